Source: an optimization exercise on an open RTL-to-GDS flow (aim: small area and a short achievable clock period). Production flows keep margins and buffers that such runs may drop. RTL that was checked went through simulation tests only; none was proved equivalent to the original. Runs are listed by start time; runs that overlapped did not see each other's results, and the first one shown may already differ from the original design. The series may have gaps, and a smaller design here may also do less where the tests do not look. No functional check of the RTL was part of run 2.

==> design/flow/design.v <==
`default_nettype none
`default_nettype wire
`default_nettype none
package md5_pkg;
    typedef logic [32-1:0] word_t;
    typedef struct packed {
        word_t d;
        word_t c;
        word_t b;
        word_t a;
    } state_t;
    typedef logic [512-1:0] block_t;               
    typedef logic [$clog2(16)-1:0] step_t;
    typedef enum logic [1:0] {
        RND_F,
        RND_G,
        RND_H,
        RND_I
    } round_e;
    typedef enum logic {
        ST_IDLE,
        ST_RUN
    } stage_state_e;
endpackage
`default_nettype wire
`timescale 1ns/1ns
`default_nettype none
module md5_const_rom
#(
    parameter logic [1:0] ROUND = md5_pkg::RND_F
)
(
    input  md5_pkg::step_t       i_step,
    output md5_pkg::word_t       o_k,
    output logic [4:0]  o_shift,
    output md5_pkg::step_t       o_word_idx
);
    localparam logic [511:0] K_F = {
        32'hd76aa478, 32'he8c7b756, 32'h242070db, 32'hc1bdceee,
        32'hf57c0faf, 32'h4787c62a, 32'ha8304613, 32'hfd469501,
        32'h698098d8, 32'h8b44f7af, 32'hffff5bb1, 32'h895cd7be,
        32'h6b901122, 32'hfd987193, 32'ha679438e, 32'h49b40821
    };
    localparam logic [511:0] K_G = {
        32'hf61e2562, 32'hc040b340, 32'h265e5a51, 32'he9b6c7aa,
        32'hd62f105d, 32'h02441453, 32'hd8a1e681, 32'he7d3fbc8,
        32'h21e1cde6, 32'hc33707d6, 32'hf4d50d87, 32'h455a14ed,
        32'ha9e3e905, 32'hfcefa3f8, 32'h676f02d9, 32'h8d2a4c8a
    };
    localparam logic [511:0] K_H = {
        32'hfffa3942, 32'h8771f681, 32'h6d9d6122, 32'hfde5380c,
        32'ha4beea44, 32'h4bdecfa9, 32'hf6bb4b60, 32'hbebfbc70,
        32'h289b7ec6, 32'heaa127fa, 32'hd4ef3085, 32'h04881d05,
        32'hd9d4d039, 32'he6db99e5, 32'h1fa27cf8, 32'hc4ac5665
    };
    localparam logic [511:0] K_I = {
        32'hf4292244, 32'h432aff97, 32'hab9423a7, 32'hfc93a039,
        32'h655b59c3, 32'h8f0ccc92, 32'hffeff47d, 32'h85845dd1,
        32'h6fa87e4f, 32'hfe2ce6e0, 32'ha3014314, 32'h4e0811a1,
        32'hf7537e82, 32'hbd3af235, 32'h2ad7d2bb, 32'heb86d391
    };
    localparam logic [19:0] S_F = {5'd7, 5'd12, 5'd17, 5'd22};
    localparam logic [19:0] S_G = {5'd5, 5'd9,  5'd14, 5'd20};
    localparam logic [19:0] S_H = {5'd4, 5'd11, 5'd16, 5'd23};
    localparam logic [19:0] S_I = {5'd6, 5'd10, 5'd15, 5'd21};
    always_comb
    begin
        unique case (ROUND)
            md5_pkg::RND_F:
            begin
                o_k        = K_F[511 - 32 * i_step -: 32];
                o_shift    = S_F[19 - 5 * i_step[1:0] -: 5];
                o_word_idx = i_step;
            end
            md5_pkg::RND_G:
            begin
                o_k        = K_G[511 - 32 * i_step -: 32];
                o_shift    = S_G[19 - 5 * i_step[1:0] -: 5];
                o_word_idx = md5_pkg::step_t'(4'd1 + 4'd5 * i_step);    
            end
            md5_pkg::RND_H:
            begin
                o_k        = K_H[511 - 32 * i_step -: 32];
                o_shift    = S_H[19 - 5 * i_step[1:0] -: 5];
                o_word_idx = md5_pkg::step_t'(4'd5 + 4'd3 * i_step);
            end
            md5_pkg::RND_I:
            begin
                o_k        = K_I[511 - 32 * i_step -: 32];
                o_shift    = S_I[19 - 5 * i_step[1:0] -: 5];
                o_word_idx = md5_pkg::step_t'(4'd7 * i_step);
            end
        endcase
    end
endmodule
`default_nettype wire
`timescale 1ns/1ns
`default_nettype none
module md5_round_stage
#(
    parameter logic [1:0] ROUND = md5_pkg::RND_F
)
(
    input  wire logic   Clk,
    input  wire logic   Rst_n,
    input  wire logic   i_valid,
    input  md5_pkg::state_t      i_state,
    input  md5_pkg::block_t      i_block,
    input  md5_pkg::state_t      i_chain,
    output logic        o_valid,
    output md5_pkg::state_t      o_state,
    output md5_pkg::block_t      o_block,
    output md5_pkg::state_t      o_chain
);
    md5_pkg::stage_state_e st_q;
    md5_pkg::step_t        step_q;
    md5_pkg::state_t       work_q;        
    md5_pkg::block_t       block_q;
    md5_pkg::state_t       chain_q;
    md5_pkg::word_t        k_val;
    logic [4:0]   shift;
    md5_pkg::step_t        word_idx;
    md5_pkg::word_t        f_val;
    md5_pkg::word_t        m_val;
    md5_pkg::word_t        sum;
    logic [2*32-1:0] rot_dbl;
    md5_pkg::word_t        step_res;
    md5_pkg::state_t       work_nxt;
    logic         last_step;
    md5_const_rom #(
        .ROUND      (ROUND)
    ) u_rom (
        .i_step     (step_q),
        .o_k        (k_val),
        .o_shift    (shift),
        .o_word_idx (word_idx)
    );
    always_comb
    begin
        unique case (ROUND)
            md5_pkg::RND_F: f_val = (work_q.b & work_q.c) | (~work_q.b & work_q.d);
            md5_pkg::RND_G: f_val = (work_q.b & work_q.d) | (work_q.c & ~work_q.d);
            md5_pkg::RND_H: f_val = work_q.b ^ work_q.c ^ work_q.d;
            md5_pkg::RND_I: f_val = work_q.c ^ (work_q.b | ~work_q.d);
        endcase
    end
    assign m_val    = block_q[word_idx*32 +: 32];
    assign sum      = work_q.a + f_val + k_val + m_val;
    assign rot_dbl  = {sum, sum} << shift;                   
    assign step_res = work_q.b + rot_dbl[2*32-1 -: 32];
    always_comb
    begin
        work_nxt.a = work_q.d;
        work_nxt.b = step_res;
        work_nxt.c = work_q.b;
        work_nxt.d = work_q.c;
    end
    assign last_step = (st_q == md5_pkg::ST_RUN) && (step_q == md5_pkg::step_t'(16 - 1));
    always_ff @(posedge Clk or posedge Rst_n)
    begin
        if (Rst_n)
        begin
            st_q    <= md5_pkg::ST_IDLE;
            step_q  <= '0;
            o_valid <= 1'b0;
        end
        else
        begin
            o_valid <= last_step;                            
            unique case (st_q)
                md5_pkg::ST_IDLE:
                begin
                    step_q <= '0;
                    if (i_valid)
                        st_q <= md5_pkg::ST_RUN;
                end
                md5_pkg::ST_RUN:
                begin
                    step_q <= step_q + 1'b1;
                    if (last_step)
                        st_q <= md5_pkg::ST_IDLE;
                end
            endcase
        end
    end
    always_ff @(posedge Clk)
    begin
        if (st_q == md5_pkg::ST_IDLE && i_valid)
        begin
            work_q  <= i_state;
            block_q <= i_block;
            chain_q <= i_chain;
        end
        else if (st_q == md5_pkg::ST_RUN)
            work_q <= work_nxt;
        if (last_step)
        begin
            o_state <= work_nxt;
            o_block <= block_q;
            o_chain <= chain_q;
        end
    end
endmodule
`default_nettype wire
`timescale 1ns/1ns
`default_nettype none
module md5_digest_stage
(
    input  wire logic   Clk,
    input  wire logic   Rst_n,
    input  wire logic   i_valid,
    input  md5_pkg::state_t      i_state,
    input  md5_pkg::state_t      i_chain,
    output logic        o_valid,
    output md5_pkg::state_t      o_digest
);
    always_ff @(posedge Clk or posedge Rst_n)
    begin
        if (Rst_n)
            o_valid <= 1'b0;
        else
            o_valid <= i_valid;
    end
    always_ff @(posedge Clk)
    begin
        if (i_valid)
        begin
            o_digest.a <= i_state.a + i_chain.a;
            o_digest.b <= i_state.b + i_chain.b;
            o_digest.c <= i_state.c + i_chain.c;
            o_digest.d <= i_state.d + i_chain.d;
        end
    end
endmodule
`default_nettype wire
`timescale 1ns/1ns
`default_nettype none
module md5_core
(
    input  wire logic   Clk,
    input  wire logic   Rst_n,
    input  wire logic   i_valid,
    input  md5_pkg::block_t      i_block,
    input  md5_pkg::state_t      i_chain,
    output logic        o_valid,
    output md5_pkg::state_t      o_digest
);
    logic   rnd_valid_0, rnd_valid_1, rnd_valid_2, rnd_valid_3;
    md5_pkg::state_t rnd_state_0, rnd_state_1, rnd_state_2, rnd_state_3;
    md5_pkg::block_t rnd_block_0, rnd_block_1, rnd_block_2;      
    md5_pkg::state_t rnd_chain_0, rnd_chain_1, rnd_chain_2, rnd_chain_3;
    md5_round_stage #(.ROUND(md5_pkg::RND_F)) u_rnd_f (
        .Clk     (Clk),
        .Rst_n   (Rst_n),
        .i_valid (i_valid),
        .i_state (i_chain),
        .i_block (i_block),
        .i_chain (i_chain),
        .o_valid (rnd_valid_0),
        .o_state (rnd_state_0),
        .o_block (rnd_block_0),
        .o_chain (rnd_chain_0)
    );
    md5_round_stage #(.ROUND(md5_pkg::RND_G)) u_rnd_g (
        .Clk     (Clk),
        .Rst_n   (Rst_n),
        .i_valid (rnd_valid_0),
        .i_state (rnd_state_0),
        .i_block (rnd_block_0),
        .i_chain (rnd_chain_0),
        .o_valid (rnd_valid_1),
        .o_state (rnd_state_1),
        .o_block (rnd_block_1),
        .o_chain (rnd_chain_1)
    );
    md5_round_stage #(.ROUND(md5_pkg::RND_H)) u_rnd_h (
        .Clk     (Clk),
        .Rst_n   (Rst_n),
        .i_valid (rnd_valid_1),
        .i_state (rnd_state_1),
        .i_block (rnd_block_1),
        .i_chain (rnd_chain_1),
        .o_valid (rnd_valid_2),
        .o_state (rnd_state_2),
        .o_block (rnd_block_2),
        .o_chain (rnd_chain_2)
    );
    md5_round_stage #(.ROUND(md5_pkg::RND_I)) u_rnd_i (
        .Clk     (Clk),
        .Rst_n   (Rst_n),
        .i_valid (rnd_valid_2),
        .i_state (rnd_state_2),
        .i_block (rnd_block_2),
        .i_chain (rnd_chain_2),
        .o_valid (rnd_valid_3),
        .o_state (rnd_state_3),
        .o_block (),
        .o_chain (rnd_chain_3)
    );
    md5_digest_stage u_digest (
        .Clk      (Clk),
        .Rst_n    (Rst_n),
        .i_valid  (rnd_valid_3),
        .i_state  (rnd_state_3),
        .i_chain  (rnd_chain_3),
        .o_valid  (o_valid),
        .o_digest (o_digest)
    );
endmodule
`default_nettype wire
==> design/flow/run.sh <==
#!/bin/bash
# synth_recipe.tcl (not shown) runs the flow's synth.tcl, then flattens the netlist and writes it again
# the make line also repeats each setting of config.mk as NAME=value (left out here)
make -C /OpenROAD-flow-scripts/flow DESIGN_CONFIG=/design/flow/config.mk WORK_HOME=/design/flow/orfs CLKGATE_MAP_FILE= SYNTH_SCRIPT=/design/flow/synth_recipe.tcl finish
==> design/flow/config.mk <==
export PLATFORM = sky130hd
export DESIGN_NAME = md5_core
export DESIGN_NICKNAME = md5_core
export VERILOG_FILES = /design/flow/design.v
export SDC_FILE = /design/flow/constraint.sdc
export NUM_CORES = 4
export LEC_CHECK = 0
export CAP_MARGIN = 20
export CORE_MARGIN = 2
export CORE_UTILIZATION = 40
export SLEW_MARGIN = 20
==> design/flow/constraint.sdc <==
create_clock -name core_clock -period 11.0 [get_ports {Clk}]
set_input_delay 2.2000 -clock core_clock [delete_from_list [all_inputs] [get_ports {Clk}]]
set_output_delay 2.2000 -clock core_clock [all_outputs]
set_load 0.01 [all_outputs]
==> impl_metrics.json, run 1 <==
{
  "status": "finished clean",
  "area_delta_synth_final_pct": 17.1,
  "crit_type": "reg2reg",
  "gp_congestion": 0.936,
  "grt_start_max_net_pins": 184,
  "ant_nets": 0,
  "crit_required_ns": 11.85,
  "first_iter_violations": 12600,
  "synth.most_common_cell": "edfxtp_1",
  "synthCells": 13300,
  "synthTopCellsByCount": "edfxtp_1, nand2_1, mux4_2, inv_1, nor2_1",
  "clock_path_buffers": 4,
  "fin_skew_ns": 0.0877,
  "cp_top_family": "compound AO/OA/AOI/OAI gates",
  "ys_top_cells_by_area": "edfxtp_1, mux4_2, nand2_1",
  "critPathMaxStageDelay_ns": 0.59,
  "antenna_found_initial": 68,
  "holdBufCountCts": 0,
  "io_pins": 772,
  "setup_viol": 0,
  "wl_per_cell_um": 28.9,
  "grt.total_usage": 0.221,
  "crit_arrival_ns": 11.51,
  "synth.largest_area_cell": "edfxtp_1",
  "nets": 16000,
  "clk_pin_slew_ns": 0.06,
  "cap_viol_max_count": 0,
  "setup.worst_path.start_class": "flip-flop",
  "ys.flop_type": "edfxtp_1",
  "detailedPlace.worstSlack_ns": 0.0567,
  "endpoint_kind": "flip-flop",
  "drv_slew": 0,
  "drive_gt1_frac": 0.160,
  "hold_viol": 0,
  "clkSinkCount": 5785,
  "dpl.hpwl_um": 505000,
  "fin_crit_sh": 0.969,
  "path_buf_inv": 6,
  "drc_errors": 0,
  "cts.htree.levels": 6,
  "yosys_warnings": 9,
  "cp_slowest_cell": "mux4_2",
  "grt_pass1_vias": 119000,
  "synth.ff_latch_count": 5785,
  "synthArstFlopShare": 0.00432,
  "cts_buffers": 595,
  "critPathMaxFanout": 11,
  "core_area_um2": 582000,
  "synth_area_um2": 234000,
  "synth_top_area_share": 0.739,
  "synth_cell_types": 116,
  "start_util": 0.402,
  "tritoncts": "done",
  "min_period_ns": 10.66,
  "placementRows": 280,
  "die_width_um": 769,
  "die_y_um": 769,
  "finalWirelength_um": 665000,
  "fin_area_um2": 274000,
  "cts_root_buffer": "clkbuf_16",
  "slew_headroom": 0.192,
  "yosysSeqAreaShare": 0.742,
  "fin_util": 0.471,
  "synth_edf_count": 5760,
  "grt.overflow.total": 0,
  "fmax_mhz": 93.8,
  "avgSynthCellArea_um2": 17.7,
  "grt_pass1_wl_um": 919000,
  "via_per_inst": 5.26,
  "worstSkewPairLatency_ns": 1.10,
  "holdCritPathClass": "reg2reg",
  "worst_pin_slew_ns": 1.18,
  "port-buffer-count": 771,
  "dr.pass1.iters": 8,
  "syn_nets": 14600,
  "num_vias": 121000,
  "reg2reg_slack_ns": 0.34,
  "finalWorstSetupSlack_ns": 0.340,
  "place_area_um2": 254000,
  "dieArea_um2": 591000
}
[registers in the layout, indices dropped and copies added, names as in the netlist, 512 cells and up]
register and flops:
u_rnd_h.block_q 512, u_rnd_g.block_q 512, u_rnd_h.o_block 512, u_rnd_i.block_q 512, u_rnd_f.block_q 512, u_rnd_g.o_block 512
u_rnd_f.o_block 512
[logic make-up after synthesis]
family                     synth area share
adders and majority gates            0.0449
xor gates and xnor gates             0.0173
AOI/OAI and AO/OA                    0.0425
and+or+nand+nor                      0.0454
DFF                                   0.742
muxes                                0.0903
buffers and inverters                0.0174
[what timing repair did]
item                                   in CTS  in global routing
endpoints found under the hold margin       0                  0
setup buffers                               0                 16
resized for setup                           1                 51
setup endpoints to repair                   1                 61
pin swaps                                   0                  9
[routing by layer]
layer	global-route usage	part of all wire
met5	0	0.00026
met1	0.296	0.41
met3	0.0305	0.059
met2	0.364	0.48
met4	0.0889	0.047
[layout by cell type (no fill, tap or decap), types with 50 or more instances in the layout]
master              n
edfxtp_1         5760
nand2_1          1494
clkdlybuf4s50_1   771
mux4_2            689
inv_1             606
clkbuf_16         603
nor2_1            475
buf_4             468
a21oi_1           426
ha_1              420
xnor2_1           332
o21ai_0           314
mux2i_1           285
fa_1              257
mux2_2            241
a21o_1            167
clkinv_1          139
clkbuf_1          125
xor2_1            109
nor3_1             91
nand3_1            90
o21a_1             89
clkinv_2           85
nor2b_1            80
a31oi_1            67
buf_12             58
and2_1             52
a211oi_1           50
[metrics by stage]
stage | cells | hold slack (ns) | setup TNS (ns)
after floorplan | 13300 | 0.400 | -
after global placement | 21800 | 0.400 | 0
after detailed placement | 21800 | 0.405 | 0
after CTS | 22900 | 0.357 | 0
after global routing | 23000 | 0.372 | -0.137
final | 23000 | 0.352 | 0
[layout make-up]
| class | instances | area (um^2) |
|---|---|---|
| Antenna cell | 32 | 80.1 |
| Clock buffer | 728 | 15500 |
| Clock inverter | 353 | 3460 |
| Fill cell | 49100 | 308000 |
| Inverter | 629 | 2410 |
| Multi-Input combinational cell | 6393 | 56600 |
| Sequential cell | 5785 | 174000 |
| Tap cell | 7755 | 9700 |
| Timing Repair Buffer | 1303 | 12500 |
[path summary, 6_finish.rpt]
check                                          from             endpoint  cells after the start
max in group asynchronous                     Rst_n    u_rnd_f.step_q[0]                      3
worst max-delay path              u_rnd_i.step_q[0]   u_rnd_i.work_q[62]                     40
worst min register to register  u_rnd_f.o_chain[31]  u_rnd_g.chain_q[31]                      0
worst max register to register    u_rnd_i.step_q[0]   u_rnd_i.work_q[62]                     40
worst min-delay path            u_rnd_f.o_chain[31]  u_rnd_g.chain_q[31]                      0
min in group asynchronous                     Rst_n    u_rnd_h.step_q[1]                      3
Power of run 1 is not shown: default switching activity piles up to over one toggle a cycle in this logic, so the estimate is an artifact.
==> inputs of run 2 (changes only) <==
==> design/flow/design.v (replaced) <==
`default_nettype none
`default_nettype wire
`default_nettype none
package md5_pkg;
    typedef logic [32-1:0] word_t;
    typedef struct packed {
        word_t d;
        word_t c;
        word_t b;
        word_t a;
    } state_t;
    typedef logic [512-1:0] block_t;               
    typedef logic [$clog2(16)-1:0] step_t;
    typedef enum logic [1:0] {
        RND_F,
        RND_G,
        RND_H,
        RND_I
    } round_e;
    typedef enum logic {
        ST_IDLE,
        ST_RUN
    } stage_state_e;
endpackage
`default_nettype wire
`timescale 1ns/1ns
`default_nettype none
module md5_const_rom
#(
    parameter logic [1:0] ROUND = md5_pkg::RND_F
)
(
    input  logic [3:0]  i_step,
    output logic [31:0] o_k_next,
    output logic [4:0]  o_shift
);
    localparam logic [2047:0] K_ALL = {
        32'hd76aa478, 32'he8c7b756, 32'h242070db, 32'hc1bdceee,
        32'hf57c0faf, 32'h4787c62a, 32'ha8304613, 32'hfd469501,
        32'h698098d8, 32'h8b44f7af, 32'hffff5bb1, 32'h895cd7be,
        32'h6b901122, 32'hfd987193, 32'ha679438e, 32'h49b40821,
        32'hf61e2562, 32'hc040b340, 32'h265e5a51, 32'he9b6c7aa,
        32'hd62f105d, 32'h02441453, 32'hd8a1e681, 32'he7d3fbc8,
        32'h21e1cde6, 32'hc33707d6, 32'hf4d50d87, 32'h455a14ed,
        32'ha9e3e905, 32'hfcefa3f8, 32'h676f02d9, 32'h8d2a4c8a,
        32'hfffa3942, 32'h8771f681, 32'h6d9d6122, 32'hfde5380c,
        32'ha4beea44, 32'h4bdecfa9, 32'hf6bb4b60, 32'hbebfbc70,
        32'h289b7ec6, 32'heaa127fa, 32'hd4ef3085, 32'h04881d05,
        32'hd9d4d039, 32'he6db99e5, 32'h1fa27cf8, 32'hc4ac5665,
        32'hf4292244, 32'h432aff97, 32'hab9423a7, 32'hfc93a039,
        32'h655b59c3, 32'h8f0ccc92, 32'hffeff47d, 32'h85845dd1,
        32'h6fa87e4f, 32'hfe2ce6e0, 32'ha3014314, 32'h4e0811a1,
        32'hf7537e82, 32'hbd3af235, 32'h2ad7d2bb, 32'heb86d391
    };
    localparam logic [79:0] S_ALL = {
        5'd7, 5'd12, 5'd17, 5'd22,
        5'd5, 5'd9,  5'd14, 5'd20,
        5'd4, 5'd11, 5'd16, 5'd23,
        5'd6, 5'd10, 5'd15, 5'd21
    };
    logic [5:0] k_idx;
    assign k_idx = {ROUND, 4'd0} + {2'd0, i_step} + 6'd1;
    always_comb
    begin
        o_k_next = K_ALL[2047 - 32 * k_idx -: 32];
        o_shift  = S_ALL[79 - 20 * ROUND - 5 * i_step[1:0] -: 5];
    end
endmodule
`default_nettype wire
`timescale 1ns/1ns
`default_nettype none
module md5_round_stage
#(
    parameter logic [1:0] ROUND = md5_pkg::RND_F
)
(
    input  wire logic   Clk,
    input  wire logic   Rst_n,
    input  wire logic   i_load,
    input  md5_pkg::state_t      i_work,
    input  md5_pkg::block_t      i_msg,       
    input  md5_pkg::state_t      i_chain,
    input  md5_pkg::word_t       i_x,         
    output logic        o_done,
    output md5_pkg::state_t      o_work,      
    output md5_pkg::block_t      o_msg,       
    output md5_pkg::state_t      o_chain,
    output md5_pkg::word_t       o_x,         
    output md5_pkg::state_t      o_work_q,
    output md5_pkg::word_t       o_rot
);
    function automatic integer sig(input integer r, input integer t);
        case (r)
            0:       sig = t % 16;
            1:       sig = (1 + 5 * t) % 16;
            2:       sig = (5 + 3 * t) % 16;
            default: sig = (7 * t) % 16;
        endcase
    endfunction
    function automatic integer sig_inv(input integer r, input integer w);
        case (r)
            0:       sig_inv = w % 16;
            1:       sig_inv = (13 * (w + 15)) % 16;
            2:       sig_inv = (11 * (w + 11)) % 16;
            default: sig_inv = (7 * w) % 16;
        endcase
    endfunction
    localparam integer R = ROUND;
    logic                  act_q;
    logic                  last_q;
    logic [3:0]            cnt_q;
    md5_pkg::state_t       work_q;
    md5_pkg::block_t       msg_q;
    md5_pkg::state_t       chain_q;
    md5_pkg::word_t        x_q;
    md5_pkg::word_t        k_next;
    logic [4:0]            shift;
    md5_pkg::word_t        f_val;
    md5_pkg::word_t        sum;
    md5_pkg::word_t        rot;
    md5_pkg::word_t        m_next;
    md5_pkg::block_t       msg_rot;
    md5_pkg::block_t       msg_out;
    md5_const_rom #(
        .ROUND    (ROUND)
    ) u_rom (
        .i_step   (cnt_q),
        .o_k_next (k_next),
        .o_shift  (shift)
    );
    always_comb
    begin
        unique case (ROUND)
            md5_pkg::RND_F: f_val = (work_q.b & work_q.c) | (~work_q.b & work_q.d);
            md5_pkg::RND_G: f_val = (work_q.b & work_q.d) | (work_q.c & ~work_q.d);
            md5_pkg::RND_H: f_val = work_q.b ^ work_q.c ^ work_q.d;
            md5_pkg::RND_I: f_val = work_q.c ^ (work_q.b | ~work_q.d);
        endcase
    end
    assign sum     = f_val + x_q;
    localparam integer S0 = (R == 0) ? 7  : (R == 1) ? 5  : (R == 2) ? 4  : 6;
    localparam integer S1 = (R == 0) ? 12 : (R == 1) ? 9  : (R == 2) ? 11 : 10;
    localparam integer S2 = (R == 0) ? 17 : (R == 1) ? 14 : (R == 2) ? 16 : 15;
    localparam integer S3 = (R == 0) ? 22 : (R == 1) ? 20 : (R == 2) ? 23 : 21;
    always_comb
    begin
        unique case (cnt_q[1:0])
            2'd0: rot = (sum << S0) | (sum >> (32 - S0));
            2'd1: rot = (sum << S1) | (sum >> (32 - S1));
            2'd2: rot = (sum << S2) | (sum >> (32 - S2));
            2'd3: rot = (sum << S3) | (sum >> (32 - S3));
        endcase
    end
    assign o_work.a = work_q.d;
    assign o_work.b = work_q.b + rot;
    assign o_work.c = work_q.b;
    assign o_work.d = work_q.c;
    genvar p;
    generate
        for (p = 0; p < 16; p = p + 1)
        begin : g_word
            assign msg_rot[32 * p +: 32] = msg_q[32 * ((p + 1) % 16) +: 32];
            assign msg_out[32 * p +: 32] =
                msg_q[32 * ((sig_inv(R, sig((R + 1) % 4, p)) + 1) % 16) +: 32];
        end
    endgenerate
    localparam integer P_NEXT0 = (sig_inv(R, sig((R + 1) % 4, 0)) + 1) % 16;
    assign o_done = last_q;
    assign m_next = last_q ? msg_q[32 * P_NEXT0 +: 32] : msg_q[32 +: 32];
    assign o_x    = work_q.d + k_next + m_next;
    assign o_msg    = msg_out;
    assign o_chain  = chain_q;
    assign o_work_q = work_q;
    assign o_rot    = rot;
    always_ff @(posedge Clk or posedge Rst_n)
    begin
        if (Rst_n)
        begin
            act_q  <= 1'b0;
            last_q <= 1'b0;
            cnt_q  <= '0;
        end
        else if (i_load)
        begin
            act_q  <= 1'b1;
            last_q <= 1'b0;
            cnt_q  <= '0;
        end
        else
        begin
            cnt_q  <= cnt_q + 1'b1;
            last_q <= act_q && (cnt_q == 4'd14);
            if (cnt_q == 4'd15)
                act_q <= 1'b0;
        end
    end
    always_ff @(posedge Clk)
    begin
        if (i_load)
        begin
            work_q  <= i_work;
            msg_q   <= i_msg;
            chain_q <= i_chain;
            x_q     <= i_x;
        end
        else
        begin
            work_q  <= o_work;
            msg_q   <= msg_rot;
            x_q     <= o_x;
        end
    end
endmodule
`default_nettype wire
`timescale 1ns/1ns
`default_nettype none
module md5_digest_stage
(
    input  md5_pkg::state_t      i_state,
    input  md5_pkg::state_t      i_chain,
    output md5_pkg::state_t      o_digest
);
    assign o_digest.a = i_state.a + i_chain.a;
    assign o_digest.b = i_state.b + i_chain.b;
    assign o_digest.c = i_state.c + i_chain.c;
    assign o_digest.d = i_state.d + i_chain.d;
endmodule
`default_nettype wire
`timescale 1ns/1ns
`default_nettype none
module md5_core
(
    input  wire logic   Clk,
    input  wire logic   Rst_n,
    input  wire logic   i_valid,
    input  md5_pkg::block_t      i_block,
    input  md5_pkg::state_t      i_chain,
    output logic        o_valid,
    output md5_pkg::state_t      o_digest
);
    logic            done_0, done_1, done_2, done_3;
    md5_pkg::state_t work_0, work_1, work_2, work_3;
    md5_pkg::block_t msg_0, msg_1, msg_2;
    md5_pkg::state_t chain_0, chain_1, chain_2, chain_3;
    md5_pkg::word_t  x_0, x_1, x_2;
    md5_pkg::word_t  x_in;
    md5_pkg::state_t work_q_3;
    md5_pkg::word_t  rot_3;
    md5_pkg::state_t digest;
    assign x_in = i_chain.a + 32'hd76aa478 + i_block[31:0];
    md5_round_stage #(.ROUND(md5_pkg::RND_F)) u_rnd_f (
        .Clk      (Clk),
        .Rst_n    (Rst_n),
        .i_load   (i_valid),
        .i_work   (i_chain),
        .i_msg    (i_block),
        .i_chain  (i_chain),
        .i_x      (x_in),
        .o_done   (done_0),
        .o_work   (work_0),
        .o_msg    (msg_0),
        .o_chain  (chain_0),
        .o_x      (x_0),
        .o_work_q (),
        .o_rot    ()
    );
    md5_round_stage #(.ROUND(md5_pkg::RND_G)) u_rnd_g (
        .Clk      (Clk),
        .Rst_n    (Rst_n),
        .i_load   (done_0),
        .i_work   (work_0),
        .i_msg    (msg_0),
        .i_chain  (chain_0),
        .i_x      (x_0),
        .o_done   (done_1),
        .o_work   (work_1),
        .o_msg    (msg_1),
        .o_chain  (chain_1),
        .o_x      (x_1),
        .o_work_q (),
        .o_rot    ()
    );
    md5_round_stage #(.ROUND(md5_pkg::RND_H)) u_rnd_h (
        .Clk      (Clk),
        .Rst_n    (Rst_n),
        .i_load   (done_1),
        .i_work   (work_1),
        .i_msg    (msg_1),
        .i_chain  (chain_1),
        .i_x      (x_1),
        .o_done   (done_2),
        .o_work   (work_2),
        .o_msg    (msg_2),
        .o_chain  (chain_2),
        .o_x      (x_2),
        .o_work_q (),
        .o_rot    ()
    );
    md5_round_stage #(.ROUND(md5_pkg::RND_I)) u_rnd_i (
        .Clk      (Clk),
        .Rst_n    (Rst_n),
        .i_load   (done_2),
        .i_work   (work_2),
        .i_msg    (msg_2),
        .i_chain  (chain_2),
        .i_x      (x_2),
        .o_done   (done_3),
        .o_work   (work_3),
        .o_msg    (),
        .o_chain  (chain_3),
        .o_x      (),
        .o_work_q (work_q_3),
        .o_rot    (rot_3)
    );
    md5_digest_stage u_digest (
        .i_state  (work_q_3),
        .i_chain  (chain_3),
        .o_digest (digest)
    );
    logic fin_q;
    always_ff @(posedge Clk or posedge Rst_n)
    begin
        if (Rst_n)
        begin
            fin_q   <= 1'b0;
            o_valid <= 1'b0;
        end
        else
        begin
            fin_q   <= done_3;
            o_valid <= fin_q;
        end
    end
    always_ff @(posedge Clk)
        o_digest <= digest;
endmodule
`default_nettype wire
==> impl_metrics.json, run 2 <==
{
  "drive_gt1_frac": 0.228,
  "status": "finished clean",
  "synth_cell_types": 104,
  "holdBufCountCts": 0,
  "core_area_um2": 368000,
  "synth.largest_area_cell": "dfxtp_1",
  "min_period_ns": 8.73,
  "endpoint_kind": "flip-flop",
  "die_y_um": 612,
  "holdCritPathClass": "reg2reg",
  "postCtsSetupRepairBufs": 0,
  "ant_nets": 0,
  "synthTopCellsByCount": "dfxtp_1, mux2_2, nand2_1, a21oi_1, nor2_1",
  "drc_errors": 0,
  "clk_pin_slew_ns": 0.07,
  "port-buffer-count": 771,
  "placementRows": 223,
  "setup.worst_path.start_class": "flip-flop",
  "first_iter_violations": 12000,
  "clock_path_buffers": 4,
  "ys.flop_type": "dfxtp_1",
  "fin_util": 0.469,
  "dpl.hpwl_um": 452000,
  "dr.pass1.iters": 7,
  "rsz0062_at_grt": "no",
  "worstSkewPairLatency_ns": 0.98,
  "ys_top_cells_by_area": "dfxtp_1, mux2_2, edfxtp_1",
  "grt.total_usage": 0.294,
  "antenna_found_initial": 143,
  "nets": 15500,
  "gp_congestion": 1.02,
  "tns_ns": 0,
  "synthCells": 13500,
  "die_width_um": 612,
  "finalWirelength_um": 570000,
  "crit_type": "reg2reg",
  "grt.overflow.total": 0,
  "worst_pin_slew_ns": 1.35,
  "io_pins": 772,
  "holdWs_ns": 0.337,
  "grt_start_max_net_pins": 175,
  "slew_headroom": 0.100,
  "grt_pass1_vias": 102000,
  "crit_required_ns": 11.85,
  "detailedPlace.worstSlack_ns": 2.62,
  "synth.most_common_cell": "dfxtp_1",
  "synth.ff_latch_count": 3258,
  "critPathMaxFanout": 46,
  "dieArea_um2": 374000,
  "setup_viol": 0,
  "yosysSeqAreaShare": 0.477,
  "ctsResizeCount": 0,
  "start_util": 0.401,
  "layout_commonest_cell": "dfxtp_1",
  "cap_viol_max_count": 0,
  "fin_skew_ns": 0.0645,
  "layout_common_cells": "dfxtp_1, mux2_2, nand2_1",
  "cts_buffers": 342,
  "num_vias": 109000,
  "finalWorstSetupSlack_ns": 2.27,
  "fin_crit_sh": 0.794,
  "hold_viol": 0,
  "crit_arrival_ns": 9.59,
  "via_per_inst": 5.65,
  "synth_edf_count": 512,
  "yosys_warnings": 9,
  "cts_root_buffer": "clkbuf_16",
  "synth_area_um2": 148000,
  "syn_nets": 14900,
  "area_delta_synth_final_pct": 16.8,
  "fill_cells": 34300,
  "synth_top_area_share": 0.368,
  "clkSinkCount": 3258,
  "avgSynthCellArea_um2": 11.0,
  "wl_per_cell_um": 29.6,
  "tritoncts": "done",
  "grt_pass1_wl_um": 785000,
  "fmax_mhz": 114,
  "cts.htree.levels": 5,
  "drv_slew": 0,
  "synthArstFlopShare": 0.00798
}
-- run 2: changes by cell type after synthesis, moves of 113 or more --
| cell | previous run | this run |
|---|---|---|
| nand2_1 | 1494 | 840 |
| edfxtp_1 | 5760 | 512 |
| clkbuf_1 | 330 | 602 |
| mux4_2 | 689 | 1 |
| a221oi_1 | 15 | 128 |
| o21ai_0 | 322 | 644 |
| fa_1 | 258 | 141 |
| a21oi_1 | 437 | 815 |
| mux2_2 | 241 | 2438 |
| dfxtp_1 | 0 | 2720 |
| ha_1 | 426 | 633 |
| nor2_1 | 475 | 653 |
| mux2i_1 | 287 | 112 |
-- run 2: cell families (layout without fill, tap and decap cells) --
| logic type | after synthesis | in the layout | share of synthesized area |
|---|---|---|---|
| DFF | 3258 | 3258 | 0.477 |
| buffers and inverters | 1285 | 2190 | 0.0328 |
| adders and majority gates | 774 | 774 | 0.0727 |
| AOI/OAI and AO/OA | 2811 | 2811 | 0.122 |
| other | 0 | 50 | 0 |
| muxes | 2551 | 2551 | 0.194 |
| and+or+nand+nor | 2196 | 2196 | 0.0657 |
| xor gates and xnor gates | 598 | 598 | 0.0360 |
-- run 2: layout make-up --
type / instances / area [um^2] / share of cell area
Multi-Input combinational cell: 8930 / 72600 / 0.421
Sequential cell: 3258 / 70500 / 0.408
Clock buffer: 491 / 10100 / 0.0587
Timing Repair Buffer: 954 / 9230 / 0.0534
Tap cell: 4837 / 6050 / 0.0350
Inverter: 607 / 2280 / 0.0132
Clock inverter: 138 / 1750 / 0.0101
Antenna cell: 50 / 125 / 0.000725
-- run 2: final timing paths --
| path | start | end | slack, ns | depth (start not counted) |
|---|---|---|---|---|
| setup / recovery | u_rnd_h.cnt_q[0] | u_rnd_h.x_q[30] | 2.27 | 26 |
| hold / removal | u_rnd_i.last_q | fin_q | 0.34 | 0 |
| setup reg to reg | u_rnd_h.cnt_q[0] | u_rnd_h.x_q[30] | 2.27 | 26 |
| hold reg to reg | u_rnd_i.last_q | fin_q | 0.34 | 0 |
| max in group asynchronous | Rst_n | u_rnd_g.last_q | 8.48 | 3 |
| min in group asynchronous | Rst_n | u_rnd_f.act_q | 1.79 | 3 |
-- run 2: metal layers --
layer	global-route usage	up-vias	wire length [um]
met4	0.158	66	34500
li1	-	49700	-
met1	0.386	53300	235000
met2	0.453	4752	253000
met5	0	-	453
met3	0.0591	1042	46400
-- run 2: per-stage QoR --
stage | instance area [um^2] | instances
floorplan | 148000 | 13500
global placement | 161000 | 18600
detailed placement | 161000 | 18600
CTS | 173000 | 19200
global route | 173000 | 19200
finish | 173000 | 19300
-- run 2: critical path: stages (launching register included) --
cell       delay, ns
dfrtp_1         0.32
buf_4           0.41
inv_1           0.43
ha_1            0.60
o211a_1         0.29
o21ai_1         0.53
xor2_4          0.59
buf_4           0.56
nor2_1          0.18
nor2_1          0.19
nor2_1          0.06
o32ai_1         0.36
o21ai_0         0.19
fa_1            0.48
inv_1           0.08
ha_1            0.24
a211o_1         0.32
a211oi_1        0.37
o21ai_0         0.27
a311oi_1        0.50
o21ai_0         0.31
a311o_1         0.47
nand2_1         0.12
o21ai_0         0.12
xor2_1          0.28
nand2_1         0.21
o2111ai_1       0.12
Power of run 2 is left out for the same reason.
==> inputs of run 3 (changes only) <==
--- a/design/flow/design.v
+++ b/design/flow/design.v
@@ -60,7 +60,7 @@
     };
-    logic [5:0] k_idx;
-    assign k_idx = {ROUND, 4'd0} + {2'd0, i_step} + 6'd1;
+    localparam logic [2079:0] K_EXT = {K_ALL, K_ALL[2047 -: 32]};
+    localparam logic [511:0] K_NEXT = K_EXT[2079 - 512 * ROUND - 32 -: 512];
     always_comb
     begin
-        o_k_next = K_ALL[2047 - 32 * k_idx -: 32];
+        o_k_next = K_NEXT[511 - 32 * i_step -: 32];
         o_shift  = S_ALL[79 - 20 * ROUND - 5 * i_step[1:0] -: 5];
--- a/design/flow/config.mk
+++ b/design/flow/config.mk
@@ -10,2 +10,3 @@
 export CORE_UTILIZATION = 40
+export SETUP_SLACK_MARGIN = 5
 export SLEW_MARGIN = 20
==> impl_metrics.json, run 3 <==
{
  "status": "finished clean",
  "holdCritStartpoint": "u_rnd_i.last_q",
  "num_vias": 98900,
  "core_area_um2": 347000,
  "gp_congestion": 1.05,
  "drv_slew": 0,
  "synthCells": 11900,
  "synth_top_area_share": 0.390,
  "grt.total_usage": 0.288,
  "cp_slowest_cell": "a2111oi_2",
  "grt.overflow.total": 0,
  "tritoncts": "done",
  "yosysSeqAreaShare": 0.505,
  "crit_end": "u_rnd_i.work_q[57]",
  "clkSinkCount": 3258,
  "synth_edf_count": 512,
  "drc_errors": 0,
  "ys.flop_type": "dfxtp_1",
  "synth_area_um2": 140000,
  "layout_commonest_cell": "dfxtp_1",
  "ant_nets": 0,
  "port-buffer-count": 771,
  "startpoint": "u_rnd_i.work_q[109]",
  "placementRows": 216,
  "crit_arrival_ns": 7.03,
  "worstSkewPairLatency_ns": 0.99,
  "yosys_warnings": 9,
  "cts_buffers": 340,
  "syn_nets": 13300,
  "synth.most_common_cell": "dfxtp_1",
  "setup_viol": 0,
  "drive_gt1_frac": 0.299,
  "r2r_end": "u_rnd_i.work_q[57]",
  "reg2reg_slack_ns": 4.72,
  "dpl.hpwl_um": 421000,
  "crit_required_ns": 11.75,
  "start_util": 0.403,
  "nets": 14300,
  "r2r_start": "u_rnd_i.work_q[109]",
  "clk_pin_slew_ns": 0.07,
  "cap_viol_max_count": 0,
  "finalWirelength_um": 530000,
  "fin_skew_ns": 0.0877,
  "wl_met2_um": 233000,
  "wl_met3_um": 38100,
  "critPathMaxStageDelay_ns": 0.51,
  "clock_path_buffers": 4,
  "synth_cell_types": 104,
  "first_iter_violations": 10100,
  "slew_headroom": 0.0937,
  "synthArstFlopShare": 0.00798,
  "wl_per_cell_um": 29.8,
  "synth.ff_latch_count": 3258,
  "synth.largest_area_cell": "dfxtp_1",
  "r2r_cells": 26,
  "fill_cells": 31000,
  "rsz0062_at_grt": "yes",
  "area_delta_synth_final_pct": 21.1,
  "cp_top_family": "compound AO/OA/AOI/OAI gates",
  "ys_top_cells_by_area": "dfxtp_1, mux2_2, edfxtp_1",
  "met1_length_um": 226000,
  "fmax_mhz": 159,
  "grt_start_max_net_pins": 171,
  "path_buf_inv": 3,
  "fin_crit_sh": 0.571,
  "dr.pass1.iters": 10,
  "setup.worst_path.start_class": "flip-flop",
  "io_pins": 772,
  "crit_type": "reg2reg",
  "critPathMaxFanout": 6,
  "endpoint_kind": "flip-flop",
  "worst_pin_slew_ns": 1.36,
  "grt_pass1_vias": 96900,
  "top_layer": "met5",
  "cts.htree.levels": 5,
  "hold_viol": 0,
  "holdCritPathClass": "reg2reg",
  "synthTopCellsByCount": "dfxtp_1, mux2_2, a21oi_1, ha_1, inv_1",
  "min_period_ns": 6.28,
  "avgSynthCellArea_um2": 11.7,
  "die_y_um": 595,
  "dieArea_um2": 354000,
  "cts_root_buffer": "clkbuf_16",
  "via_per_inst": 5.56,
  "holdBufCountCts": 0,
  "antenna_found_initial": 123,
  "layout_common_cells": "dfxtp_1, mux2_2, clkdlybuf4s50_1",
  "cp.depth": 26,
  "tns_ns": 0,
  "grt_pass1_wl_um": 730000,
  "die_width_um": 595
}
## run 3: cell types whose count changed after synthesis, sizes merged, moves of 42 or more
cell    delta
a211oi    -68
a21oi    -196
nand2    -268
clkbuf   -134
nor2     -158
o21ai    -212
a31oi     -42
o211ai    -43
nand3     -71
buf       -47
## run 3: cell families (layout without fill, tap and decap cells)
family / count (synthesis) / in the layout / share of synthesized area
DFF: 3258 / 3258 / 0.505
adders and majority gates: 741 / 741 / 0.0740
muxes: 2560 / 2560 / 0.205
AOI/OAI and AO/OA: 2087 / 2087 / 0.0971
buffers and inverters: 1087 / 2294 / 0.0292
other: 0 / 44 / 0
xor gates and xnor gates: 590 / 590 / 0.0372
and+or+nand+nor: 1621 / 1622 / 0.0524
## run 3: worst reg2reg max path, cell delays in order, from the launching register on
cell,delay [ns]
dfxtp_1,0.32
inv_1,0.39
nor2_1,0.12
xnor2_1,0.15
ha_1,0.40
a2111oi_2,0.51
and3_1,0.30
a211oi_4,0.07
a41o_1,0.29
a221o_2,0.44
a31oi_4,0.28
xnor2_4,0.18
nand2_2,0.11
a21oi_4,0.24
ha_4,0.24
o211ai_1,0.21
nand2_2,0.12
a41oi_4,0.33
a211oi_4,0.15
o311ai_2,0.27
a21bo_2,0.26
buf_6,0.12
buf_6,0.11
nand2b_4,0.06
a21oi_2,0.14
xor2_1,0.22
o21ai_1,0.11
## run 3: layer usage
layer / global-route usage / up-vias
li1: - / 44600
met1: 0.385 / 49100
met2: 0.445 / 4117
met3: 0.0528 / 1026
met4: 0.146 / 68
met5: 0 / -
## run 3: cell type report
type / instances / area (um^2) / area share
Tap cell: 4578 / 5730 / 0.0339
Inverter: 590 / 2260 / 0.0133
Clock inverter: 128 / 1340 / 0.00790
Sequential cell: 3258 / 70700 / 0.418
Multi-Input combinational cell: 7600 / 68600 / 0.406
Clock buffer: 488 / 9870 / 0.0583
Antenna cell: 44 / 110 / 0.000651
Timing Repair Buffer: 1088 / 10600 / 0.0627
## run 3: metrics by stage
step	worst slack (ns)	hold slack (ns)	instances	utilization	instance area, um^2
after CTS	4.82	0.360	17700	0.482	167000
final	4.72	0.363	17800	0.488	169000
after floorplan	5.00	0.331	11900	-	140000
after detailed placement	3.32	0.341	16900	0.440	152000
after global placement	2.68	0.335	16900	0.439	152000
after global routing	4.59	0.364	17800	0.488	169000
## run 3: how the worst min path moves through the flow
stage	endpoint	slack (ns)	cells after the start
finish	fin_q	0.36	0
global route	o_valid	0.36	0
CTS	fin_q	0.36	0
detailed placement	fin_q	0.34	0
global placement	fin_q	0.33	0
floorplan	fin_q	0.33	0
## run 3: timing repair
| action | CTS | global route |
|---|---|---|
| setup buffers | 118 | 73 |
| pin swaps | 182 | 188 |
| gates resized for setup | 538 | 311 |
| endpoints found under the setup margin | 184 | 128 |
| gates cloned | 3 | 3 |
Power of run 3 is left out for the same reason.
==> inputs of run 4 (changes only) <==
--- a/design/flow/design.v
+++ b/design/flow/design.v
@@ -60,3 +60,3 @@
     };
-    localparam logic [2079:0] K_EXT = {K_ALL, K_ALL[2047 -: 32]};
+    localparam logic [2079:0] K_EXT = {K_ALL, 32'd0};
     localparam logic [511:0] K_NEXT = K_EXT[2079 - 512 * ROUND - 32 -: 512];
@@ -89,3 +89,3 @@
     output md5_pkg::state_t      o_work_q,
-    output md5_pkg::word_t       o_rot
+    output md5_pkg::word_t       o_x_q
 );
@@ -107,5 +107,10 @@
     endfunction
-    localparam integer R = ROUND;
+    localparam integer R     = ROUND;
+    localparam logic   FIRST = (ROUND == md5_pkg::RND_F);
+    localparam logic   LAST  = (ROUND == md5_pkg::RND_I);
+    localparam integer OFF   = FIRST ? 16 : 15;
+    localparam integer M_POS = FIRST ? 0 : 1;
     logic                  act_q;
     logic                  last_q;
+    logic                  prep_q;
     logic [3:0]            cnt_q;
@@ -115,4 +120,4 @@
     md5_pkg::word_t        x_q;
+    md5_pkg::word_t        k_rom;
     md5_pkg::word_t        k_next;
-    logic [4:0]            shift;
     md5_pkg::word_t        f_val;
@@ -120,2 +125,3 @@
     md5_pkg::word_t        rot;
+    md5_pkg::word_t        step_res;
     md5_pkg::word_t        m_next;
@@ -127,4 +133,4 @@
         .i_step   (cnt_q),
-        .o_k_next (k_next),
-        .o_shift  (shift)
+        .o_k_next (k_rom),
+        .o_shift  ()
     );
@@ -139,3 +145,3 @@
     end
-    assign sum     = f_val + x_q;
+    assign sum = f_val + x_q;
     localparam integer S0 = (R == 0) ? 7  : (R == 1) ? 5  : (R == 2) ? 4  : 6;
@@ -153,4 +159,5 @@
     end
+    assign step_res = work_q.b + rot;
     assign o_work.a = work_q.d;
-    assign o_work.b = work_q.b + rot;
+    assign o_work.b = step_res;
     assign o_work.c = work_q.b;
@@ -163,8 +170,17 @@
             assign msg_out[32 * p +: 32] =
-                msg_q[32 * ((sig_inv(R, sig((R + 1) % 4, p)) + 1) % 16) +: 32];
+                msg_q[32 * ((sig_inv(R, sig((R + 1) % 4, p)) + 32 - OFF) % 16) +: 32];
         end
     endgenerate
-    localparam integer P_NEXT0 = (sig_inv(R, sig((R + 1) % 4, 0)) + 1) % 16;
+    localparam integer P_NEXT0 = (sig_inv(R, sig((R + 1) % 4, 0)) + 32 - OFF) % 16;
+    generate
+        if (FIRST)
+            assign k_next = prep_q ? 32'hd76aa478 : k_rom;
+        else
+            assign k_next = k_rom;
+        if (LAST)
+            assign m_next = last_q ? chain_q.a : msg_q[32 * M_POS +: 32];
+        else
+            assign m_next = last_q ? msg_q[32 * P_NEXT0 +: 32] : msg_q[32 * M_POS +: 32];
+    endgenerate
     assign o_done = last_q;
-    assign m_next = last_q ? msg_q[32 * P_NEXT0 +: 32] : msg_q[32 +: 32];
     assign o_x    = work_q.d + k_next + m_next;
@@ -173,3 +189,3 @@
     assign o_work_q = work_q;
-    assign o_rot    = rot;
+    assign o_x_q    = x_q;
     always_ff @(posedge Clk or posedge Rst_n)
@@ -180,2 +196,3 @@
             last_q <= 1'b0;
+            prep_q <= 1'b0;
             cnt_q  <= '0;
@@ -186,3 +203,4 @@
             last_q <= 1'b0;
-            cnt_q  <= '0;
+            prep_q <= FIRST;
+            cnt_q  <= FIRST ? 4'd15 : 4'd0;
         end
@@ -192,3 +210,4 @@
             last_q <= act_q && (cnt_q == 4'd14);
-            if (cnt_q == 4'd15)
+            prep_q <= 1'b0;
+            if (last_q)
                 act_q <= 1'b0;
@@ -196,18 +215,47 @@
     end
-    always_ff @(posedge Clk)
-    begin
-        if (i_load)
-        begin
-            work_q  <= i_work;
-            msg_q   <= i_msg;
-            chain_q <= i_chain;
-            x_q     <= i_x;
+    generate
+        if (FIRST)
+        begin : g_first
+            always_ff @(posedge Clk)
+            begin
+                if (i_load)
+                begin
+                    work_q.a <= i_work.b;
+                    work_q.b <= i_work.c;
+                    work_q.c <= i_work.d;
+                    work_q.d <= i_work.a;
+                    msg_q    <= i_msg;
+                    chain_q  <= i_chain;
+                end
+                else
+                begin
+                    work_q.a <= o_work.a;
+                    work_q.b <= prep_q ? work_q.a : o_work.b;
+                    work_q.c <= o_work.c;
+                    work_q.d <= o_work.d;
+                    msg_q    <= msg_rot;
+                end
+                x_q <= o_x;
+            end
         end
         else
-        begin
-            work_q  <= o_work;
-            msg_q   <= msg_rot;
-            x_q     <= o_x;
+        begin : g_next
+            always_ff @(posedge Clk)
+            begin
+                if (i_load)
+                begin
+                    work_q  <= i_work;
+                    msg_q   <= i_msg;
+                    chain_q <= i_chain;
+                    x_q     <= i_x;
+                end
+                else
+                begin
+                    work_q  <= o_work;
+                    msg_q   <= msg_rot;
+                    x_q     <= o_x;
+                end
+            end
         end
-    end
+    endgenerate
 endmodule
@@ -219,2 +267,3 @@
     input  md5_pkg::state_t      i_state,
+    input  md5_pkg::word_t       i_sum_a,     
     input  md5_pkg::state_t      i_chain,
@@ -222,3 +271,3 @@
 );
-    assign o_digest.a = i_state.a + i_chain.a;
+    assign o_digest.a = i_sum_a;
     assign o_digest.b = i_state.b + i_chain.b;
@@ -245,7 +294,5 @@
     md5_pkg::word_t  x_0, x_1, x_2;
-    md5_pkg::word_t  x_in;
     md5_pkg::state_t work_q_3;
-    md5_pkg::word_t  rot_3;
+    md5_pkg::word_t  x_q_3;
     md5_pkg::state_t digest;
-    assign x_in = i_chain.a + 32'hd76aa478 + i_block[31:0];
     md5_round_stage #(.ROUND(md5_pkg::RND_F)) u_rnd_f (
@@ -257,3 +304,3 @@
         .i_chain  (i_chain),
-        .i_x      (x_in),
+        .i_x      ('0),
         .o_done   (done_0),
@@ -264,3 +311,3 @@
         .o_work_q (),
-        .o_rot    ()
+        .o_x_q    ()
     );
@@ -280,3 +327,3 @@
         .o_work_q (),
-        .o_rot    ()
+        .o_x_q    ()
     );
@@ -296,3 +343,3 @@
         .o_work_q (),
-        .o_rot    ()
+        .o_x_q    ()
     );
@@ -312,3 +359,3 @@
         .o_work_q (work_q_3),
-        .o_rot    (rot_3)
+        .o_x_q    (x_q_3)
     );
@@ -316,2 +363,3 @@
         .i_state  (work_q_3),
+        .i_sum_a  (x_q_3),
         .i_chain  (chain_3),
==> impl_metrics.json, run 4 <==
{
  "yosysSeqAreaShare": 0.516,
  "critPathMaxFanout": 9,
  "cts_buffers": 348,
  "clk_pin_slew_ns": 0.06,
  "core_area_um2": 340000,
  "gp_congestion": 1.03,
  "grt_start_max_net_pins": 156,
  "worst_pin_slew_ns": 1.30,
  "ys.flop_type": "dfxtp_1",
  "r2r_start": "u_rnd_h.work_q[58]",
  "drc_errors": 0,
  "grt_pass1_wl_um": 693000,
  "placementRows": 214,
  "crit_required_ns": 11.77,
  "synth.largest_area_cell": "dfxtp_1",
  "startpoint": "u_rnd_h.work_q[58]",
  "status": "finished clean",
  "clock_path_buffers": 4,
  "yosys_warnings": 9,
  "layout_common_cells": "dfxtp_1, mux2_2, clkdlybuf4s50_1",
  "drive_gt1_frac": 0.318,
  "first_iter_violations": 9271,
  "synth_top_area_share": 0.398,
  "dieArea_um2": 346000,
  "layout_commonest_cell": "dfxtp_1",
  "fill_cells": 30100,
  "synthCells": 11500,
  "min_period_ns": 6.36,
  "cts.htree.levels": 5,
  "crit_type": "reg2reg",
  "dpl.hpwl_um": 396000,
  "tritoncts": "done",
  "synthArstFlopShare": 0.00828,
  "nets": 13700,
  "die_y_um": 589,
  "crit_arrival_ns": 7.13,
  "rsz0062_at_grt": "yes",
  "synth_cell_types": 101,
  "place_area_um2": 149000,
  "endpoint_kind": "flip-flop",
  "holdCritPathClass": "reg2reg",
  "antenna_found_initial": 106,
  "path_buf_inv": 4,
  "ys_top_cells_by_area": "dfxtp_1, mux2_2, edfxtp_1",
  "setup.worst_path.start_class": "flip-flop",
  "num_vias": 94400,
  "cp_slowest_cell": "dfxtp_1",
  "cts_root_buffer": "clkbuf_16",
  "worstSkewPairLatency_ns": 1.00,
  "syn_nets": 12800,
  "critPathMaxStageDelay_ns": 0.65,
  "fin_area_um2": 168000,
  "drv_slew": 0,
  "tns_ns": 0,
  "grt.total_usage": 0.279,
  "die_width_um": 589,
  "reg2reg_slack_ns": 4.64,
  "io_pins": 772,
  "grt.overflow.total": 0,
  "synthTopCellsByCount": "dfxtp_1, mux2_2, a21oi_1, nand2_1, ha_1",
  "synth.most_common_cell": "dfxtp_1",
  "synth_area_um2": 137000,
  "fin_crit_sh": 0.578,
  "port-buffer-count": 771,
  "setup_viol": 0,
  "cp_top_family": "compound AO/OA/AOI/OAI gates",
  "cap_viol_max_count": 0,
  "synth.ff_latch_count": 3259,
  "start_util": 0.402,
  "crit_end": "u_rnd_h.work_q[62]",
  "via_per_inst": 5.46,
  "grt_pass1_vias": 92900,
  "ant_nets": 0,
  "fmax_mhz": 157,
  "r2r_cells": 26,
  "avgSynthCellArea_um2": 11.9,
  "area_delta_synth_final_pct": 22.7,
  "slew_headroom": 0.109,
  "dr.pass1.iters": 10,
  "hold_viol": 0,
  "fin_skew_ns": 0.0867,
  "holdCritStartpoint": "u_rnd_f.chain_q[27]",
  "wl_per_cell_um": 29.2,
  "cp.depth": 26,
  "r2r_end": "u_rnd_h.work_q[62]",
  "finalWirelength_um": 504000,
  "synth_edf_count": 512,
  "clkSinkCount": 3259,
  "holdBufCountCts": 0
}
## run 4: changes by cell type in the layout (fill, tap and decap cells not counted), moves of 20 or more
cell     delta
mux2_2     -20
buf_4      +24
o21ai_0    -33
a21oi_1    -72
xnor2_1    -54
nor2_1     -73
nor3_1     -25
a21oi_2    +25
a21o_1     -41
ha_1       -93
inv_1      -75
xor2_1     -20
mux2i_1    +51
## run 4: area by class of cell
type / count / area (um^2) / area share
clock buffers: 480 / 9900 / 0.0591
diodes: 30 / 75.1 / 0.000448
inverters: 519 / 2000 / 0.0119
well taps: 4536 / 5680 / 0.0339
repair buffers: 1104 / 10700 / 0.0640
flip-flops and latches: 3259 / 70700 / 0.422
multi-input cells: 7214 / 66400 / 0.396
clock inverters: 159 / 2050 / 0.0123
## run 4: what timing repair did
action / CTS / global route
setup endpoints to repair: 202 / 133
setup buffers: 101 / 108
gates cloned: 3 / 5
gates resized for setup: 529 / 421
pin swaps: 160 / 213
## run 4: per-layer routing
layer | global-route usage | vias up | part of all wire | wire length (um)
met3 | 0.0485 | 918 | 0.069 | 34900
met1 | 0.365 | 46700 | 0.42 | 211000
met2 | 0.438 | 3700 | 0.45 | 227000
li1 | - | 43000 | - | -
met5 | 0 | - | 0.00043 | 219
met4 | 0.153 | 32 | 0.063 | 31700
## run 4: worst reg2reg max path, delay by kind of cell, from the launching register on
kind | cells | cell delay [ns]
xor+xnor | 4 | 0.71
flops | 1 | 0.65
buf+inv | 4 | 0.53
mux | 1 | 0.08
fa+ha+maj | 2 | 0.64
simple gates | 3 | 0.55
compound gates | 12 | 3.05
## run 4: kinds of logic (layout without fill, tap and decap cells)
group | Yosys count | in the layout | synth area share
other | 0 | 30 | 0
AO/OA/AOI/OAI | 1924 | 1924 | 0.0917
multiplexers | 2603 | 2603 | 0.213
flip-flops | 3259 | 3259 | 0.516
XOR/XNOR | 540 | 540 | 0.0347
buffers and inverters | 1021 | 2262 | 0.0281
AND/OR/NAND/NOR | 1491 | 1492 | 0.0492
adder cells (fa/ha/maj) | 655 | 655 | 0.0676
## run 4: per-stage QoR
step                      setup WS (ns)  hold WS (ns)   util  instances
after floorplan                    5.00         0.331      -      11500
after global routing               4.49         0.336  0.493      17300
after global placement             3.35         0.342  0.439      16400
final                              4.64         0.342  0.493      17300
after detailed placement           3.32         0.340  0.439      16400
after CTS                          4.67         0.324  0.484      17200
## run 4: how the worst min path moves through the flow
stage / to / slack, ns / cells after the start
after floorplan: o_valid / 0.33 / 0
after global placement: o_valid / 0.34 / 0
after detailed placement: o_valid / 0.34 / 0
after CTS: u_rnd_g.chain_q[27] / 0.32 / 0
after global routing: u_rnd_g.chain_q[27] / 0.34 / 0
final: u_rnd_g.chain_q[27] / 0.34 / 0
Power of run 4 is left out for the same reason.
==> inputs of run 5 (changes only) <==
--- a/design/flow/config.mk
+++ b/design/flow/config.mk
@@ -7,2 +7,3 @@
 export LEC_CHECK = 0
+export ABC_AREA = 1
 export CAP_MARGIN = 20
==> impl_metrics.json, run 5 <==
{
  "status": "finished clean",
  "crit_type": "reg2reg",
  "fmax_mhz": 173,
  "fill_cells": 34500,
  "layout_commonest_cell": "nand2_1",
  "grt_pass1_vias": 109000,
  "nets": 19200,
  "clkSinkCount": 3259,
  "gp_congestion": 1.03,
  "crit_arrival_ns": 6.66,
  "antenna_found_initial": 74,
  "synth.largest_area_cell": "dfxtp_1",
  "cts_buffers": 344,
  "grt.total_usage": 0.313,
  "synth_top_area_share": 0.387,
  "synth_cell_types": 76,
  "r2r_cells": 24,
  "grt.overflow.total": 0,
  "grt_start_max_net_pins": 227,
  "place_area_um2": 152000,
  "first_iter_violations": 12500,
  "synthTopCellsByCount": "nand2_1, o21ai_0, dfxtp_1, inv_1, nor2_1",
  "via_per_inst": 5.16,
  "tritoncts": "done",
  "fin_area_um2": 164000,
  "cts_root_buffer": "clkbuf_16",
  "avgSynthCellArea_um2": 8.07,
  "yosys_warnings": 9,
  "worstSkewPairLatency_ns": 0.97,
  "hold_viol": 0,
  "tns_ns": 0,
  "start_util": 0.402,
  "r2r_end": "u_rnd_i.work_q[49]",
  "area_delta_synth_final_pct": 16.9,
  "worst_pin_slew_ns": 1.20,
  "slew_headroom": 0.203,
  "synth_area_um2": 141000,
  "endpoint_kind": "flip-flop",
  "setup.worst_path.start_class": "flip-flop",
  "path_common_cell": "nand3_1",
  "min_to": "o_valid",
  "dpl.hpwl_um": 468000,
  "synthCells": 17400,
  "wl_per_cell_um": 25.2,
  "multi_input_comb_area_um2": 58800,
  "holdCritStartpoint": "fin_q",
  "ys_top_cells_by_area": "dfxtp_1, nand2_1, edfxtp_1",
  "synthArstFlopShare": 0.00828,
  "die_width_um": 597,
  "syn_nets": 18700,
  "holdCritPathClass": "reg2reg",
  "drc_errors": 0,
  "cp_cell_sequence": "xnor2_1, xor2_1, inv_1, ha_1, fa_1, nand3_1, nand2_1, a21oi_2, o21ai_1, xnor2_1, o2111ai_1, nand2_1, inv_1, ha_1, nand3_1, nand3_1, a21oi_2, o21bai_2, a21oi_1, o21ai_1, a21oi_1, or2_1, nand3_1, nand2_1",
  "crit_required_ns": 11.88,
  "layout_common_cells": "nand2_1, o21ai_0, dfxtp_1",
  "synth.most_common_cell": "nand2_1",
  "fin_crit_sh": 0.526,
  "setup_viol": 0,
  "finalWirelength_um": 577000,
  "critPathMaxFanout": 4,
  "die_y_um": 597,
  "cap_viol_max_count": 0,
  "clk_pin_slew_ns": 0.06,
  "synth.ff_latch_count": 3259,
  "yosysSeqAreaShare": 0.501,
  "placementRows": 217,
  "reg2reg_slack_ns": 5.22,
  "critPathMaxStageDelay_ns": 0.68,
  "whs_path_depth": 0,
  "ant_nets": 0,
  "dieArea_um2": 357000,
  "clock_path_buffers": 4,
  "synth_edf_count": 512,
  "rsz0062_at_grt": "yes",
  "fin_skew_ns": 0.0981,
  "num_vias": 118000,
  "core_area_um2": 350000,
  "port-buffer-count": 771,
  "r2r_start": "u_rnd_h.work_q[96]",
  "io_pins": 772,
  "min_period_ns": 5.78,
  "drive_gt1_frac": 0.0447,
  "holdBufCountCts": 0,
  "regArea_um2": 70500,
  "grt_pass1_wl_um": 798000,
  "ys.flop_type": "dfxtp_1",
  "cp_slowest_cell": "xnor2_1",
  "drv_slew": 0,
  "cts.htree.levels": 5,
  "dr.pass1.iters": 7
}
==> run 5: cell count changes after synthesis, sizes merged, moves of 235 or more <==
cell,change
nand2,+3926
nand3,+391
inv,+1854
mux2,-2424
o21ai,+2451
nor2,+258
xnor2,-235
==> run 5: layout make-up <==
type | instances | share of cell area
sequential | 3259 | 0.429
multi-input combinational | 11100 | 0.358
clock buffer | 492 | 0.0607
inverter | 2375 | 0.0545
timing repair buffer | 866 | 0.0525
tap | 4599 | 0.0350
clock inverter | 131 | 0.0100
antenna | 58 | 0.000882
timing repair inverter | 1 | 0.0000304
==> run 5: cell families (layout without fill, tap and decap cells) <==
group                    after synthesis  after routing  share of synthesized area
other                                  0             58                          0
multiplexers                          19             19                    0.00135
flip-flops                          3259           3259                      0.501
buffers and inverters               3073           3865                     0.0824
adder cells (fa/ha/maj)              655            655                     0.0657
XOR/XNOR                             417            417                     0.0261
AO/OA/AOI/OAI                       4044           4044                      0.155
AND/OR/NAND/NOR                     5960           5960                      0.169
==> run 5: critical path: cells and delay by family (launching register included) <==
family	cells	cell delay, ns
adders and majority gates	3	0.93
xor gates and xnor gates	3	1.03
AOI/OAI and AO/OA	8	1.88
buffers and inverters	2	0.17
and+or+nand+nor	8	1.16
DFF	1	0.53
==> run 5: worst max-delay path by stage <==
| stage | slack [ns] | endpoint | start |
|---|---|---|---|
| 4_1_cts | 5.00 | u_rnd_h.x_q[23] | u_rnd_g.cnt_q[0] |
| 5_1_grt | 4.99 | u_rnd_g.x_q[26] | u_rnd_f.cnt_q[0] |
| 6_report | 5.22 | u_rnd_i.work_q[49] | u_rnd_h.work_q[96] |
| 3_3_place_gp | 4.69 | u_rnd_h.x_q[23] | u_rnd_g.cnt_q[0] |
| 2_1_floorplan | 5.57 | u_rnd_i.x_q[21] | u_rnd_h.last_q |
| 3_5_place_dp | 4.71 | u_rnd_g.x_q[23] | u_rnd_g.cnt_q[0] |
==> run 5: routing by layer <==
metal | global-route usage | vias to the layer above | share of wire
met5 | 0.00284 | - | 0.00025
met4 | 0.163 | 20 | 0.058
met3 | 0.0495 | 871 | 0.071
met2 | 0.472 | 4296 | 0.43
met1 | 0.432 | 55800 | 0.44
li1 | - | 57200 | -
==> run 5: what timing repair did <==
item / 4_1_cts / 5_1_grt
endpoints found under the setup margin: 49 / 125
pin swaps: 0 / 2
gates cloned: 0 / 1
setup buffers: 0 / 3
resized for setup: 5 / 52
==> run 5: per-stage QoR <==
| stage | setup slack (ns) | cells | util | hold slack [ns] |
|---|---|---|---|---|
| 2_1_floorplan | 5.57 | 17400 | - | 0.331 |
| 3_3_place_gp | 4.69 | 22200 | 0.436 | 0.332 |
| 3_5_place_dp | 4.71 | 22200 | 0.436 | 0.338 |
| 4_1_cts | 5.00 | 22800 | 0.469 | 0.351 |
| 5_1_grt | 4.99 | 22900 | 0.470 | 0.370 |
| 6_report | 5.22 | 22900 | 0.470 | 0.351 |
Power of run 5 is left out for the same reason.
==> inputs of run 6 (changes only) <==
--- a/design/flow/design.v
+++ b/design/flow/design.v
@@ -129,2 +129,5 @@
     md5_pkg::block_t       msg_out;
+    logic [3:0]            cnt_d;
+    md5_pkg::word_t        k_q;
+    assign cnt_d = i_load ? (FIRST ? 4'd15 : 4'd0) : cnt_q + 1'b1;
     md5_const_rom #(
@@ -132,3 +135,3 @@
     ) u_rom (
-        .i_step   (cnt_q),
+        .i_step   (cnt_d),
         .o_k_next (k_rom),
@@ -174,7 +177,6 @@
     localparam integer P_NEXT0 = (sig_inv(R, sig((R + 1) % 4, 0)) + 32 - OFF) % 16;
+    always_ff @(posedge Clk)
+        k_q <= (FIRST && i_load) ? 32'hd76aa478 : k_rom;
+    assign k_next = k_q;
     generate
-        if (FIRST)
-            assign k_next = prep_q ? 32'hd76aa478 : k_rom;
-        else
-            assign k_next = k_rom;
         if (LAST)
@@ -204,3 +206,3 @@
             prep_q <= FIRST;
-            cnt_q  <= FIRST ? 4'd15 : 4'd0;
+            cnt_q  <= cnt_d;
         end
@@ -208,3 +210,3 @@
         begin
-            cnt_q  <= cnt_q + 1'b1;
+            cnt_q  <= cnt_d;
             last_q <= act_q && (cnt_q == 4'd14);
==> design/flow/flow/run.sh (new file) <==
#!/bin/bash
# Own flow: the standard layout (standard.sh, unchanged synthesis), with
# two placement/repair settings added to config.mk:
#  - port buffers are buf_1 cells instead of the resizer's default choice.
# The clock period and constraints are the standard flow's own (constraint.sdc).
set -euo pipefail
cat >> config.mk <<'EOC'
export SETUP_SLACK_MARGIN = 6.5
export BUFFER_PORTS_ARGS = -buffer_cell sky130_fd_sc_hd__buf_1
EOC
bash standard.sh > standard.log 2>&1
==> design/flow/standard.sh (new file) <==
#!/bin/bash
# synth_recipe.tcl (not shown) runs the flow's synth.tcl, then flattens the netlist and writes it again
# the make line also repeats each setting of config.mk as NAME=value (left out here)
make -C /OpenROAD-flow-scripts/flow DESIGN_CONFIG=/design/flow/config.mk WORK_HOME=/design/flow/orfs CLKGATE_MAP_FILE= SYNTH_SCRIPT=/design/flow/synth_recipe.tcl "${@:-finish}"
--- a/design/flow/config.mk
+++ b/design/flow/config.mk
@@ -10,4 +10,5 @@
 export CORE_MARGIN = 2
-export CORE_UTILIZATION = 40
-export SETUP_SLACK_MARGIN = 5
+export CORE_UTILIZATION = 50
 export SLEW_MARGIN = 20
+export SETUP_SLACK_MARGIN = 6.5
+export BUFFER_PORTS_ARGS = -buffer_cell sky130_fd_sc_hd__buf_1
removed: design/flow/run.sh
==> impl_metrics.json, run 6 <==
{
  "status": "finished clean",
  "fin_skew_ns": 0.0602,
  "min_period_ns": 4.70,
  "worstSkewPairLatency_ns": 0.97,
  "cts_buffers": 350,
  "ys_top_cells_by_area": "dfxtp_1, nand2_1, edfxtp_1",
  "ys.flop_type": "dfxtp_1",
  "multi_input_comb_area_um2": 66700,
  "regArea_um2": 73800,
  "wl_per_cell_um": 25.7,
  "grt_pass1_vias": 111000,
  "ant_nets": 0,
  "grt_pass1_wl_um": 781000,
  "grt_start_max_net_pins": 230,
  "final_cells": 22200,
  "drv_slew": 0,
  "die_y_um": 537,
  "core_area_um2": 283000,
  "crit_type": "reg2reg",
  "io_pins": 772,
  "synth_top_area_share": 0.401,
  "dieArea_um2": 289000,
  "crit_required_ns": 11.80,
  "r2r_cells": 28,
  "clk_pin_slew_ns": 0.06,
  "hold_viol": 0,
  "via_per_inst": 5.53,
  "synth_area_um2": 142000,
  "dpl.hpwl_um": 441000,
  "nets": 19400,
  "placementRows": 195,
  "gp_congestion": 1.08,
  "tritoncts": "done",
  "rsz0062_at_grt": "yes",
  "fin_crit_sh": 0.428,
  "clock_path_buffers": 4,
  "r2r_end": "u_rnd_h.work_q[52]",
  "synthArstFlopShare": 0.00797,
  "crit_arrival_ns": 5.51,
  "startpoint": "u_rnd_h.work_q[51]",
  "dp.cells": 21200,
  "yosysSeqAreaShare": 0.514,
  "area_delta_synth_final_pct": 20.6,
  "fill_cells": 25200,
  "crit_end": "u_rnd_h.work_q[52]",
  "num_vias": 123000,
  "layout_commonest_cell": "nand2_1",
  "die_width_um": 537,
  "grt.total_usage": 0.376,
  "critPathMaxFanout": 5,
  "synth.largest_area_cell": "dfxtp_1",
  "avgSynthCellArea_um2": 8.25,
  "synth.most_common_cell": "nand2_1",
  "endpoint_kind": "flip-flop",
  "fmax_mhz": 213,
  "finalWirelength_um": 569000,
  "syn_nets": 18500,
  "synth_cell_types": 82,
  "port-buffer-count": 771,
  "dr.pass1.iters": 7,
  "drive_gt1_frac": 0.145,
  "synthCells": 17200,
  "slew_headroom": 0.145,
  "synth.ff_latch_count": 3387,
  "synthTopCellsByCount": "nand2_1, o21ai_0, dfxtp_1, inv_1, nor2_1",
  "yosys_warnings": 9,
  "setup_viol": 0,
  "fin_util": 0.607,
  "reg2reg_slack_ns": 6.30,
  "setup.worst_path.start_class": "flip-flop",
  "cts.htree.levels": 5,
  "worst_pin_slew_ns": 1.28,
  "tns_ns": 0,
  "antenna_found_initial": 74,
  "critPathMaxStageDelay_ns": 0.38,
  "fin_area_um2": 172000,
  "synth_edf_count": 512,
  "cap_viol_max_count": 0,
  "cts_root_buffer": "clkbuf_16",
  "start_util": 0.503,
  "cp_slowest_cell": "dfxtp_4",
  "holdCritPathClass": "reg2reg",
  "layout_common_cells": "nand2_1, o21ai_0, dfxtp_1",
  "clkSinkCount": 3387,
  "first_iter_violations": 14000,
  "path_common_cell": "nand3_2",
  "holdBufCountCts": 0,
  "place_area_um2": 148000,
  "drc_errors": 0,
  "r2r_start": "u_rnd_h.work_q[51]",
  "grt.overflow.total": 0
}
[run 6: cell count changes after synthesis, sizes merged, moves of 14 or more]
cell / delta
clkbuf: -91
dfxtp: +128
o21a: -87
xnor2: -27
inv: -312
xor2: +27
buf: +76
a21oi: -43
mux2i: +15
nand3: -33
o21ai: +81
nand3b: +14
nand2: +38
[run 6: kinds of logic (layout without fill, tap and decap cells)]
logic type,Yosys count,after routing,synth area share
AND/OR/NAND/NOR,5993,5993,0.169
AO/OA/AOI/OAI,3992,3992,0.150
flip-flops,3387,3387,0.514
buffers and inverters,2748,3906,0.0737
adder cells (fa/ha/maj),663,663,0.0657
XOR/XNOR,417,417,0.0259
multiplexers,34,34,0.00239
other,0,24,0
[run 6: how the worst min path moves through the flow]
stage                         from             endpoint  slack, ns  cells after the start
6_report                     fin_q              o_valid       0.37                      0
5_1_grt        u_rnd_f.chain_q[17]  u_rnd_g.chain_q[17]       0.36                      0
4_1_cts        u_rnd_g.chain_q[16]  u_rnd_h.chain_q[16]       0.37                      0
3_5_place_dp                 fin_q              o_valid       0.34                      0
3_3_place_gp                 fin_q              o_valid       0.33                      0
2_1_floorplan                fin_q              o_valid       0.33                      0
[run 6: critical path, delay by kind of cell (launching register included)]
kind,cells,cell delay (ns)
DFF,1,0.38
adders and majority gates,3,0.88
and+or+nand+nor,14,1.64
AOI/OAI and AO/OA,4,0.67
buffers and inverters,4,0.40
xor gates and xnor gates,3,0.60
[run 6: what timing repair did]
action / in CTS / in global routing
gates resized for setup: 1289 / 971
endpoints found under the setup margin: 216 / 179
setup buffers: 136 / 153
pin swaps: 171 / 303
cloned: 4 / 4
[run 6: area by class of cell]
cell class	instances	area share
Clock inverter	138	0.0106
Sequential cell	3387	0.430
Timing Repair Buffer	1195	0.0395
Inverter	2065	0.0455
Tap cell	3743	0.0273
Multi-Input combinational cell	11100	0.389
Clock buffer	508	0.0583
Antenna cell	24	0.000350
[run 6: stage by stage]
step | worst slack (ns) | hold slack (ns)
2_1_floorplan | 6.52 | 0.331
3_3_place_gp | 5.14 | 0.334
3_5_place_dp | 5.26 | 0.336
4_1_cts | 6.41 | 0.365
5_1_grt | 6.19 | 0.365
6_report | 6.30 | 0.372
[run 6: routing by layer]
metal / up-vias / track usage / routed length [um]
met3: 1181 / 0.0883 / 55900
met1: 58000 / 0.524 / 241000
met5: - / 0 / 286
met4: 44 / 0.175 / 33400
li1: 57600 / - / -
met2: 5734 / 0.552 / 238000
Power of run 6 is left out for the same reason.
==> inputs of run 7 (changes only) <==
--- a/design/flow/config.mk
+++ b/design/flow/config.mk
@@ -11,2 +11,4 @@
 export CORE_UTILIZATION = 50
+export CTS_CLUSTER_DIAMETER = 100
+export CTS_CLUSTER_SIZE = 30
 export SLEW_MARGIN = 20
==> impl_metrics.json, run 7 <==
{
  "setup.worst_path.start_class": "flip-flop",
  "synth.ff_latch_count": 3387,
  "synth.largest_area_cell": "dfxtp_1",
  "endpoint_kind": "flip-flop",
  "clock_path_buffers": 4,
  "r2r_start": "u_rnd_h.work_q[101]",
  "fin_crit_sh": 0.419,
  "path_common_cell": "nand2_1",
  "reg2reg_slack_ns": 6.39,
  "grt_pass1_vias": 108000,
  "dieArea_um2": 289000,
  "dpl.hpwl_um": 441000,
  "synth_area_um2": 142000,
  "critPathMaxStageDelay_ns": 0.44,
  "tritoncts": "done",
  "cts_buffers": 151,
  "wl_per_cell_um": 25.8,
  "yosys_warnings": 9,
  "crit_type": "reg2reg",
  "nets": 19200,
  "dr.pass1.iters": 9,
  "status": "finished clean",
  "synthCells": 17200,
  "crit_arrival_ns": 5.45,
  "slew_headroom": 0.150,
  "setup_viol": 0,
  "r2r_end": "u_rnd_h.work_q[55]",
  "via_per_inst": 5.55,
  "placementRows": 195,
  "r2r_cells": 29,
  "fin_skew_ns": 0.0539,
  "synthArstFlopShare": 0.00797,
  "cts.htree.levels": 4,
  "drc_errors": 0,
  "gp_congestion": 1.08,
  "synth_cell_types": 82,
  "ys.flop_type": "dfxtp_1",
  "min_to": "o_valid",
  "rsz0062_at_grt": "yes",
  "place_area_um2": 148000,
  "worst_pin_slew_ns": 1.28,
  "crit_required_ns": 11.84,
  "drive_gt1_frac": 0.136,
  "synth_edf_count": 512,
  "cap_viol_max_count": 0,
  "cts_root_buffer": "clkbuf_16",
  "synthTopCellsByCount": "nand2_1, o21ai_0, dfxtp_1, inv_1, nor2_1",
  "area_delta_synth_final_pct": 16.0,
  "avgSynthCellArea_um2": 8.25,
  "finalWirelength_um": 561000,
  "yosysSeqAreaShare": 0.514,
  "first_iter_violations": 14000,
  "synth_top_area_share": 0.401,
  "antenna_found_initial": 67,
  "io_pins": 772,
  "fin_area_um2": 165000,
  "min_period_ns": 4.61,
  "layout_common_cells": "nand2_1, o21ai_0, dfxtp_1",
  "start_util": 0.503,
  "holdCritPathClass": "reg2reg",
  "fmax_mhz": 217,
  "ant_nets": 0,
  "clkSinkCount": 3387,
  "cp_slowest_cell": "ha_2",
  "critPathMaxFanout": 5,
  "fin_util": 0.584,
  "worstSkewPairLatency_ns": 0.94,
  "grt_start_max_net_pins": 230,
  "grt_pass1_wl_um": 772000,
  "synth.most_common_cell": "nand2_1",
  "whs_path_depth": 0,
  "holdCritStartpoint": "fin_q",
  "clk_pin_slew_ns": 0.12,
  "die_y_um": 537,
  "drv_slew": 0,
  "grt.total_usage": 0.372,
  "core_area_um2": 283000,
  "grt.overflow.total": 0,
  "hold_viol": 0,
  "layout_commonest_cell": "nand2_1",
  "die_width_um": 537,
  "port-buffer-count": 771,
  "num_vias": 121000,
  "ys_top_cells_by_area": "dfxtp_1, nand2_1, edfxtp_1",
  "tns_ns": 0,
  "syn_nets": 18500,
  "holdBufCountCts": 0
}
==> run 7: cell counts after synthesis <==
No cell type changed its count.
==> run 7: stage by stage <==
stage	instances	worst slack (ns)	hold slack, ns
final	21700	6.39	0.352
after global routing	21700	6.15	0.357
after CTS	21500	6.41	0.359
after detailed placement	21200	5.26	0.336
after global placement	21200	5.14	0.334
after floorplan	17200	6.52	0.331
==> run 7: kinds of logic after synthesis <==
family	Yosys count	share of synthesized area
simple gates	5993	0.169
compound gates	3992	0.150
flops	3387	0.514
buf+inv	2748	0.0737
fa+ha+maj	663	0.0657
xor+xnor	417	0.0259
mux	34	0.00239
==> run 7: worst max path at each step <==
stage | startpoint | to | slack [ns] | cells past startpoint
2_1_floorplan | u_rnd_h.last_q | u_rnd_h.x_q[31] | 6.52 | 18
3_3_place_gp | u_rnd_g.last_q | u_rnd_h.x_q[17] | 5.14 | 12
3_5_place_dp | u_rnd_f.work_q[33] | u_rnd_f.work_q[48] | 5.26 | 27
4_1_cts | u_rnd_f.last_q | u_rnd_g.x_q[21] | 6.41 | 19
5_1_grt | u_rnd_h.work_q[64] | u_rnd_i.work_q[60] | 6.15 | 28
6_report | u_rnd_h.work_q[101] | u_rnd_h.work_q[55] | 6.39 | 29
==> run 7: cell type report <==
class | count | area (um^2)
fill | 26000 | 118000
antenna | 17 | 42.5
sequential | 3387 | 73800
inverter | 2065 | 7820
timing repair buffer | 1211 | 6750
multi-input combinational | 11100 | 67100
tap | 3743 | 4680
clock inverter | 43 | 788
clock buffer | 182 | 3980
==> run 7: timing repair <==
| item | in CTS | in global routing |
|---|---|---|
| setup buffers | 124 | 184 |
| pin swaps | 154 | 387 |
| hold endpoints to repair | 0 | 0 |
| setup endpoints to repair | 217 | 183 |
| cloned | 4 | 1 |
| resized for setup | 1293 | 1112 |
==> run 7: layer usage <==
layer | GRT usage | vias to the layer above | wire length, um
met5 | 0 | - | 420
met1 | 0.522 | 57200 | 239000
met4 | 0.169 | 56 | 31300
li1 | - | 56900 | -
met3 | 0.0844 | 1033 | 53900
met2 | 0.545 | 5370 | 236000
==> run 7: worst max-delay path, delay by kind of cell, from the launching register on <==
kind | cells | cell delay, ns
AOI/OAI and AO/OA | 9 | 1.30
and+or+nand+nor | 11 | 1.08
adders and majority gates | 2 | 0.76
xor gates and xnor gates | 3 | 0.60
DFF | 1 | 0.43
buffers and inverters | 4 | 0.34
Power of run 7 is left out for the same reason.

[re-timing with driven ports]
Ports are ideal in the flow. The routed layouts listed here were re-timed in OpenROAD.
Step 1 (the two cells are an assumption about what drives the block):
set clk [get_ports {Clk}]
set_driving_cell -lib_cell sky130_fd_sc_hd__clkbuf_16 $clk
set_driving_cell -lib_cell sky130_fd_sc_hd__buf_2 [delete_from_list [all_inputs] $clk]
Step 2 times the ports against the registers' clock, not the clock port: input delays grow and output delays shrink by t, the midpoint of the rising clock arrivals with the driver on.
Three values: ideal ports, drivers, drivers and shift; two values: the first two.
run	t, ns	setup slack, ns	worst setup path at the end	slew at the worst register clock pin (ns)
run 1	1.179	0.340 / 0.340 / 0.340	register to register	0.07 / 0.07
run 2	1.066	2.265 / 2.265 / 2.265	register to register	0.07 / 0.07
run 3	1.069	4.720 / 4.720 / 4.096	input to register	0.08 / 0.08
run 4	1.067	4.642 / 4.642 / 4.642	register to register	0.07 / 0.07
run 5	1.042	5.217 / 5.217 / 5.217	register to register	0.08 / 0.08
run 6	1.046	6.295 / 6.295 / 5.808	input to register	0.07 / 0.07
run 7	1.018	6.386 / 6.386 / 5.771	input to register	0.12 / 0.12
After both steps setup and hold are still met in every run listed. The setup slack of run 3, which loses most, moves by 0.000 ns with the drivers and by -0.624 ns with both steps.
